This design comes from an exercise in tuning for small area and a short achievable clock period on the open sky130 flow, not from production work. At most, simulation tests tie the RTL to the original design; equivalence was not proved. Runs are listed by start time; runs that overlapped did not see each other's results, and the first one shown may already differ from the original design. The series may have gaps, and a smaller design here may also do less where the tests do not look. The RTL of run 2 was laid out without a check of its function.

## flow/config.mk

```make
export PLATFORM = sky130hd
export DESIGN_NAME = data_mem_responder
export DESIGN_NICKNAME = data_mem_responder
export VERILOG_FILES = /design/flow/design.v
export SDC_FILE = /design/flow/constraint.sdc
export NUM_CORES = 4
export LEC_CHECK = 0
export CAP_MARGIN = 20
export CORE_MARGIN = 2
export CORE_UTILIZATION = 40
export SLEW_MARGIN = 20
```

## flow/constraint.sdc

```tcl
create_clock -name core_clock -period 4.5 [get_ports {clk}]
set_input_delay 0.9000 -clock core_clock [delete_from_list [all_inputs] [get_ports {clk}]]
set_output_delay 0.9000 -clock core_clock [all_outputs]
set_load 0.01 [all_outputs]
```

## flow/design.v

```verilog
module data_mem_responder #(
    parameter int DEPTH   = 64,
    parameter int LATENCY = 2
) (
    input  logic        clk,
    input  logic        reset,
    input  logic        req_valid,
    input  logic        DataMemRW,
    input  logic [31:0] addr,
    input  logic [31:0] wdata,
    output logic        req_ready,
    output logic        resp_valid,
    output logic [31:0] rdata,
    output logic        err
);
    localparam int          AW      = (DEPTH > 1) ? $clog2(DEPTH) : 1;
    localparam logic [3:0]  LAT     = LATENCY[3:0];
    localparam logic [31:0] DEPTH_W = DEPTH;
    generate
        if (LATENCY < 0 || LATENCY > 15) begin : g_bad_latency
            $error("data_mem_responder: LATENCY must be in 0..15");
        end
    endgenerate
    typedef enum logic [1:0] {
        IDLE = 2'd0,
        WAIT = 2'd1,
        RESP = 2'd2
    } state_t;
    state_t      state_reg, state_next;
    logic [3:0]  cnt_reg, cnt_next;
    logic        rw_reg;
    logic [31:0] addr_reg, wdata_reg;
    logic [31:0] rdata_reg;
    logic        err_reg;
    logic [31:0] mem [DEPTH];
    logic        accept;
    logic        commit;
    logic        cur_rw;
    logic [31:0] cur_addr, cur_wdata;
    logic [29:0] cur_idx;
    logic [AW-1:0] cur_ptr;
    logic        cur_err;
    assign accept = req_valid && (state_reg == IDLE);
    assign cur_rw    = (state_reg == IDLE) ? DataMemRW : rw_reg;
    assign cur_addr  = (state_reg == IDLE) ? addr      : addr_reg;
    assign cur_wdata = (state_reg == IDLE) ? wdata     : wdata_reg;
    assign cur_idx   = cur_addr[31:2];
    assign cur_ptr   = cur_idx[AW-1:0];
    assign cur_err   = (cur_addr[1:0] != 2'b00) || ({2'b00, cur_idx} >= DEPTH_W);
    always_comb begin
        state_next = state_reg;
        cnt_next   = cnt_reg;
        commit     = 1'b0;
        case (state_reg)
            IDLE: begin
                if (req_valid) begin
                    if (LAT == 4'd0) begin
                        state_next = RESP;
                        commit     = 1'b1;
                        cnt_next   = 4'd0;
                    end else begin
                        state_next = WAIT;
                        cnt_next   = LAT;
                    end
                end
            end
            WAIT: begin
                if (cnt_reg == 4'd1) begin
                    state_next = RESP;
                    commit     = 1'b1;
                    cnt_next   = 4'd0;
                end else begin
                    cnt_next = cnt_reg - 4'd1;
                end
            end
            RESP: begin
                state_next = IDLE;
            end
            default: begin
                state_next = IDLE;
                cnt_next   = 4'd0;
            end
        endcase
    end
    always_ff @(posedge clk or negedge reset) begin
        if (!reset) begin
            state_reg <= IDLE;
            cnt_reg   <= 4'd0;
            rw_reg    <= 1'b0;
            addr_reg  <= '0;
            wdata_reg <= '0;
            rdata_reg <= '0;
            err_reg   <= 1'b0;
        end else begin
            state_reg <= state_next;
            cnt_reg   <= cnt_next;
            if (accept) begin
                rw_reg    <= DataMemRW;
                addr_reg  <= addr;
                wdata_reg <= wdata;
            end
            if (commit) begin
                err_reg <= cur_err;
                if (cur_err || cur_rw) begin
                    rdata_reg <= '0;
                end else begin
                    rdata_reg <= mem[cur_ptr];
                end
                if (!cur_err && cur_rw) begin
                    mem[cur_ptr] <= cur_wdata;
                end
            end else if (state_reg == RESP) begin
                rdata_reg <= '0;
                err_reg   <= 1'b0;
            end
        end
    end
    assign req_ready  = (state_reg == IDLE);
    assign resp_valid = (state_reg == RESP);
    assign rdata      = rdata_reg;
    assign err        = err_reg;
endmodule
```

## flow/run.sh

```bash
#!/bin/bash
# synth_recipe.tcl (not shown) runs the flow's synth.tcl, then flattens the netlist and writes it again
# the make line also repeats each setting of config.mk as NAME=value (left out here)
make -C /OpenROAD-flow-scripts/flow DESIGN_CONFIG=/design/flow/config.mk WORK_HOME=/design/flow/orfs CLKGATE_MAP_FILE= SYNTH_SCRIPT=/design/flow/synth_recipe.tcl finish
```

==> results of run 1 <==
-- area by class of cell --
cell class	count	area, um^2
clock buffers	278	5790
repair buffers	568	6270
diodes	4	10.0
flip-flops and latches	2152	64100
fillers	16379	103000
clock inverters	122	1240
inverters	13	48.8
well taps	2656	3320
multi-input cells	2166	15800
-- routing by layer --
layer	vias up	wire, um
li1	20380	-
met1	27151	112000
met2	4418	138000
met3	1064	43600
met4	12	23200
met5	-	84
-- worst max path at each step --
stage	slack, ns	endpoint	depth (start not counted)
after CTS	0.42	mem[33][20]$_DFFE_PP_	9
after floorplan	-0.85	mem[10][0]$_DFFE_PP_	8
after global routing	0.26	mem[33][8]$_DFFE_PP_	9
final	0.37	mem[33][20]$_DFFE_PP_	9
after detailed placement	-0.03	rdata_reg[27]$_DFFE_PN0P_	10
after global placement	-0.02	rdata_reg[27]$_DFFE_PN0P_	10
-- through the flow --
step / TNS (ns) / instance area [um^2] / setup WS, ns
finish: 0 / 96600 / 0.370
detailed placement: -0.0334 / 89500 / -0.0334
global route: 0 / 96600 / 0.256
floorplan: -82.01 / 80600 / -0.854
global placement: -0.0224 / 89500 / -0.0224
CTS: 0 / 96600 / 0.421
-- synthesized netlist by cell type (all sizes together), types with 6 or more instances --
cell,number,area [um^2]
edfxtp,2048,61500
a22oi,650,4880
nand2,328,1240
nand4,216,1350
buf,202,1070
dfrtp,104,2600
nor3,100,677
clkbuf,98,368
o22ai,96,621
a22o,88,771
nor2,86,370
a221oi,64,561
nand3,56,280
a2bb2oi,45,394
and4,41,359
o21ai,41,209
nor4,35,225
a222oi,33,330
mux2,33,372
o31a,31,272
or4,30,225
o2bb2ai,24,210
a221o,18,180
o2111ai,15,131
inv,13,48.8
a21oi,12,60.1
nor2b,11,68.8
a2111oi,10,87.6
and3,9,56.3
nand2b,9,56.3
o2111a,9,101
or4b,8,80.1
o22a,7,61.3
o21a,6,46.3
-- worst max-delay path, stage by stage (launching register included) --
cell,delay [ns]
dfrtp_1,0.39
inv_1,0.09
ha_1,0.14
nor3b_1,0.47
nand2_1,0.23
nor4_2,0.52
nand3_4,0.37
buf_4,0.33
nor4_4,0.46
buf_4,0.71
-- cell families (layout without fill, tap and decap cells) --
kind of cell | Yosys count | after routing
other cells | 0 | 4
mux | 33 | 33
simple gates | 942 | 942
buf+inv | 313 | 981
flops | 2152 | 2152
fa+ha+maj | 2 | 2
compound gates | 1188 | 1188
xor+xnor | 1 | 1
==> run notes, run 1 <==
placed cells 7553; Post-synth EDFFs 2048; Core Util, Final 48.4%; worst skew pair latency 0.86 ns; GRT met2 Usage 45.6%; pin count of the biggest net entering global routing 66; total gr overflow 0; CTS buffer count 212; PortBufs 102; io pins 103; register area share after synthesis 79.7%; DP HPWL 197000 um; final non-filler cell total 7959; Synth Cell Area 80400 um^2; Largest Register mem; initial antenna violation count 14; Via-to-Cell Ratio 6.66; hold depth 2; compound-gate portion of the synthesized area 11.5%; Largest register FFs 2048; # DRC 0; CP required 4.96 ns; commonest cells after routing, fill and taps aside edfxtp_1, a22oi_1, buf_4; mux contribution to synthesized area 0.462%; die width 452 um; Slew Limit Fails 0; crit path time final 4.13 ns; DRT antenna net count 0; Startpoint Class register; CP max FO 24; R2R Setup Slk 0.37 ns; Final Hold Viols 0; Final Cycle Share 91.8%; H-tree Lvls 4; gr usage total 30.6%; cts repair resizes 0; Worst Reg-to-Reg Cells 9; Ys Warns 2; ys async rst share 4.83%; number of setup buffers added after CTS 0; final setup vio count 0; most common cell after layout, fill and taps aside edfxtp_1; R2R Path End mem[33][20]$_DFFE_PP_; met3 global-route usage 8.62%; hold path start wdata_reg[6]$_DFFE_PN0P_; max-cap viol count 0; Pre-antenna DRT Iters 6; critical path class reg -> reg; Die Area 205000 um^2; Die Y 452 um; Final #Nets 5183; Endpoint, Worst Hold wdata_reg[6]$_DFFE_PN0P_; main combinational cell family by area after synthesis compound AO/OA/AOI/OAI gates; Placeable Area 200000 um^2; Core Rows 164; CTS Hold Bufs 1; worst setup path start cnt_reg[1]$_DFFE_PN0P_; Layout area overhead 20.2%; gr busiest metal met2; Max-slew headroom 28.6%; CTS tree built; vias in the first global route 49578; XOR/XNOR Fraction of Synth Area 0.0109%; synth unique cells 76; Max Clk Rate 242 MHz; Post-Syn Instances 4631; hold slack 0.473 ns; reg-to-reg critical path startpoint cnt_reg[1]$_DFFE_PN0P_; clk slew on worst S/H paths 0.06 ns; drt first-iter violations 9546; slew at the pin with the worst max-slew slack 1.07 ns; adder-cell area share of the yosys netlist 0.0311%; outcome finished clean; synthesized area per cell 17.4 um^2; Root Driver clkbuf_16; data arrival time of the critical path 4.59 ns; RSZ-0062 raised after global routing no; worst-case clock skew 0.0321 ns; Mapped Nets 4701; share of layout cells above drive strength 1 18.5%; Hold WC Path Type reg -> reg; Simple-Gate Fraction of Synth Area 6.36%; met1 Resource Use GR 39.9%; clk sink count 2152; final WL 317000 um; Most used DFF post-synth edfxtp_1; first-pass GRT wire length 427000 um; CP endpoint kind register; via count 53025; routed len/inst 39.8 um; initial core utilization 40.3%; Placer Congestion 0.960; CTS Buffer Depth 3; Yosys reg bits 2152
Power of run 1 is not shown: the default activity estimate is doubtful for this run.
==> run 2, diff against run 1 <==
==> flow/design.v (replaced) <==
module data_mem_responder #(
    parameter int DEPTH   = 64,
    parameter int LATENCY = 2
) (
    input  logic        clk,
    input  logic        reset,
    input  logic        req_valid,
    input  logic        DataMemRW,
    input  logic [31:0] addr,
    input  logic [31:0] wdata,
    output logic        req_ready,
    output logic        resp_valid,
    output logic [31:0] rdata,
    output logic        err
);
    logic        ready_q, b1, b2, rv;
    logic        accept;
    logic [5:0]  idx_q;
    logic        ld_q, st_q, bad_q;
    logic [31:0] wd_q;
    logic [31:0] rdata_q;
    logic        err_q;
    logic [31:0] mem [64];
    logic [63:0] rsel;
    logic [31:0] rd_word;
    always_comb begin
        rd_word = '0;
        for (int w = 0; w < 64; w++) begin
            rsel[w] = b2 && ld_q && (idx_q == w[5:0]);
            rd_word = rd_word | (mem[w] & {32{rsel[w]}});
        end
    end
    logic        bad_in;
    assign bad_in = (addr[1:0] != 2'b00) || (addr[31:8] != 24'd0);
    assign accept = ready_q && req_valid;
    always_ff @(posedge clk or negedge reset) begin
        if (!reset) begin
            ready_q <= 1'b1;
            b1      <= 1'b0;
            b2      <= 1'b0;
            rv      <= 1'b0;
            rdata_q <= '0;
            err_q   <= 1'b0;
        end else begin
            ready_q <= !(accept || b1 || b2);
            b1      <= accept;
            b2      <= b1;
            rv      <= b2;
            err_q   <= b2 && bad_q;
            rdata_q <= rd_word;
        end
    end
    always_ff @(posedge clk) begin
        if (ready_q) begin
            idx_q <= addr[7:2];
            ld_q  <= !DataMemRW && !bad_in;
            st_q  <= DataMemRW && !bad_in;
            bad_q <= bad_in;
            wd_q  <= wdata;
        end
    end
    always_ff @(posedge clk) begin
        if (b2 && st_q) mem[idx_q] <= wd_q;
    end
    assign req_ready  = ready_q;
    assign resp_valid = rv;
    assign rdata      = rdata_q;
    assign err        = err_q;
endmodule
==> run notes, run 2 <==
Layout area overhead 16.0% (was 20.2%); Final Hold Viols 0 (unchanged); ys async rst share 1.74% (was 4.83%); total gr overflow 0 (unchanged); RSZ-0062 raised after global routing no (unchanged); final WL 253000 um (was 317000 um); Final Cycle Share 86.6% (was 91.8%); Synth area leader edfxtp_1 (unchanged); Post-synth EDFFs 2089 (was 2048); CP endpoint kind register (unchanged); Placer Congestion 0.977 (was 0.960); most common cell after layout, fill and taps aside edfxtp_1 (unchanged); Post-Syn Instances 4322 (was 4631); Core Rows 162 (was 164); die width 446 um (was 452 um); Via-to-Cell Ratio 6.23 (was 6.66); final non-filler cell total 7285 (was 7959); PortBufs 102 (unchanged); Total Neg Setup Slack 0 ns (unchanged); routed len/inst 34.7 um (was 39.8 um); Hold WC Path Type in -> async (was reg -> reg); top-count cell post-synth edfxtp_1 (unchanged); first-pass GRT wire length 347000 um (was 427000 um); final instance area 90600 um^2 (was 96600 um^2); register area share after synthesis 81.5% (was 79.7%); worst skew pair latency 0.87 ns (was 0.86 ns); initial antenna violation count 24 (was 14); Placeable Area 195000 um^2 (was 200000 um^2); critical path cell sequence buf_4, or3b_2, o22ai_1, a21oi_1, nor2_1, nor4_1, o211ai_1 (was inv_1, ha_1, nor3b_1, nand2_1, nor4_2, nand3_4, buf_4, nor4_4, buf_4); Die Area 199000 um^2 (was 205000 um^2); Max Clk Rate 257 MHz (was 242 MHz); # DRC 0 (unchanged); Max-slew headroom 19.7% (was 28.6%); DRT antenna net count 0 (unchanged); CP required 5.16 ns (was 4.96 ns); ranking of synthesized cells by area edfxtp_1, a22oi_1, mux2i_1 (was edfxtp_1, a22oi_1, dfrtp_1); crit path time final 3.90 ns (was 4.13 ns); via count 45357 (was 53025); clk sink count 2126 (was 2152); Yosys reg bits 2126 (was 2152); Mapped Nets 4390 (was 4701); placed cells 6890 (was 7553); CP max FO 32 (was 24); CP max stage cell edfxtp_1 (was buf_4); final setup vio count 0 (unchanged); Regs by FF count mem: 2048 flops, rdata_q: 32 flops, wd_q: 32 flops; data arrival time of the critical path 4.56 ns (was 4.59 ns); outcome finished clean (unchanged); vias in the first global route 42556 (was 49578); Root Driver clkbuf_16 (unchanged); slew at the pin with the worst max-slew slack 1.19 ns (was 1.07 ns); Startpoint Class register (unchanged); Die Y 446 um (was 452 um); Final #Nets 4627 (was 5183); Synth Cell Area 78100 um^2 (was 80400 um^2); worst-case clock skew 0.0421 ns (was 0.0321 ns); io pins 103 (unchanged); max incr delay on CP 0.88 ns (was 0.71 ns); pin count of the biggest net entering global routing 68 (was 66); drt first-iter violations 7871 (was 9546); CTS tree built (unchanged); placed cell areas 83800 um^2 (was 89500 um^2); H-tree Lvls 4 (unchanged); Ys Warns 1 (was 2); max-cap viol count 0 (unchanged); Synth top area share 80.3% (was 76.5%); synthesized area per cell 18.1 um^2 (was 17.4 um^2); synth cell count leaders edfxtp_1, a22oi_1, clkbuf_1, nor2_1, nand2_1 (was edfxtp_1, a22oi_1, nand2_1, nand4_1, buf_2); Pre-antenna DRT Iters 6 (unchanged); Slew Limit Fails 0 (unchanged); DP HPWL 149000 um (was 197000 um); gr usage total 25.1% (was 30.6%); initial core utilization 40.1% (was 40.3%); synth unique cells 57 (was 76); CTS buffer count 208 (was 212); critical path class reg -> reg (unchanged); hold slack 0.337 ns (was 0.473 ns); CTS Buffer Depth 3 (unchanged); commonest cells after routing, fill and taps aside edfxtp_1, a22oi_1, clkbuf_16, buf_4, nand2_1 (was edfxtp_1, a22oi_1, buf_4); share of layout cells above drive strength 1 14.4% (was 18.5%); clk slew on worst S/H paths 0.06 ns (about the same); Most used DFF post-synth edfxtp_1 (unchanged); Largest Register mem (unchanged); Largest register FFs 2048 (unchanged)
[run 2: metrics by stage]
stage	utilization [%]	setup slack [ns]
finish	46.6	0.603
global route	46.5	0.675
CTS	46.5	0.771
detailed placement	43.0	0.765
global placement	43.0	0.0976
floorplan	-	0.769
[run 2: cell type report]
class,instances,area (um^2)
Antenna cell,4,10.0
Tap cell,2542,3180
Sequential cell,2126,63700
Multi-Input combinational cell,1880,13800
Clock buffer,261,5510
Inverter,8,30.0
Clock inverter,129,1300
Fill cell,16285,104000
Timing Repair Buffer,335,3050
[run 2: worst max-delay path, delay by kind of cell, from the launching register on]
family | cells | cell delay (ns)
AND/OR/NAND/NOR | 3 | 1.32
AO/OA/AOI/OAI | 3 | 1.21
flip-flops | 1 | 0.88
buffers and inverters | 1 | 0.29
[run 2: timing repair]
action	in CTS	in global routing
resized for setup	0	0
hold endpoints to repair	1	0
setup buffers	0	0
hold buffers	1	0
[run 2: path summary, 6_finish.rpt]
path,from,to,slack [ns],depth (start not counted)
max reg2reg,idx_q[0]$_DFFE_PP_,rdata_q[8]$_DFF_PN0_,0.60,7
max in group asynchronous,reset,rdata_q[31]$_DFF_PN0_,3.16,3
max,idx_q[0]$_DFFE_PP_,rdata_q[8]$_DFF_PN0_,0.60,7
min in group core_clock,b1$_DFF_PN0_,b2$_DFF_PN0_,0.38,0
min reg2reg,b1$_DFF_PN0_,b2$_DFF_PN0_,0.38,0
min,reset,rv$_DFF_PN0_,0.34,2
[run 2: cells by family (layout without fill, tap and decap cells)]
kind of cell / Yosys count / after routing / share of synthesized area, %
multiplexers: 126 / 126 / 1.67
AND/OR/NAND/NOR: 543 / 543 / 3.62
other: 0 / 4 / 0
flip-flops: 2126 / 2126 / 81.5
buffers and inverters: 316 / 733 / 1.71
AO/OA/AOI/OAI: 1211 / 1211 / 11.5
[run 2: layer usage]
metal  up-vias  share of wire [%]  GRT usage (%)  routed length, um
li1      18561                  -              -                  -
met1     23319                 39           35.0              98200
met2      2991                 44           37.1             111000
met3       464                 13           7.24              32200
met4        22                4.4           9.58              11100
met5         -              0.059              0                149
Power of run 2 is not shown: the default activity estimate is doubtful for this run.
==> run 3, diff against run 2 <==
--- a/flow/design.v
+++ b/flow/design.v
@@ -19,19 +19,20 @@
     logic        ld_q, st_q, bad_q;
     logic [31:0] wd_q;
+    logic [63:0] sel_q;
     logic [31:0] rdata_q;
     logic        err_q;
     logic [31:0] mem [64];
-    logic [63:0] rsel;
+    logic        bad_in;
+    assign bad_in = (addr[1:0] != 2'b00) || (addr[31:8] != 24'd0);
+    assign accept = ready_q && req_valid;
+    logic        rd_go, wr_go;
+    assign rd_go = b2 && ld_q;
+    assign wr_go = b2 && st_q;
     logic [31:0] rd_word;
     always_comb begin
         rd_word = '0;
-        for (int w = 0; w < 64; w++) begin
-            rsel[w] = b2 && ld_q && (idx_q == w[5:0]);
-            rd_word = rd_word | (mem[w] & {32{rsel[w]}});
-        end
+        for (int w = 0; w < 64; w++)
+            rd_word = rd_word | (mem[w] & {32{sel_q[w]}});
     end
-    logic        bad_in;
-    assign bad_in = (addr[1:0] != 2'b00) || (addr[31:8] != 24'd0);
-    assign accept = ready_q && req_valid;
     always_ff @(posedge clk or negedge reset) begin
         if (!reset) begin
@@ -48,5 +49,5 @@
             rv      <= b2;
             err_q   <= b2 && bad_q;
-            rdata_q <= rd_word;
+            rdata_q <= rd_go ? rd_word : 32'd0;
         end
     end
@@ -61,5 +62,10 @@
     end
     always_ff @(posedge clk) begin
-        if (b2 && st_q) mem[idx_q] <= wd_q;
+        for (int w = 0; w < 64; w++)
+            sel_q[w] <= (idx_q == w[5:0]);
+    end
+    always_ff @(posedge clk) begin
+        for (int w = 0; w < 64; w++)
+            if (wr_go && sel_q[w]) mem[w] <= wd_q;
     end
     assign req_ready  = ready_q;
--- a/flow/config.mk
+++ b/flow/config.mk
@@ -9,3 +9,4 @@
 export CORE_MARGIN = 2
 export CORE_UTILIZATION = 40
+export SETUP_SLACK_MARGIN = 2.0
 export SLEW_MARGIN = 20
==> run notes, run 3 <==
outcome finished clean (unchanged); Final Hold Viols 0 (unchanged); data arrival time of the critical path 3.22 ns (was 4.56 ns); top-count cell post-synth edfxtp_1 (unchanged); Total Neg Setup Slack 0 ns (unchanged); pin count of the biggest net entering global routing 65 (was 68); max-cap viol count 0 (unchanged); ys async rst share 1.69% (was 1.74%); Layout area overhead 15.5% (was 16.0%); critical path class reg -> reg (unchanged); final non-filler cell total 6886 (was 7285); ranking of synthesized cells by area edfxtp_1, a22oi_1, a22o_1 (was edfxtp_1, a22oi_1, mux2i_1); CTS tree built (unchanged); Max Used Layer met5 (unchanged); Hold WC Path Type in -> async (unchanged); Root Driver clkbuf_16 (unchanged); clk slew on worst S/H paths 0.07 ns (was 0.06 ns); Via-to-Cell Ratio 6.13 (was 6.23); Ys Warns 2 (was 1); filler cell count 16048 (was 16285); Max Clk Rate 390 MHz (was 257 MHz); Yosys reg bits 2190 (was 2126); worst skew pair latency 0.85 ns (was 0.87 ns); crit path time final 2.56 ns (was 3.90 ns); slew at the pin with the worst max-slew slack 1.19 ns (about the same); H-tree Lvls 4 (unchanged); Die Area 197000 um^2 (was 199000 um^2); Pre-antenna DRT Iters 6 (unchanged); # DRC 0 (unchanged); synthesized area per cell 19.6 um^2 (was 18.1 um^2); Largest Register mem (unchanged); CP max stage cell dfxtp_1 (was edfxtp_1); Synth area leader edfxtp_1 (unchanged); synth unique cells 26 (was 57); share of layout cells above drive strength 1 17.4% (was 14.4%); metal3 WL 21400 um (was 32200 um); synth cell count leaders edfxtp_1, a22oi_1, a22o_1, a221oi_1, clkbuf_1 (was edfxtp_1, a22oi_1, clkbuf_1, nor2_1, nand2_1); clk sink count 2190 (was 2126); Synth top area share 80.9% (was 80.3%); Post-Syn Instances 3953 (was 4322); commonest cells after routing, fill and taps aside edfxtp_1, a22oi_1, a22o_1 (was edfxtp_1, a22oi_1, clkbuf_16, buf_4, nand2_1); Synth Cell Area 77500 um^2 (was 78100 um^2); met2 WL post-DR 108000 um (was 111000 um); Final Cycle Share 56.9% (was 86.6%); max incr delay on CP 0.86 ns (was 0.88 ns); first-pass GRT wire length 320000 um (was 347000 um); CTS buffer count 215 (was 208); vias in the first global route 39768 (was 42556); critical path cell sequence buf_4, a22oi_1, nand4_1, nor3_1, a21oi_1 (was buf_4, or3b_2, o22ai_1, a21oi_1, nor2_1, nor4_1, o211ai_1); most common cell after layout, fill and taps aside edfxtp_1 (unchanged); Most used DFF post-synth edfxtp_1 (unchanged); die width 444 um (was 446 um); Die Y 444 um (was 446 um); initial antenna violation count 19 (was 24); routed len/inst 33.6 um (was 34.7 um); worst setup path start sel_q[6]$_DFF_P_ (was idx_q[0]$_DFFE_PP_); final setup vio count 0 (unchanged); reg-to-reg critical path startpoint sel_q[6]$_DFF_P_ (was idx_q[0]$_DFFE_PP_); final WL 232000 um (was 253000 um); gr usage total 23.0% (was 25.1%); Core Rows 161 (was 162); CP required 5.16 ns (about the same); register area share after synthesis 83.8% (was 81.5%); Placeable Area 193000 um^2 (was 195000 um^2); initial core utilization 40.3% (was 40.1%); Largest register FFs 2048 (unchanged); RSZ-0062 raised after global routing yes (was no); DP HPWL 139000 um (was 149000 um); drt first-iter violations 6511 (was 7871); Startpoint Class register (unchanged); Mapped Nets 4021 (was 4390); io pins 103 (unchanged); total gr overflow 0 (unchanged); Final #Nets 4242 (was 4627); Placer Congestion 0.879 (was 0.977); CTS Buffer Depth 3 (unchanged); PortBufs 102 (unchanged); CP max FO 17 (was 32); Slew Limit Fails 0 (unchanged); Max-slew headroom 20.5% (was 19.7%); placed cells 6474 (was 6890); CTS Hold Bufs 0 (was 1); CP endpoint kind register (unchanged); worst-case clock skew 0.0203 ns (was 0.0421 ns); Post-synth EDFFs 2089 (unchanged); DRT antenna net count 0 (unchanged); Metal-1 WL 91300 um (was 98200 um); via count 42200 (was 45357); Regs by FF count mem: 2048 flops, sel_q: 64 flops (was mem: 2048 flops, rdata_q: 32 flops, wd_q: 32 flops)
run 3: changes by cell type in the layout (fill, tap and decap cells not counted), sizes merged, moves of 58 or more:
cell	change
a21oi	-59
a22o	+251
and3	+61
mux2i	-94
a22oi	-301
a221o	-58
o22ai	-95
a221oi	+285
dfxtp	+64
nand2	-98
nor4	-65
nand4	+62
run 3: per-stage QoR:
stage | area [um^2] | hold WS (ns) | util [%] | setup WS, ns
after detailed placement | 81800 | 0.366 | 42.5 | 1.24
after global placement | 81800 | 0.365 | 42.5 | 0.825
after floorplan | 77500 | 0.355 | - | 2.43
after global routing | 89500 | 0.0574 | 46.5 | 1.92
final | 89500 | 0.0709 | 46.5 | 1.94
after CTS | 89300 | 0.0339 | 46.4 | 1.85
run 3: kinds of logic (layout without fill, tap and decap cells):
family	Yosys count	in the layout	synth area share (%)
AOI/OAI and AO/OA	1056	1056	11.5
DFF	2190	2190	83.8
other	0	3	0
buffers and inverters	281	685	1.72
and+or+nand+nor	426	426	3.01
run 3: metal layers:
metal	GRT usage [%]	vias to the layer above
li1	-	17312
met1	32.1	22139
met2	35.8	2371
met3	4.17	372
met4	9.60	6
met5	0	-
run 3: repair_timing:
action	4_1_cts	5_1_grt
setup buffers	6	0
pin swaps	20	8
endpoints found under the hold margin	0	0
endpoints found under the setup margin	828	22
gates resized for setup	258	27
run 3: path summary, 6_finish.rpt:
check                                         to  slack (ns)  cells past startpoint
setup / recovery           rdata_q[30]$_DFF_PN0_        1.94                      5
min in group core_clock             b2$_DFF_PN0_        0.39                      0
max in group asynchronous  rdata_q[19]$_DFF_PN0_        3.50                      2
setup reg to reg           rdata_q[30]$_DFF_PN0_        1.94                      5
hold / removal             rdata_q[30]$_DFF_PN0_        0.07                      1
hold reg to reg                     b2$_DFF_PN0_        0.39                      0
run 3: area by class of cell:
| cell class | instances | area, um^2 | area share, % |
|---|---|---|---|
| diodes | 3 | 7.51 | 0.00838 |
| clock buffers | 266 | 5640 | 6.29 |
| clock inverters | 134 | 1450 | 1.62 |
| inverters | 1 | 3.75 | 0.00419 |
| multi-input cells | 1482 | 11900 | 13.2 |
| flip-flops and latches | 2190 | 65000 | 72.6 |
| well taps | 2526 | 3160 | 3.53 |
| repair buffers | 284 | 2390 | 2.67 |
run 3: worst max-delay path: cells and delay by family, from the launching register on:
family / cells / cell delay, ns
buf+inv: 1 / 0.32
simple gates: 2 / 0.42
compound gates: 2 / 0.77
flops: 1 / 0.86
Power of run 3 is not shown: the default activity estimate is doubtful for this run.
==> run 4, diff against run 3 <==
--- a/flow/design.v
+++ b/flow/design.v
@@ -15,4 +15,5 @@
 );
     logic        ready_q, b1, b2, rv;
+    logic        busy_q;
     logic        accept;
     logic [5:0]  idx_q;
@@ -25,5 +26,5 @@
     logic        bad_in;
     assign bad_in = (addr[1:0] != 2'b00) || (addr[31:8] != 24'd0);
-    assign accept = ready_q && req_valid;
+    assign accept = !busy_q && req_valid;
     logic        rd_go, wr_go;
     assign rd_go = b2 && ld_q;
@@ -38,4 +39,5 @@
         if (!reset) begin
             ready_q <= 1'b1;
+            busy_q  <= 1'b0;
             b1      <= 1'b0;
             b2      <= 1'b0;
@@ -45,4 +47,5 @@
         end else begin
             ready_q <= !(accept || b1 || b2);
+            busy_q  <= accept || b1 || b2;
             b1      <= accept;
             b2      <= b1;
@@ -53,5 +56,5 @@
     end
     always_ff @(posedge clk) begin
-        if (ready_q) begin
+        if (!busy_q) begin
             idx_q <= addr[7:2];
             ld_q  <= !DataMemRW && !bad_in;
--- a/flow/config.mk
+++ b/flow/config.mk
@@ -8,5 +8,7 @@
 export CAP_MARGIN = 20
 export CORE_MARGIN = 2
-export CORE_UTILIZATION = 40
-export SETUP_SLACK_MARGIN = 2.0
+export CORE_UTILIZATION = 65
+export CTS_CLUSTER_DIAMETER = 80
+export CTS_CLUSTER_SIZE = 25
+export SETUP_SLACK_MARGIN = 2.2
 export SLEW_MARGIN = 20
==> run notes, run 4 <==
register area share after synthesis 83.8% (about the same); CTS buffer count 98 (was 215); io pins 103 (unchanged); synthesized area per cell 19.6 um^2 (about the same); via count 42021 (was 42200); Worst Reg-to-Reg Cells 5 (unchanged); Slew Limit Fails 0 (unchanged); Layout area overhead 9.48% (was 15.5%); Synth area leader edfxtp_1 (unchanged); CTS tree built (unchanged); Via-to-Cell Ratio 7.33 (was 6.13); Regs by FF count mem: 2048 flops, sel_q: 64 flops (unchanged); CP endpoint kind register (unchanged); slew at the pin with the worst max-slew slack 1.15 ns (was 1.19 ns); Die Y 349 um (was 444 um); Final Cycle Share 52.6% (was 56.9%); share of layout cells above drive strength 1 13.7% (was 17.4%); worst skew pair latency 0.75 ns (was 0.85 ns); clk sink count 2191 (was 2190); die width 349 um (was 444 um); outcome finished clean (unchanged); Core Rows 126 (was 161); first-pass GRT wire length 298000 um (was 320000 um); critical path class reg -> reg (unchanged); commonest cells after routing, fill and taps aside edfxtp_1, a22oi_1, a22o_1 (unchanged); DRT antenna net count 0 (unchanged); DP HPWL 129000 um (was 139000 um); initial core utilization 65.6% (was 40.3%); Final Hold Viols 0 (unchanged); top-count cell post-synth edfxtp_1 (unchanged); vias in the first global route 39559 (was 39768); synth cell count leaders edfxtp_1, a22oi_1, a22o_1, a221oi_1, clkbuf_1 (unchanged); R2R Setup Slk 2.13 ns (was 1.94 ns); CTS Buffer Depth 3 (unchanged); worst-case clock skew 0.0271 ns (was 0.0203 ns); ys async rst share 1.73% (was 1.69%); R2R Path End rdata_q[23]$_DFF_PN0_ (was rdata_q[30]$_DFF_PN0_); data arrival time of the critical path 2.94 ns (was 3.22 ns); PortBufs 102 (unchanged); H-tree Lvls 3 (was 4); Startpoint Class register (unchanged); # DRC 0 (unchanged); clk slew on worst S/H paths 0.10 ns (was 0.07 ns); max-cap viol count 0 (unchanged); Die Area 122000 um^2 (was 197000 um^2); hold path start b1$_DFF_PN0_; total gr overflow 0 (unchanged); Max Clk Rate 422 MHz (was 390 MHz); hold depth 0; routed len/inst 37.4 um (was 33.6 um); final non-filler cell total 5733 (was 6886); gr usage total 35.2% (was 23.0%); Synth Cell Area 77500 um^2 (about the same); Endpoint, Worst Hold b2$_DFF_PN0_; Hold WC Path Type reg -> reg (was in -> async); Yosys reg bits 2191 (was 2190); Largest Register mem (unchanged); Largest register FFs 2048 (unchanged); synth unique cells 28 (was 26); Most used DFF post-synth edfxtp_1 (unchanged); CP required 5.07 ns (was 5.16 ns); most common cell after layout, fill and taps aside edfxtp_1 (unchanged); final WL 215000 um (was 232000 um); Ys Warns 2 (unchanged); reg-to-reg critical path startpoint sel_q[23]$_DFF_P_ (was sel_q[6]$_DFF_P_); Mapped Nets 4024 (was 4021); crit path time final 2.37 ns (was 2.56 ns); ranking of synthesized cells by area edfxtp_1, a22oi_1, a22o_1 (unchanged); CP max FO 22 (was 17); Pre-antenna DRT Iters 6 (unchanged); Placer Congestion 0.968 (was 0.879); Max-slew headroom 23.5% (was 20.5%); final setup vio count 0 (unchanged); drt first-iter violations 6845 (was 6511); Final #Nets 4177 (was 4242); pin count of the biggest net entering global routing 65 (unchanged); Synth top area share 81.0% (was 80.9%); RSZ-0062 raised after global routing yes (unchanged); Root Driver clkbuf_16 (unchanged); Total Neg Setup Slack 0 ns (unchanged); Placeable Area 118000 um^2 (was 193000 um^2); Post-synth EDFFs 2089 (unchanged); initial antenna violation count 13 (was 19); Post-Syn Instances 3956 (was 3953); placed cells 5522 (was 6474)
==> run 4: cell count changes in the layout (fill, tap and decap cells not counted), moves of 13 or more <==
cell       change
dfxtp_2       +13
dfrtp_1       +23
clkinv_1      -41
and3_2        -39
clkbuf_1      +26
buf_4         +37
clkinv_2      -47
and3_1        +27
bufinv_16     -24
dfxtp_1       -19
dfrtp_2       -22
clkbuf_16    -113
==> run 4: logic make-up after synthesis <==
family | synth area share, %
AO/OA/AOI/OAI | 11.3
flip-flops | 83.8
buffers and inverters | 1.80
AND/OR/NAND/NOR | 3.01
==> run 4: worst max path at each step <==
| stage | startpoint | end | slack, ns | cells after the start |
|---|---|---|---|---|
| 3_3_place_gp | sel_q[6]$_DFF_P_ | rdata_q[29]$_DFF_PN0_ | 0.82 | 5 |
| 6_report | sel_q[23]$_DFF_P_ | rdata_q[23]$_DFF_PN0_ | 2.13 | 5 |
| 4_1_cts | rdata_q[24]$_DFF_PN0_ | rdata[24] | 2.17 | 1 |
| 5_1_grt | sel_q[10]$_DFF_P_ | rdata_q[0]$_DFF_PN0_ | 2.09 | 6 |
| 2_1_floorplan | sel_q[23]$_DFF_P_ | mem[23][0]$_DFFE_PP_ | 2.36 | 3 |
| 3_5_place_dp | sel_q[34]$_DFF_P_ | rdata_q[9]$_DFF_PN0_ | 1.33 | 6 |
==> run 4: cell type report <==
class	instances	area, um^2
sequential	2191	65100
fill	7019	33200
multi-input combinational	1482	12000
clock buffer	180	2920
timing repair buffer	333	2800
tap	1536	1920
clock inverter	5	90.1
inverter	3	11.3
antenna	3	7.51
==> run 4: through the flow <==
step / cell area (um^2) / util, % / hold WS (ns) / worst slack (ns)
6_report: 84800 / 71.8 / 0.386 / 2.13
4_1_cts: 84600 / 71.7 / 0.387 / 2.17
3_3_place_gp: 80600 / 68.3 / 0.361 / 0.823
5_1_grt: 84800 / 71.8 / 0.409 / 2.09
2_1_floorplan: 77500 / - / 0.348 / 2.36
3_5_place_dp: 80700 / 68.3 / 0.365 / 1.33
==> run 4: critical path: stages, from the launching register on <==
cell      delay, ns
dfxtp_2        0.48
buf_6          0.26
a221oi_2       0.33
nand4_1        0.46
nor3_4         0.45
a21oi_4        0.17
==> run 4: repair_timing <==
action | 4_1_cts | 5_1_grt
setup endpoints to repair | 1914 | 364
setup buffers | 22 | 0
endpoints found under the hold margin | 8 | 0
pin swaps | 46 | 26
resized for setup | 316 | 38
hold buffers | 1 | 0
==> run 4: metal layers <==
layer | track usage (%) | vias up | part of all wire (%)
li1 | - | 17051 | -
met1 | 50.3 | 21679 | 37
met2 | 54.8 | 2855 | 47
met3 | 5.41 | 426 | 11
met4 | 16.1 | 10 | 5.2
met5 | 0 | - | 0.041
Power of run 4 is not shown: the default activity estimate is doubtful for this run.
==> run 5, diff against run 4 <==
--- a/flow/design.v
+++ b/flow/design.v
@@ -14,6 +14,5 @@
     output logic        err
 );
-    logic        ready_q, b1, b2, rv;
-    logic        busy_q;
+    logic        ready_q, busy_q, b1, b2, rv;
     logic        accept;
     logic [5:0]  idx_q;
@@ -21,18 +20,24 @@
     logic [31:0] wd_q;
     logic [63:0] sel_q;
+    logic [5:0]  cur_idx;
+    logic [31:0] rd_lo_q;
+    logic [31:0] rd_lo, rd_hi;
     logic [31:0] rdata_q;
     logic        err_q;
     logic [31:0] mem [64];
     logic        bad_in;
-    assign bad_in = (addr[1:0] != 2'b00) || (addr[31:8] != 24'd0);
-    assign accept = !busy_q && req_valid;
+    assign bad_in  = (addr[1:0] != 2'b00) || (addr[31:8] != 24'd0);
+    assign accept  = !busy_q && req_valid;
+    assign cur_idx = busy_q ? idx_q : addr[7:2];
     logic        rd_go, wr_go;
     assign rd_go = b2 && ld_q;
     assign wr_go = b2 && st_q;
-    logic [31:0] rd_word;
     always_comb begin
-        rd_word = '0;
-        for (int w = 0; w < 64; w++)
-            rd_word = rd_word | (mem[w] & {32{sel_q[w]}});
+        rd_lo = '0;
+        rd_hi = '0;
+        for (int w = 0; w < 32; w++) begin
+            rd_lo = rd_lo | (mem[w]      & {32{sel_q[w]}});
+            rd_hi = rd_hi | (mem[w + 32] & {32{sel_q[w + 32]}});
+        end
     end
     always_ff @(posedge clk or negedge reset) begin
@@ -52,5 +57,5 @@
             rv      <= b2;
             err_q   <= b2 && bad_q;
-            rdata_q <= rd_go ? rd_word : 32'd0;
+            rdata_q <= rd_go ? (rd_lo_q | rd_hi) : 32'd0;
         end
     end
@@ -66,5 +71,6 @@
     always_ff @(posedge clk) begin
         for (int w = 0; w < 64; w++)
-            sel_q[w] <= (idx_q == w[5:0]);
+            sel_q[w] <= (cur_idx == w[5:0]);
+        rd_lo_q <= rd_lo;
     end
     always_ff @(posedge clk) begin
==> run notes, run 5 <==
Largest register FFs 2048 (unchanged); Placer Congestion 0.926 (was 0.968); initial core utilization 65.4% (was 65.6%); die width 351 um (was 349 um); filler cell count 7533 (was 7019); share of layout cells above drive strength 1 10.1% (was 13.7%); CTS Buffer Depth 3 (unchanged); worst-case clock skew 0.0338 ns (was 0.0271 ns); critical path cell sequence buf_4, a22oi_1, nand4_1, nor2_1, a31oi_1 (was buf_6, a221oi_2, nand4_1, nor3_4, a21oi_4); Largest Register mem (unchanged); synthesized area per cell 18.9 um^2 (was 19.6 um^2); Pre-antenna DRT Iters 9 (was 6); CTS Hold Bufs 0 (was 1); Max Clk Rate 415 MHz (was 422 MHz); Die Area 123000 um^2 (was 122000 um^2); Synth area leader edfxtp_1 (unchanged); CP max stage cell dfxtp_2 (unchanged); clk sink count 2223 (was 2191); Startpoint Class register (unchanged); synth cell count leaders edfxtp_1, a22oi_1, nand4_1, clkbuf_1, dfxtp_1 (was edfxtp_1, a22oi_1, a22o_1, a221oi_1, clkbuf_1); crit path time final 2.41 ns (was 2.37 ns); CP endpoint kind register (unchanged); register area share after synthesis 83.6% (was 83.8%); Post-synth EDFFs 2083 (was 2089); ranking of synthesized cells by area edfxtp_1, a22oi_1, dfxtp_1 (was edfxtp_1, a22oi_1, a22o_1); Synth top area share 79.8% (was 81.0%); # DRC 0 (unchanged); slew at the pin with the worst max-slew slack 1.16 ns (was 1.15 ns); Max-slew headroom 22.9% (was 23.5%); clk slew on worst S/H paths 0.10 ns (about the same); CTS buffer count 101 (was 98); H-tree Lvls 3 (unchanged); Regs by FF count mem: 2048 flops, sel_q: 64 flops (unchanged); max incr delay on CP 0.50 ns (was 0.48 ns); Most used DFF post-synth edfxtp_1 (unchanged); R2R Setup Slk 2.09 ns (was 2.13 ns); commonest cells after routing, fill and taps aside edfxtp_1, a22oi_1, nand4_1 (was edfxtp_1, a22oi_1, a22o_1); DP HPWL 143000 um (was 129000 um); DRT antenna net count 0 (unchanged); Synth Cell Area 78400 um^2 (was 77500 um^2); PortBufs 102 (unchanged); Ys Warns 2 (unchanged); Final Hold Viols 0 (unchanged); via count 44621 (was 42021); Via-to-Cell Ratio 7.58 (was 7.33); Total Neg Setup Slack 0 ns (unchanged); ys async rst share 1.71% (was 1.73%); gr usage total 40.5% (was 35.2%); Layout area overhead 7.42% (was 9.48%); vias in the first global route 41820 (was 39559); RSZ-0062 raised after global routing no (was yes); Mapped Nets 4203 (was 4024); synth unique cells 33 (was 28); final WL 249000 um (was 215000 um); Hold WC Path Type in -> async (was reg -> reg); io pins 103 (unchanged); final setup vio count 0 (unchanged); first-pass GRT wire length 337000 um (was 298000 um); CTS tree built (unchanged); data arrival time of the critical path 2.99 ns (was 2.94 ns); Final #Nets 4256 (was 4177); worst skew pair latency 0.75 ns (about the same); Final Cycle Share 53.5% (was 52.6%); Die Y 351 um (was 349 um); Post-Syn Instances 4135 (was 3956); CP required 5.08 ns (was 5.07 ns); Slew Limit Fails 0 (unchanged); Placeable Area 120000 um^2 (was 118000 um^2); max-cap viol count 0 (unchanged); Core Rows 127 (was 126); Root Driver clkbuf_16 (unchanged); drt first-iter violations 8458 (was 6845); Yosys reg bits 2223 (was 2191); routed len/inst 42.3 um (was 37.4 um); most common cell after layout, fill and taps aside edfxtp_1 (unchanged); initial antenna violation count 17 (was 13); outcome finished clean (unchanged); total gr overflow 0 (unchanged); CP max FO 18 (was 22); top-count cell post-synth edfxtp_1 (unchanged); critical path class reg -> reg (unchanged); pin count of the biggest net entering global routing 65 (unchanged)
-- run 5: cell types whose count changed in the layout (fill, tap and decap cells not counted), sizes merged, moves of 7 or more --
cell	delta
inv	+7
dfxtp	+38
nand4	+32
a221oi	-288
nand2	+78
nor2	+28
or4	+32
a22oi	+512
a31oi	+31
nor3	-32
buf	-116
a22o	-288
a222oi	+32
-- run 5: worst paths after layout --
kind / start / endpoint / depth (start not counted)
setup / recovery: sel_q[44]$_DFF_P_ / rdata_q[18]$_DFF_PN0_ / 5
hold / removal: reset / rdata_q[24]$_DFF_PN0_ / 1
setup reg to reg: sel_q[44]$_DFF_P_ / rdata_q[18]$_DFF_PN0_ / 5
hold reg to reg: b1$_DFF_PN0_ / b2$_DFF_PN0_ / 0
max in group asynchronous: reset / b2$_DFF_PN0_ / 2
min in group core_clock: b1$_DFF_PN0_ / b2$_DFF_PN0_ / 0
-- run 5: cells by family after synthesis --
| kind of cell | count (synthesis) | share of synthesized area, % |
|---|---|---|
| flip-flops | 2223 | 83.6 |
| multiplexers | 2 | 0.0255 |
| buffers and inverters | 288 | 2.23 |
| AND/OR/NAND/NOR | 556 | 3.79 |
| AO/OA/AOI/OAI | 1066 | 10.3 |
-- run 5: cell type report --
| type | instances | area (um^2) | area share [%] |
|---|---|---|---|
| timing repair buffer | 227 | 1960 | 2.32 |
| multi-input combinational | 1626 | 11400 | 13.6 |
| sequential | 2223 | 65700 | 78.0 |
| inverter | 9 | 33.8 | 0.0401 |
| tap | 1612 | 2020 | 2.40 |
| clock buffer | 178 | 2920 | 3.47 |
| clock inverter | 9 | 143 | 0.169 |
| antenna | 5 | 12.5 | 0.0149 |
-- run 5: routing by layer --
metal / track usage (%) / wire length, um
met1: 55.5 / 84100
met2: 62.0 / 115000
met3: 8.04 / 32900
met4: 22.7 / 17400
met5: 0 / 78
-- run 5: repair_timing --
action / in CTS / in global routing
setup endpoints to repair: 1559 / 282
setup buffers: 1 / 3
hold endpoints to repair: 0 / 0
cloned: 2 / 0
pin swaps: 5 / 4
gates resized for setup: 161 / 26
-- run 5: through the flow --
| step | hold WS [ns] | std cells | instance area [um^2] | setup slack [ns] | utilization (%) |
|---|---|---|---|---|---|
| after floorplan | 0.348 | 4135 | 78400 | 2.43 | - |
| after global placement | 0.385 | 5689 | 80700 | 1.80 | 67.4 |
| after detailed placement | 0.377 | 5690 | 80800 | 1.71 | 67.5 |
| after CTS | 0.0954 | 5880 | 84100 | 2.18 | 70.2 |
| after global routing | 0.107 | 5884 | 84200 | 2.20 | 70.2 |
| final | 0.120 | 5889 | 84200 | 2.09 | 70.3 |
-- run 5: worst max-delay path, delay by kind of cell (launching register included) --
kind / cells / cell delay (ns)
and+or+nand+nor: 2 / 0.91
buffers and inverters: 1 / 0.31
DFF: 1 / 0.50
AOI/OAI and AO/OA: 2 / 0.52
Power of run 5 is not shown: the default activity estimate is doubtful for this run.
==> run 6, diff against run 5 <==
--- a/flow/design.v
+++ b/flow/design.v
@@ -33,12 +33,19 @@
     assign rd_go = b2 && ld_q;
     assign wr_go = b2 && st_q;
-    always_comb begin
-        rd_lo = '0;
-        rd_hi = '0;
-        for (int w = 0; w < 32; w++) begin
-            rd_lo = rd_lo | (mem[w]      & {32{sel_q[w]}});
-            rd_hi = rd_hi | (mem[w + 32] & {32{sel_q[w + 32]}});
+    logic [31:0] rd_lo_n, rd_hi_n;
+    genvar gb;
+    generate
+        for (gb = 0; gb < 32; gb++) begin : g_rbit
+            logic [31:0] lo_bits, hi_bits;
+            for (genvar w = 0; w < 32; w++) begin : g_w
+                assign lo_bits[w] = mem[w][gb];
+                assign hi_bits[w] = mem[w + 32][gb];
+            end
+            dmr_half u_lo (.sel(sel_q[31:0]),  .d(lo_bits), .y_n(rd_lo_n[gb]));
+            dmr_half u_hi (.sel(sel_q[63:32]), .d(hi_bits), .y_n(rd_hi_n[gb]));
         end
-    end
+    endgenerate
+    assign rd_lo = ~rd_lo_n;
+    assign rd_hi = ~rd_hi_n;
     always_ff @(posedge clk or negedge reset) begin
         if (!reset) begin
@@ -83,2 +90,55 @@
     assign err        = err_q;
 endmodule
+module dmr_half (
+    input  logic [31:0] sel,
+    input  logic [31:0] d,
+    output logic        y_n
+);
+    logic [10:0] n;
+    logic [2:0]  p;
+    genvar g;
+    generate
+        for (g = 0; g < 10; g++) begin : g_grp
+            dmr_aoi222 u_g (
+                .a0(sel[3*g]),   .b0(d[3*g]),
+                .a1(sel[3*g+1]), .b1(d[3*g+1]),
+                .a2(sel[3*g+2]), .b2(d[3*g+2]),
+                .y(n[g]));
+        end
+    endgenerate
+    dmr_aoi22 u_30 (.a0(sel[30]), .b0(d[30]), .a1(sel[31]), .b1(d[31]), .y(n[10]));
+    dmr_nand4 u_p0 (.a(n[0]), .b(n[1]), .c(n[2]), .d(n[3]), .y(p[0]));
+    dmr_nand4 u_p1 (.a(n[4]), .b(n[5]), .c(n[6]), .d(n[7]), .y(p[1]));
+    dmr_nand3 u_p2 (.a(n[8]), .b(n[9]), .c(n[10]), .y(p[2]));
+    dmr_nor3  u_o  (.a(p[0]), .b(p[1]), .c(p[2]), .y(y_n));
+endmodule
+module dmr_aoi222 (
+    input  logic a0, b0, a1, b1, a2, b2,
+    output logic y
+);
+    assign y = !((a0 && b0) || (a1 && b1) || (a2 && b2));
+endmodule
+module dmr_aoi22 (
+    input  logic a0, b0, a1, b1,
+    output logic y
+);
+    assign y = !((a0 && b0) || (a1 && b1));
+endmodule
+module dmr_nand4 (
+    input  logic a, b, c, d,
+    output logic y
+);
+    assign y = !(a && b && c && d);
+endmodule
+module dmr_nand3 (
+    input  logic a, b, c,
+    output logic y
+);
+    assign y = !(a && b && c);
+endmodule
+module dmr_nor3 (
+    input  logic a, b, c,
+    output logic y
+);
+    assign y = !(a || b || c);
+endmodule
--- a/flow/config.mk
+++ b/flow/config.mk
@@ -13,2 +13,4 @@
 export SETUP_SLACK_MARGIN = 2.2
 export SLEW_MARGIN = 20
+export SYNTH_HIERARCHICAL = 1
+export SYNTH_MINIMUM_KEEP_SIZE = 0
==> run notes, run 6 <==
Placeable Area 116000 um^2 (was 120000 um^2); Yosys reg bits 2223 (unchanged); gr usage total 36.3% (was 40.5%); max incr delay on CP 1.01 ns (was 0.50 ns); placed cell areas 80100 um^2 (was 80800 um^2); CP max stage cell a222oi_1 (was dfxtp_2); CTS buffer count 100 (was 101); Synth Cell Area 76200 um^2 (was 78400 um^2); Slew Limit Fails 0 (unchanged); Largest register FFs 2048 (unchanged); first-pass GRT wire length 302000 um (was 337000 um); Final Hold Viols 0 (unchanged); CTS Buffer Depth 3 (unchanged); io pins 103 (unchanged); final setup vio count 0 (unchanged); slew at the pin with the worst max-slew slack 1.33 ns (was 1.16 ns); most common cell after layout, fill and taps aside edfxtp_1 (unchanged); final WL 219000 um (was 249000 um); PortBufs 102 (unchanged); ranking of synthesized cells by area edfxtp_1, a222oi_1, dfxtp_1 (was edfxtp_1, a22oi_1, dfxtp_1); Total Neg Setup Slack 0 ns (unchanged); Max Clk Rate 386 MHz (was 415 MHz); DRT antenna net count 0 (unchanged); Post-synth EDFFs 2083 (unchanged); RSZ-0062 raised after global routing yes (was no); H-tree Lvls 3 (unchanged); filler cell count 6791 (was 7533); share of layout cells above drive strength 1 15.5% (was 10.1%); critical path cell sequence buf_12, a222oi_1, nand4_1, nor3_2, inv_1 (was buf_4, a22oi_1, nand4_1, nor2_1, a31oi_1); Largest Register mem (unchanged); ys async rst share 1.71% (unchanged); via count 41841 (was 44621); Startpoint Class register (unchanged); initial antenna violation count 16 (was 17); vias in the first global route 39424 (was 41820); worst-case clock skew 0.0266 ns (was 0.0338 ns); clk sink count 2223 (unchanged); DP HPWL 132000 um (was 143000 um); Placer Congestion 0.908 (was 0.926); die width 346 um (was 351 um); Layout area overhead 10.7% (was 7.42%); Mapped Nets 3562 (was 4203); synth cell count leaders edfxtp_1, a222oi_1, nand4_1, dfxtp_1, inv_1 (was edfxtp_1, a22oi_1, nand4_1, clkbuf_1, dfxtp_1); crit path time final 2.59 ns (was 2.41 ns); register area share after synthesis 86.1% (was 83.6%); CP required 5.12 ns (was 5.08 ns); Post-Syn Instances 3494 (was 4135); synth unique cells 32 (was 33); # DRC 0 (unchanged); Via-to-Cell Ratio 7.63 (was 7.58); Ys Warns 8 (was 2); total gr overflow 0 (unchanged); clk slew on worst S/H paths 0.10 ns (about the same); initial core utilization 65.5% (was 65.4%); Final Cycle Share 57.6% (was 53.5%); Die Y 346 um (was 351 um); worst skew pair latency 0.73 ns (was 0.75 ns); Core Rows 125 (was 127); final instance area 84300 um^2 (was 84200 um^2); Most used DFF post-synth edfxtp_1 (unchanged); Regs by FF count mem: 2048 flops, sel_q: 64 flops (unchanged); CTS tree built (unchanged); Hold WC Path Type in -> async (unchanged); drt first-iter violations 10024 (was 8458); CTS Hold Bufs 0 (unchanged); Max-slew headroom 11.1% (was 22.9%); synthesized area per cell 21.8 um^2 (was 18.9 um^2); pin count of the biggest net entering global routing 65 (unchanged); commonest cells after routing, fill and taps aside edfxtp_1, a222oi_1, buf_4 (was edfxtp_1, a22oi_1, nand4_1); top-count cell post-synth edfxtp_1 (unchanged); max-cap viol count 0 (unchanged); data arrival time of the critical path 3.21 ns (was 2.99 ns); Root Driver clkbuf_16 (unchanged); critical path class reg -> reg (unchanged); CP max FO 6 (was 18); CP endpoint kind register (unchanged); outcome finished clean (unchanged); Synth top area share 82.1% (was 79.8%); Synth area leader edfxtp_1 (unchanged); Pre-antenna DRT Iters 11 (was 9); routed len/inst 39.9 um (was 42.3 um); Final #Nets 3942 (was 4256); Die Area 120000 um^2 (was 123000 um^2)
run 6: cell count changes in the layout (fill, tap and decap cells not counted), sizes merged, moves of 60 or more:
cell and change:
a222oi +608, a22oi -896, buf +76, inv +60
nand2 -83, nand4 -65
run 6: timing repair:
action	in CTS	in global routing
pin swaps	130	67
setup endpoints to repair	2049	44
gates cloned	15	0
setup buffers	35	4
resized for setup	300	36
run 6: cell type report:
cell class              instances  area [um^2]  area share [%]
well taps                    1524         1910            2.26
clock inverters                 6         73.8          0.0875
diodes                          3         7.51         0.00890
clock buffers                 180         2880            3.41
repair buffers                298         2940            3.48
flip-flops and latches       2223        65700            77.9
multi-input cells            1182        10600            12.6
inverters                      69          259           0.307
run 6: metal layers:
layer  track usage (%)  vias to the layer above  share of wire, %
met3              8.39                      343                14
li1                  -                    16663                 -
met2              55.9                     3315                46
met1              52.6                    21516                36
met4              11.8                        4               3.5
met5                 0                        -            0.0096
run 6: final timing paths:
kind                               startpoint                   end  slack (ns)  depth (start not counted)
setup / recovery             sel_q[3]$_DFF_P_   rd_lo_q[29]$_DFF_P_        1.91                          5
hold / removal                          reset  rdata_q[5]$_DFF_PN0_        0.36                          2
setup reg to reg             sel_q[3]$_DFF_P_   rd_lo_q[29]$_DFF_P_        1.91                          5
max in group asynchronous               reset      busy_q$_DFF_PN0_        3.49                          2
hold reg to reg            rd_lo_q[8]$_DFF_P_  rdata_q[8]$_DFF_PN0_        0.44                          2
min in group core_clock    rd_lo_q[8]$_DFF_P_  rdata_q[8]$_DFF_PN0_        0.44                          2
run 6: per-module statistics from Yosys, one instance, submodules excluded, a selection:
module	area (um^2)	copies in the design	cells inside	flops+latches
dmr_aoi22	12.5	64	1	0
dmr_nand3	5.00	64	1	0
dmr_nor3	10.0	64	1	0
dmr_nand4	6.26	128	1	0
data_mem_responder	67200	1	2534	2223
dmr_aoi222	10.0	640	1	0
run 6: worst max-delay path, delay by kind of cell, from the launching register on:
family                 cells  cell delay (ns)
AO/OA/AOI/OAI              1             1.01
AND/OR/NAND/NOR            2             0.93
flip-flops                 1             0.35
buffers and inverters      2             0.20
run 6: logic make-up (layout without fill, tap and decap cells):
family	Yosys count	after routing	synth area share, %
simple gates	420	424	3.51
other cells	0	3	0
flops	2223	2223	86.1
buf+inv	93	553	0.514
mux	6	6	0.0903
compound gates	752	752	9.83
run 6: through the flow:
step / instances / worst slack (ns) / util, % / hold slack (ns)
2_1_floorplan: 3494 / 2.36 / - / 0.348
3_3_place_gp: 5230 / 1.32 / 68.9 / 0.424
3_5_place_dp: 5237 / 1.44 / 68.9 / 0.426
4_1_cts: 5473 / 2.06 / 72.4 / 0.343
5_1_grt: 5483 / 2.04 / 72.6 / 0.389
6_report: 5485 / 1.91 / 72.6 / 0.356
Power of run 6 is not shown: the default activity estimate is doubtful for this run.
==> run 7, diff against run 6 <==
--- a/flow/design.v
+++ b/flow/design.v
@@ -33,19 +33,23 @@
     assign rd_go = b2 && ld_q;
     assign wr_go = b2 && st_q;
-    logic [31:0] rd_lo_n, rd_hi_n;
+    logic [2:0] lo_p [32];
+    logic [2:0] hi_p [32];
     genvar gb;
     generate
         for (gb = 0; gb < 32; gb++) begin : g_rbit
-            logic [31:0] lo_bits, hi_bits;
-            for (genvar w = 0; w < 32; w++) begin : g_w
+            logic [30:0] lo_bits;
+            logic [32:0] hi_bits;
+            for (genvar w = 0; w < 31; w++) begin : g_lo
                 assign lo_bits[w] = mem[w][gb];
-                assign hi_bits[w] = mem[w + 32][gb];
             end
-            dmr_half u_lo (.sel(sel_q[31:0]),  .d(lo_bits), .y_n(rd_lo_n[gb]));
-            dmr_half u_hi (.sel(sel_q[63:32]), .d(hi_bits), .y_n(rd_hi_n[gb]));
+            for (genvar w = 0; w < 33; w++) begin : g_hi
+                assign hi_bits[w] = mem[w + 31][gb];
+            end
+            dmr_half31 u_lo (.sel(sel_q[30:0]),  .d(lo_bits), .p(lo_p[gb]));
+            dmr_half33 u_hi (.sel(sel_q[63:31]), .d(hi_bits), .p(hi_p[gb]));
+            assign rd_lo[gb] = |lo_p[gb];
+            assign rd_hi[gb] = |hi_p[gb];
         end
     endgenerate
-    assign rd_lo = ~rd_lo_n;
-    assign rd_hi = ~rd_hi_n;
     always_ff @(posedge clk or negedge reset) begin
         if (!reset) begin
@@ -90,11 +94,10 @@
     assign err        = err_q;
 endmodule
-module dmr_half (
-    input  logic [31:0] sel,
-    input  logic [31:0] d,
-    output logic        y_n
+module dmr_half31 (
+    input  logic [30:0] sel,
+    input  logic [30:0] d,
+    output logic [2:0]  p
 );
-    logic [10:0] n;
-    logic [2:0]  p;
+    logic [10:0] n;    
     genvar g;
     generate
@@ -107,9 +110,33 @@
         end
     endgenerate
-    dmr_aoi22 u_30 (.a0(sel[30]), .b0(d[30]), .a1(sel[31]), .b1(d[31]), .y(n[10]));
+    dmr_nand2 u_g10 (.a(sel[30]), .b(d[30]), .y(n[10]));
     dmr_nand4 u_p0 (.a(n[0]), .b(n[1]), .c(n[2]), .d(n[3]), .y(p[0]));
     dmr_nand4 u_p1 (.a(n[4]), .b(n[5]), .c(n[6]), .d(n[7]), .y(p[1]));
     dmr_nand3 u_p2 (.a(n[8]), .b(n[9]), .c(n[10]), .y(p[2]));
-    dmr_nor3  u_o  (.a(p[0]), .b(p[1]), .c(p[2]), .y(y_n));
+endmodule
+module dmr_half33 (
+    input  logic [32:0] sel,
+    input  logic [32:0] d,
+    output logic [2:0]  p
+);
+    logic [10:0] n;    
+    genvar g;
+    generate
+        for (g = 0; g < 10; g++) begin : g_grp
+            dmr_aoi222 u_g (
+                .a0(sel[3*g]),   .b0(d[3*g]),
+                .a1(sel[3*g+1]), .b1(d[3*g+1]),
+                .a2(sel[3*g+2]), .b2(d[3*g+2]),
+                .y(n[g]));
+        end
+    endgenerate
+    dmr_aoi222 u_g10 (
+        .a0(sel[30]), .b0(d[30]),
+        .a1(sel[31]), .b1(d[31]),
+        .a2(sel[32]), .b2(d[32]),
+        .y(n[10]));
+    dmr_nand4 u_p0 (.a(n[0]), .b(n[1]), .c(n[2]), .d(n[3]), .y(p[0]));
+    dmr_nand4 u_p1 (.a(n[4]), .b(n[5]), .c(n[6]), .d(n[7]), .y(p[1]));
+    dmr_nand3 u_p2 (.a(n[8]), .b(n[9]), .c(n[10]), .y(p[2]));
 endmodule
 module dmr_aoi222 (
@@ -119,9 +146,9 @@
     assign y = !((a0 && b0) || (a1 && b1) || (a2 && b2));
 endmodule
-module dmr_aoi22 (
-    input  logic a0, b0, a1, b1,
+module dmr_nand2 (
+    input  logic a, b,
     output logic y
 );
-    assign y = !((a0 && b0) || (a1 && b1));
+    assign y = !(a && b);
 endmodule
 module dmr_nand4 (
@@ -137,8 +164,2 @@
     assign y = !(a && b && c);
 endmodule
-module dmr_nor3 (
-    input  logic a, b, c,
-    output logic y
-);
-    assign y = !(a || b || c);
-endmodule
==> run notes, run 7 <==
Pre-antenna DRT Iters 10 (was 11); Via-to-Cell Ratio 7.54 (was 7.63); Placer Congestion 0.912 (was 0.908); commonest cells after routing, fill and taps aside edfxtp_1, a222oi_1, nand4_1 (was edfxtp_1, a222oi_1, buf_4); Largest register FFs 2048 (unchanged); CTS Hold Bufs 0 (unchanged); DRT antenna net count 0 (unchanged); top-count cell post-synth edfxtp_1 (unchanged); H-tree Lvls 3 (unchanged); CP required 3.60 ns (was 5.12 ns); Max Clk Rate 413 MHz (was 386 MHz); pin count of the biggest net entering global routing 65 (unchanged); Synth Cell Area 75300 um^2 (was 76200 um^2); Layout area overhead 9.31% (was 10.7%); clk slew on worst S/H paths 0.10 ns (about the same); Final #Nets 3794 (was 3942); PortBufs 102 (unchanged); crit path time final 2.42 ns (was 2.59 ns); Die Y 344 um (was 346 um); Startpoint Class register (unchanged); Final Hold Viols 0 (unchanged); register area share after synthesis 87.1% (was 86.1%); filler cell count 6655 (was 6791); Setup WS pre-CTS 1.39 ns (was 1.44 ns); Placeable Area 115000 um^2 (was 116000 um^2); Total Neg Setup Slack 0 ns (unchanged); worst-case clock skew 0.0283 ns (was 0.0266 ns); CP endpoint kind output pin (was register); most common cell after layout, fill and taps aside edfxtp_1 (unchanged); Mapped Nets 3498 (was 3562); CP max stage cell dfstp_2 (was a222oi_1); clk sink count 2223 (unchanged); Slew Limit Fails 0 (unchanged); outcome finished clean (unchanged); CTS buffer count 98 (was 100); worst skew pair latency 0.74 ns (was 0.73 ns); final WL 198000 um (was 219000 um); Synth area leader edfxtp_1 (unchanged); Hold WC Path Type in -> async (unchanged); drt first-iter violations 9281 (was 10024); final setup vio count 0 (unchanged); die width 344 um (was 346 um); synthesized area per cell 21.9 um^2 (was 21.8 um^2); max-cap viol count 0 (unchanged); synth cell count leaders edfxtp_1, a222oi_1, nand4_1, dfxtp_1, nor2_1 (was edfxtp_1, a222oi_1, nand4_1, dfxtp_1, inv_1); data arrival time of the critical path 1.52 ns (was 3.21 ns); slew at the pin with the worst max-slew slack 1.09 ns (was 1.33 ns); total gr overflow 0 (unchanged); Top delay family on crit path flip-flops (was compound AO/OA/AOI/OAI gates); Root Driver clkbuf_16 (unchanged); Most used DFF post-synth edfxtp_1 (unchanged); post-route worst setup slack 2.08 ns (was 1.91 ns); Max-slew headroom 27.1% (was 11.1%); first-pass GRT wire length 277000 um (was 302000 um); Regs by FF count mem: 2048 flops, sel_q: 64 flops (unchanged); R2R Setup Slk 2.15 ns (was 1.91 ns); Die Area 119000 um^2 (was 120000 um^2); routed len/inst 37.3 um (was 39.9 um); initial antenna violation count 13 (was 16); synth unique cells 31 (was 32); Final Cycle Share 53.8% (was 57.6%); share of layout cells above drive strength 1 9.65% (was 15.5%); io pins 103 (unchanged); DP HPWL 115000 um (was 132000 um); CP max FO 1 (was 6); via count 40085 (was 41841); Synth top area share 83.1% (was 82.1%); CTS Buffer Depth 3 (unchanged); Yosys reg bits 2223 (unchanged); # DRC 0 (unchanged); Core Rows 124 (was 125); critical path cell sequence buf_6 (was buf_12, a222oi_1, nand4_1, nor3_2, inv_1); number of buffers and inverters on the critical path 1 (was 2); ranking of synthesized cells by area edfxtp_1, a222oi_1, dfxtp_1 (unchanged); max incr delay on CP 0.65 ns (was 1.01 ns); ys async rst share 1.71% (unchanged); Largest Register mem (unchanged); Post-synth EDFFs 2083 (unchanged); RSZ-0062 raised after global routing yes (unchanged); Ys Warns 11 (was 8); gr usage total 33.5% (was 36.3%); CTS tree built (unchanged); Post-Syn Instances 3430 (was 3494); critical path class reg -> out (was reg -> reg); vias in the first global route 37928 (was 39424); initial core utilization 65.7% (was 65.5%)
==> run 7: repair_timing <==
item,CTS,global route
pin swaps,13,7
endpoints found under the setup margin,1736,905
setup buffers,1,1
gates resized for setup,164,40
==> run 7: through the flow <==
stage | std cells | utilization, % | hold WS (ns) | cell area, um^2
final | 5318 | 71.8 | 0.200 | 82300
after detailed placement | 5133 | 69.0 | 0.368 | 79100
after global routing | 5315 | 71.8 | 0.218 | 82300
after floorplan | 3430 | - | 0.348 | 75300
after CTS | 5311 | 71.6 | 0.194 | 82100
after global placement | 5129 | 68.9 | 0.355 | 79000
==> run 7: logic make-up (layout without fill, tap and decap cells) <==
kind of cell / Yosys count / count (layout) / share of synthesized area (%)
AO/OA/AOI/OAI: 688 / 688 / 9.09
other: 0 / 3 / 0
flip-flops: 2223 / 2223 / 87.1
multiplexers: 6 / 6 / 0.0914
buffers and inverters: 29 / 402 / 0.201
AND/OR/NAND/NOR: 484 / 484 / 3.56
==> run 7: path summary, 6_finish.rpt <==
check                                         to               from  cells past startpoint
min reg2reg                         b2$_DFF_PN0_       b1$_DFF_PN0_                      0
max in group asynchronous           b2$_DFF_PN0_              reset                      1
max                                    req_ready  ready_q$_DFF_PN1_                      1
min                        rdata_q[14]$_DFF_PN0_              reset                      1
max reg2reg                 mem[9][25]$_DFFE_PP_       b2$_DFF_PN0_                      2
min in group core_clock             b2$_DFF_PN0_       b1$_DFF_PN0_                      0
==> run 7: cell type report <==
| type | instances | area [um^2] | area share [%] |
|---|---|---|---|
| Clock buffer | 176 | 2890 | 3.52 |
| Clock inverter | 1 | 3.75 | 0.00456 |
| Sequential cell | 2223 | 65600 | 79.7 |
| Inverter | 5 | 18.8 | 0.0228 |
| Timing Repair Buffer | 220 | 1930 | 2.34 |
| Multi-Input combinational cell | 1178 | 9960 | 12.1 |
| Antenna cell | 3 | 7.51 | 0.00912 |
| Tap cell | 1512 | 1890 | 2.30 |
==> run 7: Yosys stat by module (local to each module, per instance), a selection <==
module              cells  area (um^2)
data_mem_responder   2534        67300
dmr_nand3               1         5.00
dmr_nand4               1         6.26
dmr_aoi222              1         10.0
dmr_nand2               1         3.75
==> run 7: layer usage <==
metal	track usage, %	part of all wire, %	wire length, um
met1	48.1	36	70900
met2	53.4	48	95300
met3	5.26	12	24500
met4	11.8	3.9	7820
met5	0	0.0055	11
Power of run 7 is not shown: the default activity estimate is doubtful for this run.
==> run 8, diff against run 7 <==
--- a/flow/config.mk
+++ b/flow/config.mk
@@ -11,5 +11,5 @@
 export CTS_CLUSTER_DIAMETER = 80
 export CTS_CLUSTER_SIZE = 25
-export SETUP_SLACK_MARGIN = 2.2
+export SETUP_SLACK_MARGIN = 2.4
 export SLEW_MARGIN = 20
 export SYNTH_HIERARCHICAL = 1
==> run notes, run 8 <==
data arrival time of the critical path 1.39 ns (was 1.52 ns); R2R Path End rdata_q[5]$_DFF_PN0_ (was mem[9][25]$_DFFE_PP_); Die Y 344 um (unchanged); H-tree Lvls 3 (unchanged); reg-to-reg critical path startpoint sel_q[52]$_DFF_P_ (was b2$_DFF_PN0_); commonest cells after routing, fill and taps aside edfxtp_1, a222oi_1, nand4_1 (unchanged); Final Cycle Share 50.9% (was 53.8%); CTS tree built (unchanged); first-pass GRT wire length 272000 um (was 277000 um); total gr overflow 0 (unchanged); Slew Limit Fails 0 (unchanged); CTS buffer count 99 (was 98); routed len/inst 36.6 um (was 37.3 um); initial core utilization 65.7% (unchanged); top-count cell post-synth edfxtp_1 (unchanged); synthesized area per cell 21.9 um^2 (unchanged); DRT antenna net count 0 (unchanged); clk sink count 2223 (unchanged); vias in the first global route 37767 (was 37928); filler cell count 6630 (was 6655); clk slew on worst S/H paths 0.10 ns (about the same); number of buffers and inverters on the critical path 1 (unchanged); ranking of synthesized cells by area edfxtp_1, a222oi_1, dfxtp_1 (unchanged); final WL 196000 um (was 198000 um); critical path cell sequence buf_6 (unchanged); most common cell after layout, fill and taps aside edfxtp_1 (unchanged); CP max stage cell dfstp_2 (unchanged); Yosys reg bits 2223 (unchanged); Largest Register mem (unchanged); Regs by FF count mem: 2048 flops, sel_q: 64 flops (unchanged); PortBufs 102 (unchanged); Synth Cell Area 75300 um^2 (unchanged); Post-synth EDFFs 2083 (unchanged); Final #Nets 3822 (was 3794); final setup vio count 0 (unchanged); max incr delay on CP 0.54 ns (was 0.65 ns); Max-slew headroom 24.7% (was 27.1%); Startpoint Class register (unchanged); multi-input logic area 10100 um^2 (was 9960 um^2); CP max FO 1 (unchanged); synth cell count leaders edfxtp_1, a222oi_1, nand4_1, dfxtp_1, nor2_1 (unchanged); DP HPWL 113000 um (was 115000 um); synth unique cells 31 (unchanged); CP required 3.60 ns (about the same); Largest register FFs 2048 (unchanged); Synth top area share 83.1% (unchanged); pin count of the biggest net entering global routing 69 (was 65); Total Neg Setup Slack 0 ns (unchanged); Placeable Area 115000 um^2 (unchanged); Layout area overhead 10.2% (was 9.31%); Ys Warns 11 (unchanged); # DRC 0 (unchanged); drt first-iter violations 8239 (was 9281); worst-case clock skew 0.0242 ns (was 0.0283 ns); CTS Hold Bufs 0 (unchanged); Most used DFF post-synth edfxtp_1 (unchanged); worst skew pair latency 0.72 ns (was 0.74 ns); initial antenna violation count 12 (was 13); max-cap viol count 0 (unchanged); register area share after synthesis 87.1% (unchanged); via count 40056 (was 40085); ys async rst share 1.71% (unchanged); Register Area 65600 um^2 (about the same); slew at the pin with the worst max-slew slack 1.13 ns (was 1.09 ns); CP endpoint kind output pin (unchanged); R2R Setup Slk 2.32 ns (was 2.15 ns); critical path class reg -> out (unchanged); crit path time final 2.29 ns (was 2.42 ns); Top delay family on crit path flip-flops (unchanged); Setup WS pre-CTS 1.55 ns (was 1.39 ns); Mapped Nets 3498 (unchanged); Post-Syn Instances 3430 (unchanged); die width 344 um (unchanged); share of layout cells above drive strength 1 11.7% (was 9.65%); Placer Congestion 0.885 (was 0.912); RSZ-0062 raised after global routing yes (unchanged); Worst Reg-to-Reg Cells 5 (was 2); Pre-antenna DRT Iters 10 (unchanged); Core Rows 124 (unchanged); CTS Buffer Depth 3 (unchanged); CP Depth 1 (unchanged); Die Area 119000 um^2 (unchanged); worst setup path start ready_q$_DFF_PN1_ (unchanged); Critical Path Sink req_ready (unchanged); outcome finished clean (unchanged); Final Hold Viols 0 (unchanged); Synth area leader edfxtp_1 (unchanged); Max Clk Rate 437 MHz (was 413 MHz); gr usage total 32.8% (was 33.5%); Hold WC Path Type in -> async (unchanged); Via-to-Cell Ratio 7.48 (was 7.54); io pins 103 (unchanged); Root Driver clkbuf_16 (unchanged); post-route worst setup slack 2.21 ns (was 2.08 ns)
## run 8: layer usage
| layer | vias up | wire length, um | global-route usage [%] |
|---|---|---|---|
| met5 | - | 26 | 0 |
| met4 | 4 | 8360 | 12.9 |
| met3 | 311 | 23500 | 5.31 |
| met2 | 2742 | 93300 | 51.7 |
| met1 | 20581 | 70900 | 47.0 |
| li1 | 16418 | - | - |
## run 8: cell families (layout without fill, tap and decap cells)
kind of cell | count (synthesis) | in the layout | share of synthesized area (%)
flops | 2223 | 2223 | 87.1
compound gates | 688 | 688 | 9.09
simple gates | 484 | 484 | 3.56
buf+inv | 29 | 438 | 0.201
mux | 6 | 6 | 0.0914
other cells | 0 | 6 | 0
## run 8: modules after synthesis, one instance, submodules excluded, a selection
module              cells inside  area (um^2)
data_mem_responder          2534        67300
dmr_aoi222                     1         10.0
dmr_nand2                      1         3.75
dmr_nand3                      1         5.00
dmr_nand4                      1         6.26
## run 8: worst min-delay path by stage
| stage | from | to | slack (ns) |
|---|---|---|---|
| after floorplan | b1$_DFF_PN0_ | b2$_DFF_PN0_ | 0.35 |
| after global placement | b1$_DFF_PN0_ | b2$_DFF_PN0_ | 0.35 |
| after detailed placement | b1$_DFF_PN0_ | b2$_DFF_PN0_ | 0.37 |
| after CTS | reset | rdata_q[0]$_DFF_PN0_ | 0.02 |
| after global routing | reset | rdata_q[0]$_DFF_PN0_ | 0.04 |
| final | reset | rdata_q[0]$_DFF_PN0_ | 0.06 |
## run 8: area by class of cell
type | instances | area share, %
Antenna cell | 6 | 0.0181
Clock buffer | 183 | 3.47
Clock inverter | 3 | 0.0543
Inverter | 5 | 0.0226
Multi-Input combinational cell | 1178 | 12.2
Sequential cell | 2223 | 79.1
Tap cell | 1512 | 2.28
Timing Repair Buffer | 247 | 2.79
## run 8: metrics by stage
stage          cell area, um^2  hold WS [ns]  utilization, %  cells
2_1_floorplan            75400         0.348               -   3430
3_3_place_gp             79000         0.354            68.9   5130
3_5_place_dp             79000         0.367            68.9   5131
4_1_cts                  82300        0.0163            71.8   5321
5_1_grt                  82900        0.0390            72.3   5351
6_report                 82900        0.0561            72.3   5357
## run 8: repair_timing
item / 4_1_cts / 5_1_grt
gates resized for setup: 291 / 62
setup buffers: 4 / 26
endpoints found under the setup margin: 2237 / 2164
gates cloned: 0 / 3
pin swaps: 64 / 62
Power of run 8 is not shown: the default activity estimate is doubtful for this run.
==> run 9, diff against run 8 <==
--- a/flow/config.mk
+++ b/flow/config.mk
@@ -8,5 +8,5 @@
 export CAP_MARGIN = 20
 export CORE_MARGIN = 2
-export CORE_UTILIZATION = 65
+export CORE_UTILIZATION = 70
 export CTS_CLUSTER_DIAMETER = 80
 export CTS_CLUSTER_SIZE = 25
==> run notes, run 9 <==
CTS tree built (unchanged); commonest cells after routing, fill and taps aside edfxtp_1, a222oi_1, nand4_1 (unchanged); worst skew pair latency 0.74 ns (was 0.72 ns); Synth Cell Area 75300 um^2 (unchanged); Slew Limit Fails 0 (unchanged); RSZ-0062 raised after global routing yes (unchanged); most common cell after layout, fill and taps aside edfxtp_1 (unchanged); slew at the pin with the worst max-slew slack 1.03 ns (was 1.13 ns); via count 40908 (was 40056); Final #Nets 3850 (was 3822); CP required 3.60 ns (about the same); io pins 103 (unchanged); vias in the first global route 38790 (was 37767); DP HPWL 109000 um (was 113000 um); clk sink count 2223 (unchanged); outcome finished clean (unchanged); Yosys reg bits 2223 (unchanged); Total Neg Setup Slack 0 ns (unchanged); CP Depth 1 (unchanged); critical path cell sequence buf_6 (unchanged); data arrival time of the critical path 1.50 ns (was 1.39 ns); synthesized area per cell 21.9 um^2 (unchanged); R2R Path End mem[30][3]$_DFFE_PP_ (was rdata_q[5]$_DFF_PN0_); worst-case clock skew 0.0245 ns (was 0.0242 ns); CTS buffer count 98 (was 99); CP max stage cell dfstp_2 (unchanged); top-count cell post-synth edfxtp_1 (unchanged); synth cell count leaders edfxtp_1, a222oi_1, nand4_1, dfxtp_1, nor2_1 (unchanged); initial antenna violation count 7 (was 12); Synth area leader edfxtp_1 (unchanged); critical path class reg -> out (unchanged); Max Clk Rate 416 MHz (was 437 MHz); Die Y 332 um (was 344 um); Mapped Nets 3498 (unchanged); DRT antenna net count 0 (unchanged); total gr overflow 0 (unchanged); Die Area 110000 um^2 (was 119000 um^2); Post-Syn Instances 3430 (unchanged); Pre-antenna DRT Iters 9 (was 10); share of layout cells above drive strength 1 11.7% (about the same); Top delay family on crit path flip-flops (unchanged); H-tree Lvls 3 (unchanged); Layout area overhead 10.2% (about the same); synth unique cells 31 (unchanged); Post-synth EDFFs 2083 (unchanged); first-pass GRT wire length 272000 um (about the same); crit path time final 2.40 ns (was 2.29 ns); pin count of the biggest net entering global routing 75 (was 69); clk slew on worst S/H paths 0.10 ns (about the same); drt first-iter violations 9276 (was 8239); Worst Reg-to-Reg Cells 2 (was 5); number of buffers and inverters on the critical path 1 (unchanged); # DRC 0 (unchanged); Core Rows 120 (was 124); R2R Setup Slk 2.32 ns (about the same); ys async rst share 1.71% (unchanged); PortBufs 102 (unchanged); Most used DFF post-synth edfxtp_1 (unchanged); Largest Register mem (unchanged); Synth top area share 83.1% (unchanged); final WL 199000 um (was 196000 um); CTS Buffer Depth 3 (unchanged); Placeable Area 107000 um^2 (was 115000 um^2); Regs by FF count mem: 2048 flops, sel_q: 64 flops (unchanged); gr usage total 35.0% (was 32.8%); final setup vio count 0 (unchanged); Via-to-Cell Ratio 7.76 (was 7.48); initial core utilization 70.4% (was 65.7%); CP max FO 1 (unchanged); ranking of synthesized cells by area edfxtp_1, a222oi_1, dfxtp_1 (unchanged); CP endpoint kind output pin (unchanged); Final Cycle Share 53.4% (was 50.9%); Hold WC Path Type in -> async (unchanged); die width 332 um (was 344 um); Startpoint Class register (unchanged); Placer Congestion 0.905 (was 0.885); Root Driver clkbuf_16 (unchanged); Largest register FFs 2048 (unchanged); routed len/inst 37.8 um (was 36.6 um); Max-slew headroom 31.1% (was 24.7%); register area share after synthesis 87.1% (unchanged); reg-to-reg critical path startpoint b2$_DFF_PN0_ (was sel_q[52]$_DFF_P_); Final Hold Viols 0 (unchanged); Ys Warns 11 (unchanged); max incr delay on CP 0.64 ns (was 0.54 ns); max-cap viol count 0 (unchanged)
-- run 9: cell counts after synthesis --
No cell type changed its count.
-- run 9: cell type report --
class	instances	area, um^2
timing repair buffer	231	2160
sequential	2223	65600
inverter	5	18.8
multi-input combinational	1223	10500
tap	1403	1760
fill	5599	23900
antenna	2	5.00
clock buffer	186	2940
-- run 9: logic make-up (layout without fill, tap and decap cells) --
kind of cell / Yosys count / count (layout) / share of synthesized area (%)
simple gates: 484 / 529 / 3.56
mux: 6 / 6 / 0.0914
other cells: 0 / 2 / 0
buf+inv: 29 / 422 / 0.201
flops: 2223 / 2223 / 87.1
compound gates: 688 / 688 / 9.09
-- run 9: worst max-delay path by stage --
| stage | from | end |
|---|---|---|
| finish | ready_q$_DFF_PN1_ | req_ready |
| CTS | ready_q$_DFF_PN1_ | req_ready |
| global placement | addr[4] | sel_q[36]$_DFF_P_ |
| global route | ready_q$_DFF_PN1_ | req_ready |
| detailed placement | addr[6] | sel_q[31]$_DFF_P_ |
| floorplan | addr[21] | bad_q$_DFFE_PN_ |
-- run 9: stage by stage --
step           area [um^2]  std cells  setup WS, ns  util [%]  hold WS [ns]
6_report             83000       5273          2.10      77.6         0.280
4_1_cts              82100       5217          2.08      76.8         0.260
5_1_grt              83000       5271          2.07      77.6         0.299
3_3_place_gp         78800       5016          1.77      73.7         0.358
3_5_place_dp         78800       5018          1.78      73.7         0.376
2_1_floorplan        75400       3430          2.48         -         0.348
-- run 9: layer usage --
metal | up-vias | part of all wire, % | GRT usage, %
li1 | 16552 | - | -
met1 | 20611 | 34 | 48.7
met4 | 4 | 5.8 | 17.7
met2 | 3283 | 47 | 54.6
met5 | - | 0.012 | 0
met3 | 458 | 14 | 6.31
-- run 9: what timing repair did --
| item | in CTS | in global routing |
|---|---|---|
| gates resized for setup | 260 | 75 |
| setup buffers | 3 | 7 |
| hold buffers | 0 | 0 |
| gates cloned | 10 | 36 |
| pin swaps | 27 | 56 |
| endpoints found under the setup margin | 2236 | 1912 |
-- run 9: modules after synthesis (local to each module, per instance), excerpt --
module | cells | copies in the design
dmr_nand2 | 1 | 32
dmr_aoi222 | 1 | 672
data_mem_responder | 2534 | 1
dmr_nand4 | 1 | 128
dmr_nand3 | 1 | 64
Power of run 9 is not shown: the default activity estimate is doubtful for this run.
==> run 10, diff against run 9 <==
--- a/flow/config.mk
+++ b/flow/config.mk
@@ -8,8 +8,8 @@
 export CAP_MARGIN = 20
 export CORE_MARGIN = 2
-export CORE_UTILIZATION = 70
+export CORE_UTILIZATION = 65
 export CTS_CLUSTER_DIAMETER = 80
 export CTS_CLUSTER_SIZE = 25
-export SETUP_SLACK_MARGIN = 2.4
+export SETUP_SLACK_MARGIN = 2.3
 export SLEW_MARGIN = 20
 export SYNTH_HIERARCHICAL = 1
==> run notes, run 10 <==
outcome finished clean (unchanged); most common cell after layout, fill and taps aside edfxtp_1 (unchanged); CTS Buffer Depth 3 (unchanged); final WL 199000 um (about the same); final setup vio count 0 (unchanged); Via-to-Cell Ratio 7.55 (was 7.76); initial antenna violation count 10 (was 7); initial core utilization 65.7% (was 70.4%); Ys Warns 11 (unchanged); max-cap viol count 0 (unchanged); CP max FO 1 (unchanged); worst skew pair latency 0.74 ns (about the same); RSZ-0062 raised after global routing yes (unchanged); synth cell count leaders edfxtp_1, a222oi_1, nand4_1, dfxtp_1, nor2_1 (unchanged); CP required 3.60 ns (about the same); DP HPWL 115000 um (was 109000 um); Total Neg Setup Slack 0 ns (unchanged); Core Rows 124 (was 120); register area share after synthesis 87.1% (unchanged); CP Depth 1 (unchanged); die width 344 um (was 332 um); DRT antenna net count 0 (unchanged); Worst Reg-to-Reg Cells 4 (was 2); hold slack 0.197 ns (was 0.280 ns); Regs by FF count mem: 2048 flops, sel_q: 64 flops (unchanged); io pins 103 (unchanged); via count 40262 (was 40908); Layout area overhead 9.52% (was 10.2%); Max Clk Rate 412 MHz (was 416 MHz); Slew Limit Fails 0 (unchanged); Top delay family on crit path flip-flops (unchanged); Die Y 344 um (was 332 um); Synth top area share 83.1% (unchanged); Post-synth EDFFs 2083 (unchanged); PortBufs 102 (unchanged); clk sink count 2223 (unchanged); drt first-iter violations 8739 (was 9276); total gr overflow 0 (unchanged); Final Cycle Share 53.9% (was 53.4%); synthesized area per cell 21.9 um^2 (unchanged); vias in the first global route 37982 (was 38790); worst-case clock skew 0.0269 ns (was 0.0245 ns); filler cell count 6647 (was 5599); Pre-antenna DRT Iters 10 (was 9); Synth area leader edfxtp_1 (unchanged); share of layout cells above drive strength 1 10.6% (was 11.7%); Placer Congestion 0.912 (was 0.905); data arrival time of the critical path 1.53 ns (was 1.50 ns); Largest register FFs 2048 (unchanged); Yosys reg bits 2223 (unchanged); Hold WC Path Type in -> async (unchanged); routed len/inst 37.4 um (was 37.8 um); top-count cell post-synth edfxtp_1 (unchanged); Post-Syn Instances 3430 (unchanged); max incr delay on CP 0.65 ns (was 0.64 ns); Startpoint Class register (unchanged); Die Area 119000 um^2 (was 110000 um^2); clk slew on worst S/H paths 0.10 ns (about the same); Root Driver clkbuf_16 (unchanged); ranking of synthesized cells by area edfxtp_1, a222oi_1, dfxtp_1 (unchanged); critical path cell sequence buf_6 (unchanged); Core Util, Final 71.9% (was 77.6%); gr usage total 33.5% (was 35.0%); first-pass GRT wire length 277000 um (was 272000 um); critical path class reg -> out (unchanged); CP endpoint kind output pin (unchanged); crit path time final 2.43 ns (was 2.40 ns); ys async rst share 1.71% (unchanged); number of buffers and inverters on the critical path 1 (unchanged); Max-slew headroom 26.5% (was 31.1%); Final #Nets 3805 (was 3850); slew at the pin with the worst max-slew slack 1.10 ns (was 1.03 ns); CP max stage cell dfstp_2 (unchanged); synth unique cells 31 (unchanged); # DRC 0 (unchanged); H-tree Lvls 3 (unchanged); Most used DFF post-synth edfxtp_1 (unchanged); CTS buffer count 98 (unchanged); CTS tree built (unchanged); R2R Setup Slk 2.17 ns (was 2.32 ns); Mapped Nets 3498 (unchanged); pin count of the biggest net entering global routing 65 (was 75); Final Hold Viols 0 (unchanged); Largest Register mem (unchanged); Placeable Area 115000 um^2 (was 107000 um^2); commonest cells after routing, fill and taps aside edfxtp_1, a222oi_1, nand4_1 (unchanged); Synth Cell Area 75300 um^2 (unchanged)
[run 10: cell types whose count changed in the layout (fill, tap and decap cells not counted), moves of 9 or more]
cell      delta
and3_2      -14
and3_4      -37
buf_4       +13
buf_8        -9
clkbuf_1     -9
o22ai_1     -10
o22ai_2     +10
[run 10: logic make-up after synthesis]
kind of cell	after synthesis	synth area share, %
flops	2223	87.1
compound gates	688	9.09
simple gates	484	3.56
buf+inv	29	0.201
mux	6	0.0914
[run 10: layout make-up]
| cell class | instances | area [um^2] | area share (%) |
|---|---|---|---|
| clock inverters | 1 | 3.75 | 0.00455 |
| flip-flops and latches | 2223 | 65600 | 79.6 |
| inverters | 5 | 18.8 | 0.0228 |
| multi-input cells | 1178 | 10000 | 12.2 |
| diodes | 4 | 10.0 | 0.0121 |
| well taps | 1512 | 1890 | 2.29 |
| repair buffers | 231 | 2000 | 2.43 |
| clock buffers | 176 | 2890 | 3.51 |
[run 10: per-layer routing]
layer  part of all wire [%]  global-route usage [%]  up-vias  wire, um
li1                       -                       -    16383         -
met1                     36                    48.2    20798     71400
met2                     48                    53.6     2813     96200
met3                     12                    5.15      268     24300
met4                    3.7                    11.9        0      7420
met5                      0                       0        -         0
[run 10: final timing paths]
path,startpoint,end
max,ready_q$_DFF_PN1_,req_ready
min,reset,rdata_q[14]$_DFF_PN0_
max reg2reg,sel_q[15]$_DFF_P_,rd_lo_q[5]$_DFF_P_
min reg2reg,b1$_DFF_PN0_,b2$_DFF_PN0_
max in group asynchronous,reset,busy_q$_DFF_PN0_
min in group core_clock,b1$_DFF_PN0_,b2$_DFF_PN0_
[run 10: what timing repair did]
action                     4_1_cts  5_1_grt
hold buffers                     0        0
pin swaps                       21       22
setup buffers                    5        8
gates resized for setup        249       31
setup endpoints to repair     2072      186
[run 10: metrics by stage]
stage          setup WS [ns]  cells  instance area [um^2]
4_1_cts                 2.08   5315                 82200
6_report                2.07   5330                 82500
3_3_place_gp            1.19   5129                 79000
3_5_place_dp            1.39   5133                 79100
5_1_grt                 2.05   5326                 82400
2_1_floorplan           2.36   3430                 75300
[run 10: per-module statistics from Yosys (local to each module, per instance), a selection]
module              area, um^2  flops+latches  cells inside
dmr_nand4                 6.26              0             1
dmr_nand3                 5.00              0             1
data_mem_responder       67300           2223          2534
dmr_nand2                 3.75              0             1
dmr_aoi222                10.0              0             1
Power of run 10 is not shown: the default activity estimate is doubtful for this run.

-- separate check: timing with driven ports --
The results above use ideal ports. As a check the final layouts listed here were re-extracted and re-timed, cells and wires unchanged.
Step 1, drivers: a clkbuf_16 drives clk and a buf_2 each remaining input, both assumed.
Step 2, shift: input delay + t, output delay - t, t = (earliest + latest rising clock arrival at the registers) / 2. This alone moves slack from input paths to output paths.
Three values: ideal, step 1, step 2; two values: the first two.
| run | shift t [ns] | setup WS [ns] | hold slack, ns | worst setup path at the end | clock arrival spread, ns |
|---|---|---|---|---|---|
| run 1 | 0.930 | 0.370 / 0.370 / -0.223 | 0.473 / 0.455 / 0.473 | input to register | 0.042 / 0.042 |
| run 2 | 0.938 | 0.603 / 0.603 / 0.603 | 0.337 / 0.264 / 0.385 | register to register | 0.043 / 0.043 |
| run 3 | 0.913 | 1.938 / 1.938 / 1.938 | 0.071 / 0.018 / 0.386 | register to register | 0.025 / 0.025 |
| run 4 | 0.811 | 2.132 / 2.100 / 2.132 | 0.386 / 0.386 / 0.386 | register to register | 0.035 / 0.034 |
| run 5 | 0.808 | 2.092 / 2.092 / 1.514 | 0.120 / 0.065 / 0.436 | input to register | 0.037 / 0.037 |
| run 6 | 0.798 | 1.907 / 1.907 / 1.370 | 0.356 / 0.293 / 0.435 | input to register | 0.031 / 0.031 |
| run 7 | 0.802 | 2.079 / 2.003 / 1.539 | 0.200 / 0.153 / 0.392 | input to register | 0.036 / 0.035 |
| run 8 | 0.784 | 2.210 / 2.140 / 1.551 | 0.056 / 0.011 / 0.396 | input to register | 0.031 / 0.031 |
| run 9 | 0.807 | 2.099 / 2.019 / 1.667 | 0.280 / 0.223 / 0.400 | input to register | 0.031 / 0.030 |
| run 10 | 0.800 | 2.074 / 1.998 / 1.620 | 0.197 / 0.150 / 0.388 | input to register | 0.031 / 0.031 |
With both steps, setup timing fails in run 1, where it was met with ideal ports. For run 8, which loses most, drivers alone change the setup slack by -0.070 ns; drivers and shift together by -0.659 ns.
